This is an optimization exercise on Yosys and OpenROAD, whose aim is small area, a short achievable clock period and few clock cycles per item, not a production implementation.
The RTL was checked by simulation tests, not by an equivalence proof against the original design.
Order is by start time. A run may have started before the one above it ended, and the first run may already hold edits.
The series may have gaps, and a smaller design here may also do less where the tests do not look.
No activity file was given, so power comes from the tool's default toggle rates.

`design/flow/design.v`:
```
package npu_pkg;
    typedef struct packed {
        logic [32-16-8-1:0] sat_hi;
        logic [16-1:0]                          q8_8;
        logic [8-1:0]                       frac_lo;
    } acc_fields_t;
    typedef union packed {
        logic [32-1:0] raw;
        acc_fields_t           f;
    } acc_word_t;
    typedef enum logic [1:0] {
        act_identity = 2'd0,
        act_relu     = 2'd1,
        act_step     = 2'd2,
        act_spare    = 2'd3
    } act_type_t;
    typedef enum logic [1:0] {
        seq_idle  = 2'd0,
        seq_mac   = 2'd1,
        seq_drain = 2'd2
    } seq_state_t;
endpackage
`timescale 1ns/10ps
module npu_buffer #(
    parameter int depth = 8
) (
    input  logic                     aclk,
    input  logic                     wr_en,
    input  logic [$clog2(depth)-1:0] wr_addr,
    input  logic [16-1:0]   wr_data,
    input  logic [$clog2(depth)-1:0] rd_addr,
    output logic [16-1:0]   rd_data
);
    logic [16-1:0] mem [depth];
    always_ff @(posedge aclk) begin
        if (wr_en) begin
            mem[wr_addr] <= wr_data;
        end
        rd_data <= mem[rd_addr];
    end
endmodule
`timescale 1ns/10ps
module npu_index_counter (
    input  logic                          aclk,
    input  logic                          rst_n,
    input  logic                          en,
    input  logic                          clr,
    output logic [2*$clog2(8)-1:0] k,
    output logic [$clog2(8)-1:0]   row,
    output logic [$clog2(8)-1:0]   col,
    output logic                          row_first,
    output logic                          row_last,
    output logic                          last
);
    localparam int idx_w = $clog2(8);
    always_ff @(posedge aclk) begin
        if (!rst_n || clr) begin
            k <= '0;
        end else if (en) begin
            k <= k + 1'b1;
        end
    end
    assign row = k[2*idx_w-1:idx_w];
    assign col = k[idx_w-1:0];
    assign row_first = (col == '0);
    assign row_last  = (col == idx_w'(8 - 1));
    assign last      = (k == (2*idx_w)'(8 * 8 - 1));
endmodule
`timescale 1ns/10ps
module npu_mac_unit (
    input  logic                   aclk,
    input  logic                   rst_n,
    input  logic                   acc_first,
    input  logic [16-1:0] a,
    input  logic [16-1:0] b,
    output npu_pkg::acc_word_t     acc
);
    logic signed [32-1:0] product;
    assign product = $signed(a) * $signed(b);
    always_ff @(posedge aclk) begin
        if (!rst_n) begin
            acc.raw <= '0;
        end else if (acc_first) begin
            acc.raw <= product;
        end else begin
            acc.raw <= acc.raw + product;
        end
    end
endmodule
`timescale 1ns/10ps
module npu_activation (
    input  npu_pkg::act_type_t     act_sel,
    input  npu_pkg::acc_word_t     acc,
    output logic [16-1:0] result
);
    localparam logic [32-1:0] acc_one = 1 << (2 * 8);
    localparam logic [16-1:0] sat_max = {1'b0, {(16-1){1'b1}}};
    localparam logic [16-1:0] sat_min = {1'b1, {(16-1){1'b0}}};
    npu_pkg::acc_word_t shaped;
    logic      overflow;
    always_comb begin
        shaped = acc;
        case (act_sel)
            npu_pkg::act_relu: begin
                if (acc.raw[32-1]) begin
                    shaped.raw = '0;
                end
            end
            npu_pkg::act_step: begin
                shaped.raw = (!acc.raw[32-1] && acc.raw != '0) ? acc_one : '0;
            end
            default: shaped = acc;
        endcase
    end
    assign overflow = shaped.f.sat_hi != {$bits(shaped.f.sat_hi){shaped.f.q8_8[16-1]}};
    assign result = !overflow ? shaped.f.q8_8 :
                    shaped.raw[32-1] ? sat_min : sat_max;
endmodule
`timescale 1ns/10ps
module npu_reg_bank (
    input  logic                           aclk,
    input  logic                           rst_n,
    input  logic                           reg_wr,
    input  logic                           reg_rd,
    input  logic [8-1:0]     reg_addr,
    input  logic [16-1:0]         reg_wdata,
    output logic [16-1:0]         reg_rdata,
    output logic                           reg_rvalid,
    output logic                           start,
    output npu_pkg::act_type_t             act_sel,
    input  logic                           run_done,
    input  logic                           busy,
    output logic                           interrupt,
    output logic                           in_wr_en,
    output logic [$clog2(8)-1:0]    in_wr_addr,
    output logic                           wt_wr_en,
    output logic [2*$clog2(8)-1:0]  wt_wr_addr,
    output logic [16-1:0]         wr_data,
    output logic [$clog2(8)-1:0]    out_rd_addr,
    input  logic [16-1:0]         out_rd_data
);
    localparam int idx_w  = $clog2(8);
    localparam int addr_w = 8;
    localparam logic [addr_w-1:0] input_base  = 8'h10;
    localparam logic [addr_w-1:0] output_base = 8'h20;
    localparam logic [addr_w-1:0] weight_base = 8'h40;
    logic                   ctrl_wr;
    logic                   input_hit;
    logic                   output_hit;
    logic                   weight_hit;
    logic                   done;
    logic                   rd_out_q;
    logic [16-1:0] status;
    logic [16-1:0] stat_q;
    assign input_hit  = reg_addr[addr_w-1:idx_w] == input_base[addr_w-1:idx_w];
    assign output_hit = reg_addr[addr_w-1:idx_w] == output_base[addr_w-1:idx_w];
    assign weight_hit = reg_addr[addr_w-1:2*idx_w] == weight_base[addr_w-1:2*idx_w];
    assign ctrl_wr    = reg_wr && (reg_addr == 8'h00);
    assign in_wr_en    = reg_wr && input_hit;
    assign in_wr_addr  = reg_addr[idx_w-1:0];
    assign wt_wr_en    = reg_wr && weight_hit;
    assign wt_wr_addr  = reg_addr[2*idx_w-1:0];
    assign wr_data     = reg_wdata;
    assign out_rd_addr = reg_addr[idx_w-1:0];
    assign start = ctrl_wr && reg_wdata[0];
    always_ff @(posedge aclk) begin
        if (!rst_n) begin
            act_sel <= npu_pkg::act_identity;
            done    <= 1'b0;
        end else begin
            if (ctrl_wr && !busy) begin
                act_sel <= npu_pkg::act_type_t'(reg_wdata[2:1]);
            end
            if (run_done) begin
                done <= 1'b1;
            end else if (start && !busy) begin
                done <= 1'b0;
            end
        end
    end
    assign interrupt = done;
    assign status    = {{(16-2){1'b0}}, done, busy};
    always_ff @(posedge aclk) begin
        if (!rst_n) begin
            reg_rvalid <= 1'b0;
            rd_out_q   <= 1'b0;
        end else begin
            reg_rvalid <= reg_rd;
            rd_out_q   <= reg_rd && output_hit;
        end
    end
    always_ff @(posedge aclk) begin
        if (reg_rd) begin
            stat_q <= (reg_addr == 8'h01) ? status : '0;
        end
    end
    assign reg_rdata = rd_out_q ? out_rd_data : stat_q;
endmodule
`timescale 1ns/10ps
module npu_seq_fsm (
    input  logic       aclk,
    input  logic       rst_n,
    input  logic       start,
    input  logic       row_first,
    input  logic       row_last,
    input  logic       last,
    input  logic [2:0] row,
    output logic       cnt_en,
    output logic       cnt_clr,
    output logic       acc_first,
    output logic       out_wr_en,
    output logic [2:0] out_wr_addr,
    output logic       busy,
    output logic       run_done
);
    npu_pkg::seq_state_t state;
    logic       drain_cnt;
    logic       wr_d1;
    logic [2:0] row_d1;
    always_ff @(posedge aclk) begin
        if (!rst_n) begin
            state     <= npu_pkg::seq_idle;
            drain_cnt <= 1'b0;
        end else begin
            case (state)
                npu_pkg::seq_idle: begin
                    drain_cnt <= 1'b0;
                    if (start) begin
                        state <= npu_pkg::seq_mac;
                    end
                end
                npu_pkg::seq_mac: begin
                    if (last) begin
                        state <= npu_pkg::seq_drain;
                    end
                end
                npu_pkg::seq_drain: begin
                    drain_cnt <= ~drain_cnt;
                    if (drain_cnt) begin
                        state <= npu_pkg::seq_idle;
                    end
                end
                default: state <= npu_pkg::seq_idle;
            endcase
        end
    end
    assign cnt_en   = (state == npu_pkg::seq_mac);
    assign cnt_clr  = (state == npu_pkg::seq_idle);
    assign busy     = (state != npu_pkg::seq_idle);
    assign run_done = (state == npu_pkg::seq_drain) && drain_cnt;
    always_ff @(posedge aclk) begin
        if (!rst_n) begin
            acc_first <= 1'b0;
            wr_d1     <= 1'b0;
            out_wr_en <= 1'b0;
        end else begin
            acc_first <= row_first && cnt_en;
            wr_d1     <= row_last && cnt_en;
            out_wr_en <= wr_d1;
        end
    end
    always_ff @(posedge aclk) begin
        row_d1      <= row;
        out_wr_addr <= row_d1;
    end
endmodule
`timescale 1ns/10ps
module npu_top (
    input  logic                       aclk,
    input  logic                       rst_n,
    input  logic                       reg_wr,
    input  logic                       reg_rd,
    input  logic [8-1:0] reg_addr,
    input  logic [16-1:0]     reg_wdata,
    output logic [16-1:0]     reg_rdata,
    output logic                       reg_rvalid,
    output logic                       interrupt
);
    localparam int idx_w = $clog2(8);
    logic                   start;
    logic                   run_done;
    logic                   busy;
    npu_pkg::act_type_t              act_sel;
    logic                   in_wr_en;
    logic [idx_w-1:0]       in_wr_addr;
    logic                   wt_wr_en;
    logic [2*idx_w-1:0]     wt_wr_addr;
    logic [16-1:0] wr_data;
    logic [idx_w-1:0]       out_rd_addr;
    logic [16-1:0] out_rd_data;
    logic                   cnt_en;
    logic                   cnt_clr;
    logic [2*idx_w-1:0]     k;
    logic [idx_w-1:0]       row;
    logic [idx_w-1:0]       col;
    logic                   row_first;
    logic                   row_last;
    logic                   last;
    logic                   acc_first;
    logic                   out_wr_en;
    logic [idx_w-1:0]       out_wr_addr;
    logic [16-1:0] in_rd_data;
    logic [16-1:0] wt_rd_data;
    npu_pkg::acc_word_t              acc;
    logic [16-1:0] act_result;
    npu_reg_bank i_reg_bank (
        .aclk        (aclk),
        .rst_n       (rst_n),
        .reg_wr      (reg_wr),
        .reg_rd      (reg_rd),
        .reg_addr    (reg_addr),
        .reg_wdata   (reg_wdata),
        .reg_rdata   (reg_rdata),
        .reg_rvalid  (reg_rvalid),
        .start       (start),
        .act_sel     (act_sel),
        .run_done    (run_done),
        .busy        (busy),
        .interrupt   (interrupt),
        .in_wr_en    (in_wr_en),
        .in_wr_addr  (in_wr_addr),
        .wt_wr_en    (wt_wr_en),
        .wt_wr_addr  (wt_wr_addr),
        .wr_data     (wr_data),
        .out_rd_addr (out_rd_addr),
        .out_rd_data (out_rd_data)
    );
    npu_seq_fsm i_seq_fsm (
        .aclk        (aclk),
        .rst_n       (rst_n),
        .start       (start),
        .row_first   (row_first),
        .row_last    (row_last),
        .last        (last),
        .row         (row),
        .cnt_en      (cnt_en),
        .cnt_clr     (cnt_clr),
        .acc_first   (acc_first),
        .out_wr_en   (out_wr_en),
        .out_wr_addr (out_wr_addr),
        .busy        (busy),
        .run_done    (run_done)
    );
    npu_index_counter i_index_counter (
        .aclk      (aclk),
        .rst_n     (rst_n),
        .en        (cnt_en),
        .clr       (cnt_clr),
        .k         (k),
        .row       (row),
        .col       (col),
        .row_first (row_first),
        .row_last  (row_last),
        .last      (last)
    );
    npu_buffer #(.depth(8)) i_input_buffer (
        .aclk    (aclk),
        .wr_en   (in_wr_en),
        .wr_addr (in_wr_addr),
        .wr_data (wr_data),
        .rd_addr (col),
        .rd_data (in_rd_data)
    );
    npu_buffer #(.depth(8 * 8)) i_weight_buffer (
        .aclk    (aclk),
        .wr_en   (wt_wr_en),
        .wr_addr (wt_wr_addr),
        .wr_data (wr_data),
        .rd_addr (k),
        .rd_data (wt_rd_data)
    );
    npu_buffer #(.depth(8)) i_output_buffer (
        .aclk    (aclk),
        .wr_en   (out_wr_en),
        .wr_addr (out_wr_addr),
        .wr_data (act_result),
        .rd_addr (out_rd_addr),
        .rd_data (out_rd_data)
    );
    npu_mac_unit i_mac_unit (
        .aclk      (aclk),
        .rst_n     (rst_n),
        .acc_first (acc_first),
        .a         (wt_rd_data),
        .b         (in_rd_data),
        .acc       (acc)
    );
    npu_activation i_activation (
        .act_sel (act_sel),
        .acc     (acc),
        .result  (act_result)
    );
endmodule
```
`design/flow/run.sh`:
```
#!/bin/bash
# synth_recipe.tcl (not shown) runs the flow's synth.tcl, then flattens the netlist and writes it again
# the make line also repeats each setting of config.mk as NAME=value (left out here)
make -C /OpenROAD-flow-scripts/flow DESIGN_CONFIG=/design/flow/config.mk WORK_HOME=/design/flow/orfs CLKGATE_MAP_FILE= SYNTH_SCRIPT=/design/flow/synth_recipe.tcl finish
```
`design/flow/config.mk`:
```
export PLATFORM = sky130hd
export DESIGN_NAME = npu_top
export DESIGN_NICKNAME = npu_top
export VERILOG_FILES = /design/flow/design.v
export SDC_FILE = /design/flow/constraint.sdc
export NUM_CORES = 4
export LEC_CHECK = 0
export CAP_MARGIN = 20
export CORE_MARGIN = 2
export CORE_UTILIZATION = 40
export SLEW_MARGIN = 20
```
`design/flow/constraint.sdc`:
```
create_clock -name core_clock -period 10.0 [get_ports {aclk}]
set_input_delay 2.0000 -clock core_clock [delete_from_list [all_inputs] [get_ports {aclk}]]
set_output_delay 2.0000 -clock core_clock [all_outputs]
set_load 0.01 [all_outputs]
```
==> results of run 1 <==
-- placed cells by master (no fill, tap or decap), types with 27 or more instances in the layout --
cell type	n
dfxtp_1	99
fa_1	263
a21oi_1	79
clkdlybuf4s50_1	27
a21o_1	47
edfxtp_1	1282
clkbuf_1	44
clkinv_1	31
nand2_1	183
mux4_2	400
clkbuf_16	143
inv_1	323
mux2_2	35
ha_1	120
and2_1	143
buf_4	105
nor2_1	137
xnor2_1	37
-- layer usage --
metal | global-route usage, % | vias up | wire, um
met4 | 4.49 | 4 | 2810
met1 | 26.6 | 17000 | 65900
li1 | - | 13900 | -
met5 | 0 | - | 27
met2 | 28.6 | 917 | 68400
met3 | 2.79 | 185 | 8100
-- through the flow --
stage	hold slack [ns]	util, %	worst slack [ns]	power, W	instance area (um2)
floorplan	0.310	-	2.19	0.00763	63800
global placement	0.311	42.3	1.67	0.00801	67000
detailed placement	0.312	42.3	1.62	0.00804	67000
CTS	0.326	45.1	1.56	0.0131	71400
global route	0.331	45.1	0.964	0.0135	71500
finish	0.327	45.1	1.58	0.0130	71500
-- cell families (layout without fill, tap and decap cells) --
group	count (synthesis)	in the layout	share of synthesized area, %
AO/OA/AOI/OAI	230	230	2.44
XOR/XNOR	52	52	0.714
buffers and inverters	485	738	2.97
adder cells (fa/ha/maj)	383	383	10.6
AND/OR/NAND/NOR	625	625	4.77
flip-flops	1385	1385	63.6
other	0	3	0
multiplexers	443	443	14.9
-- flip-flops by register name (all words and copies together) (netlist names), 2 cells and up --
signal / count
i_seq_fsm.out_wr_addr: 3
i_weight_buffer.mem: 1024
i_reg_bank.act_sel: 2
i_output_buffer.mem: 128
i_seq_fsm.state: 2
i_mac_unit.acc: 32
i_input_buffer.mem: 128
i_output_buffer.rd_data: 16
i_reg_bank.stat_q: 2
i_seq_fsm.row_d1: 3
i_weight_buffer.rd_data: 16
i_index_counter.k: 6
i_input_buffer.rd_data: 16
-- worst min path at each step --
stage | start | slack (ns) | end | cells past startpoint
after global placement | i_seq_fsm.row_d1[1] | 0.31 | i_seq_fsm.out_wr_addr[1] | 0
after detailed placement | i_seq_fsm.row_d1[1] | 0.31 | i_seq_fsm.out_wr_addr[1] | 0
after global routing | i_seq_fsm.row_d1[2] | 0.33 | i_seq_fsm.out_wr_addr[2] | 0
after CTS | i_seq_fsm.row_d1[1] | 0.33 | i_seq_fsm.out_wr_addr[1] | 0
final | i_seq_fsm.row_d1[2] | 0.33 | i_seq_fsm.out_wr_addr[2] | 0
after floorplan | i_seq_fsm.row_d1[0] | 0.31 | i_seq_fsm.out_wr_addr[0] | 0
-- power groups by stage --
stage | clock, W | combinational (W) | sequential (W)
final | 0.00506 | 0.00136 | 0.00656
after global routing | 0.00541 | 0.00153 | 0.00656
after CTS | 0.00517 | 0.00136 | 0.00656
after detailed placement | 0 | 0.00135 | 0.00668
after global placement | 0 | 0.00133 | 0.00668
after floorplan | 0 | 0.000981 | 0.00665
-- cell type report --
type / count / area (um2)
fill: 13500 / 86900
clock buffer: 187 / 3740
antenna: 3 / 7.51
sequential: 1385 / 40600
multi-input combinational: 1733 / 21400
clock inverter: 73 / 712
timing repair buffer: 154 / 1220
inverter: 324 / 1220
tap: 2072 / 2590
-- worst register-to-register path: cells and delay by family (launching register included) --
family	cells	cell delay [ns]
AO/OA/AOI/OAI	13	2.66
XOR/XNOR	1	0.14
adder cells (fa/ha/maj)	8	3.76
buffers and inverters	3	0.14
flip-flops	1	0.74
multiplexers	1	0.19
AND/OR/NAND/NOR	3	0.61
==> flow_summary.yaml, run 1 <==
critical_path:
  cp-start-kind: "flip-flop"
  critPathRequiredTime_ns: 10.59
  crit_type: "reg2reg"
  cp_common_cell: "fa_1"
  slowest_delay_ns: 0.74
  endpoint_kind: "flip-flop"
  cpLargestDelayFamily: "adder cells"
  critical_path.max_fanout: 16
  crit_buf_inv: 3
  rr_endpoint: "i_mac_unit.acc[30]"
  crit_end: "i_mac_unit.acc[30]"
  cp.depth: 29
  worst_path_max_delay_cell: "dfxtp_1"
  critPathLaunch: "i_weight_buffer.rd_data[8]"
  cp_data_arrival_time_ns: 9.02
  reg2regPathDepth: 29
  reg2reg_slack_ns: 1.58
  timing.rr.start: "i_weight_buffer.rd_data[8]"
floorplan:
  core_area_um2: 158000
  die_x_um: 403
  io_pins: 46
  start_util_pct: 40.3
  die_h_um: 403
  num_rows: 146
  dieArea_um2: 163000
power:
  vdd_ir_drop_max_mv: 0.127
  swShare_pct: 24.3
  p_int_w: 0.00983
  pwr-share-comb_pct: 10.5
  p_seq_share_pct: 50.5
  clockPowerShare_pct: 39.0
  cellPowerDensity_nw_per_um2: 182
  p_leak_nw: 24.2
  p_sw_w: 0.00315
logic_synthesis:
  async_flop_share_pct: 0
  synth_edf_count: 1282
  synth-seq-cells: 1385
  yosys.area.top_type: "edfxtp_1"
  synth_common_cells: "edfxtp_1, mux4_2, inv_1, fa_1, nand2_1"
  yosysSeqAreaShare_pct: 63.6
  syn_area_um2: 63800
  syn_area_per_cell_um2: 17.7
  synth_nets: 4014
  synth_cell_types: 70
  ys_dominant_reg_cell: "edfxtp_1"
  synth_area_leaders: "edfxtp_1, mux4_2, fa_1, dfxtp_1, ha_1"
  synth_cells: 3603
  yosysMostFrequentCell: "edfxtp_1"
  yosysTopAreaCellShare_pct: 60.4
  yosys_warnings: 7
sta:
  rsz0062_at_grt: "no"
  finalSetupTns_ns: 0
  final_max_slew_viol_count: 0
  hold_violations: 0
  slew_headroom_pct: 32.5
  finalSetupViolations: 0
  tightestPinTransition_ns: 1.01
  min_period_over_period_pct: 84.2
  finalCriticalPeriod_ns: 8.42
  skew_ns: 0.0386
  fmax_mhz: 119
flow_run:
  drv_cap: 0
cells_and_area:
  drive_above_1_share_pct: 20.6
  fin_nets: 4151
  final_cells: 5931
  area_growth_pct: 12.1
grt:
  grt_start_max_net_pins: 120
  grt_pass1_vias: 33200
  antenna_found_initial: 11
  grt_pass1_wl_um: 220000
  gr-total-overflow: 0
  grt_usage_pct: 18.2
status:
  outcome: "timing/DRC/antenna clean"
clock_network:
  clk_pin_slew_ns: 0.06
  cts_root_buf: "clkbuf_16"
  ctsHtreeMaxLevel: 4
  cts_setup_buffers: 0
  cts_resized: 0
  cts_tree: "done"
  numCtsBuffers: 142
  insertion_delay_ns: 0.76
  cts_sinks: 1385
  cts_hold_buffers: 0
  max-clock-path-buffers: 3
place:
  numPortBuffers: 45
  routabilityCongestion: 0.848
  dp_hpwl_um: 91300
  dp_cells: 5668
routing:
  drt-total-wl_um: 145000
  avgViaCountPerCell: 5.40
  drt_iter0_drc: 2812
  dr.pass1.iters: 5
  drt-wirelength-per-cell_um: 24.5
  route.detailed.drc: 0
  vias: 32000
  ant_nets: 0
worst_hold_path:
  hold_class: "reg2reg"
Testbench counts, summed over its fixed seeds: cycles 23,936, runs 256.
==> run 2: changes to the inputs <==
==> design/flow/design.v (replaced) <==
package npu_pkg;
    typedef struct packed {
        logic [32-16-8-1:0] sat_hi;
        logic [16-1:0]                          q8_8;
        logic [8-1:0]                       frac_lo;
    } acc_fields_t;
    typedef union packed {
        logic [32-1:0] raw;
        acc_fields_t           f;
    } acc_word_t;
    typedef enum logic [1:0] {
        act_identity = 2'd0,
        act_relu     = 2'd1,
        act_step     = 2'd2,
        act_spare    = 2'd3
    } act_type_t;
    typedef enum logic [1:0] {
        seq_idle  = 2'd0,
        seq_mac   = 2'd1,
        seq_drain = 2'd2
    } seq_state_t;
endpackage
`timescale 1ns/10ps
module npu_mac_unit (
    input  logic        aclk,
    input  logic        clr,
    input  logic [15:0] w,
    input  logic [7:0]  one,
    input  logic [7:0]  two,
    input  logic [7:0]  neg,
    output logic [31:0] acc_s,
    output logic [31:0] acc_c
);
    logic [31:0] sa, ca, sd, cd;
    logic [17:0] pp0, pp1, pp2, pp3, pp4, pp5, pp6, pp7;
    logic [16:0] wx;
    assign sa = clr ? 32'd0 : acc_s;
    assign ca = clr ? 32'd0 : acc_c;
    assign wx = {w[15], w};
    always_comb begin
        for (int b = 0; b < 17; b++) begin
            pp0[b] = ((one[0] & wx[b]) | (two[0] & (b == 0 ? 1'b0 : wx[b == 0 ? 0 : b - 1]))) ^ neg[0];
        end
        pp0[17] = ~pp0[16];
    end
    always_comb begin
        for (int b = 0; b < 17; b++) begin
            pp1[b] = ((one[1] & wx[b]) | (two[1] & (b == 0 ? 1'b0 : wx[b == 0 ? 0 : b - 1]))) ^ neg[1];
        end
        pp1[17] = ~pp1[16];
    end
    always_comb begin
        for (int b = 0; b < 17; b++) begin
            pp2[b] = ((one[2] & wx[b]) | (two[2] & (b == 0 ? 1'b0 : wx[b == 0 ? 0 : b - 1]))) ^ neg[2];
        end
        pp2[17] = ~pp2[16];
    end
    always_comb begin
        for (int b = 0; b < 17; b++) begin
            pp3[b] = ((one[3] & wx[b]) | (two[3] & (b == 0 ? 1'b0 : wx[b == 0 ? 0 : b - 1]))) ^ neg[3];
        end
        pp3[17] = ~pp3[16];
    end
    always_comb begin
        for (int b = 0; b < 17; b++) begin
            pp4[b] = ((one[4] & wx[b]) | (two[4] & (b == 0 ? 1'b0 : wx[b == 0 ? 0 : b - 1]))) ^ neg[4];
        end
        pp4[17] = ~pp4[16];
    end
    always_comb begin
        for (int b = 0; b < 17; b++) begin
            pp5[b] = ((one[5] & wx[b]) | (two[5] & (b == 0 ? 1'b0 : wx[b == 0 ? 0 : b - 1]))) ^ neg[5];
        end
        pp5[17] = ~pp5[16];
    end
    always_comb begin
        for (int b = 0; b < 17; b++) begin
            pp6[b] = ((one[6] & wx[b]) | (two[6] & (b == 0 ? 1'b0 : wx[b == 0 ? 0 : b - 1]))) ^ neg[6];
        end
        pp6[17] = ~pp6[16];
    end
    always_comb begin
        for (int b = 0; b < 17; b++) begin
            pp7[b] = ((one[7] & wx[b]) | (two[7] & (b == 0 ? 1'b0 : wx[b == 0 ? 0 : b - 1]))) ^ neg[7];
        end
        pp7[17] = ~pp7[16];
    end
    wire s1 = pp0[12] ^ pp1[10];
    wire k2 = pp0[12] & pp1[10];
    wire s3 = pp0[13] ^ pp1[11];
    wire k4 = pp0[13] & pp1[11];
    wire s5 = pp0[14] ^ pp1[12] ^ pp2[10];
    wire k6 = (pp0[14] & pp1[12]) | (pp2[10] & (pp0[14] ^ pp1[12]));
    wire s7 = pp3[8] ^ pp4[6];
    wire k8 = pp3[8] & pp4[6];
    wire s9 = pp0[15] ^ pp1[13] ^ pp2[11];
    wire k10 = (pp0[15] & pp1[13]) | (pp2[11] & (pp0[15] ^ pp1[13]));
    wire s11 = pp3[9] ^ pp4[7];
    wire k12 = pp3[9] & pp4[7];
    wire s13 = pp0[16] ^ pp1[14] ^ pp2[12];
    wire k14 = (pp0[16] & pp1[14]) | (pp2[12] & (pp0[16] ^ pp1[14]));
    wire s15 = pp3[10] ^ pp4[8];
    wire k16 = pp3[10] & pp4[8];
    wire s17 = pp0[17] ^ pp1[15] ^ pp2[13];
    wire k18 = (pp0[17] & pp1[15]) | (pp2[13] & (pp0[17] ^ pp1[15]));
    wire s19 = pp3[11] ^ pp4[9] ^ pp5[7];
    wire k20 = (pp3[11] & pp4[9]) | (pp5[7] & (pp3[11] ^ pp4[9]));
    wire s21 = pp1[16] ^ pp2[14] ^ pp3[12];
    wire k22 = (pp1[16] & pp2[14]) | (pp3[12] & (pp1[16] ^ pp2[14]));
    wire s23 = pp4[10] ^ pp5[8];
    wire k24 = pp4[10] & pp5[8];
    wire s25 = pp1[17] ^ pp2[15] ^ pp3[13];
    wire k26 = (pp1[17] & pp2[15]) | (pp3[13] & (pp1[17] ^ pp2[15]));
    wire s27 = pp2[16] ^ pp3[14];
    wire k28 = pp2[16] & pp3[14];
    wire s29 = pp0[6] ^ pp1[4];
    wire k30 = pp0[6] & pp1[4];
    wire s31 = pp0[7] ^ pp1[5];
    wire k32 = pp0[7] & pp1[5];
    wire s33 = pp0[8] ^ pp1[6] ^ pp2[4];
    wire k34 = (pp0[8] & pp1[6]) | (pp2[4] & (pp0[8] ^ pp1[6]));
    wire s35 = pp3[2] ^ pp4[0];
    wire k36 = pp3[2] & pp4[0];
    wire s37 = pp0[9] ^ pp1[7] ^ pp2[5];
    wire k38 = (pp0[9] & pp1[7]) | (pp2[5] & (pp0[9] ^ pp1[7]));
    wire s39 = pp3[3] ^ pp4[1];
    wire k40 = pp3[3] & pp4[1];
    wire s41 = pp0[10] ^ pp1[8] ^ pp2[6];
    wire k42 = (pp0[10] & pp1[8]) | (pp2[6] & (pp0[10] ^ pp1[8]));
    wire s43 = pp3[4] ^ pp4[2] ^ pp5[0];
    wire k44 = (pp3[4] & pp4[2]) | (pp5[0] & (pp3[4] ^ pp4[2]));
    wire s45 = neg[5] ^ sa[10];
    wire k46 = neg[5] & sa[10];
    wire s47 = pp0[11] ^ pp1[9] ^ pp2[7];
    wire k48 = (pp0[11] & pp1[9]) | (pp2[7] & (pp0[11] ^ pp1[9]));
    wire s49 = pp3[5] ^ pp4[3] ^ pp5[1];
    wire k50 = (pp3[5] & pp4[3]) | (pp5[1] & (pp3[5] ^ pp4[3]));
    wire s51 = sa[11] ^ ca[11];
    wire k52 = sa[11] & ca[11];
    wire s53 = s1 ^ pp2[8] ^ pp3[6];
    wire k54 = (s1 & pp2[8]) | (pp3[6] & (s1 ^ pp2[8]));
    wire s55 = pp4[4] ^ pp5[2] ^ pp6[0];
    wire k56 = (pp4[4] & pp5[2]) | (pp6[0] & (pp4[4] ^ pp5[2]));
    wire s57 = neg[6] ^ sa[12] ^ ca[12];
    wire k58 = (neg[6] & sa[12]) | (ca[12] & (neg[6] ^ sa[12]));
    wire s59 = k2 ^ s3 ^ pp2[9];
    wire k60 = (k2 & s3) | (pp2[9] & (k2 ^ s3));
    wire s61 = pp3[7] ^ pp4[5] ^ pp5[3];
    wire k62 = (pp3[7] & pp4[5]) | (pp5[3] & (pp3[7] ^ pp4[5]));
    wire s63 = pp6[1] ^ sa[13] ^ ca[13];
    wire k64 = (pp6[1] & sa[13]) | (ca[13] & (pp6[1] ^ sa[13]));
    wire s65 = k4 ^ s5 ^ s7;
    wire k66 = (k4 & s5) | (s7 & (k4 ^ s5));
    wire s67 = pp5[4] ^ pp6[2] ^ pp7[0];
    wire k68 = (pp5[4] & pp6[2]) | (pp7[0] & (pp5[4] ^ pp6[2]));
    wire s69 = neg[7] ^ sa[14] ^ ca[14];
    wire k70 = (neg[7] & sa[14]) | (ca[14] & (neg[7] ^ sa[14]));
    wire s71 = k6 ^ k8 ^ s9;
    wire k72 = (k6 & k8) | (s9 & (k6 ^ k8));
    wire s73 = s11 ^ pp5[5] ^ pp6[3];
    wire k74 = (s11 & pp5[5]) | (pp6[3] & (s11 ^ pp5[5]));
    wire s75 = pp7[1] ^ sa[15] ^ ca[15];
    wire k76 = (pp7[1] & sa[15]) | (ca[15] & (pp7[1] ^ sa[15]));
    wire s77 = k10 ^ k12 ^ s13;
    wire k78 = (k10 & k12) | (s13 & (k10 ^ k12));
    wire s79 = s15 ^ pp5[6] ^ pp6[4];
    wire k80 = (s15 & pp5[6]) | (pp6[4] & (s15 ^ pp5[6]));
    wire s81 = pp7[2] ^ sa[16] ^ ca[16];
    wire k82 = (pp7[2] & sa[16]) | (ca[16] & (pp7[2] ^ sa[16]));
    wire s83 = k14 ^ k16 ^ s17;
    wire k84 = (k14 & k16) | (s17 & (k14 ^ k16));
    wire s85 = s19 ^ pp6[5] ^ pp7[3];
    wire k86 = (s19 & pp6[5]) | (pp7[3] & (s19 ^ pp6[5]));
    wire s87 = 1'b1 ^ sa[17] ^ ca[17];
    wire k88 = (1'b1 & sa[17]) | (ca[17] & (1'b1 ^ sa[17]));
    wire s89 = k18 ^ k20 ^ s21;
    wire k90 = (k18 & k20) | (s21 & (k18 ^ k20));
    wire s91 = s23 ^ pp6[6] ^ pp7[4];
    wire k92 = (s23 & pp6[6]) | (pp7[4] & (s23 ^ pp6[6]));
    wire s93 = 1'b1 ^ sa[18] ^ ca[18];
    wire k94 = (1'b1 & sa[18]) | (ca[18] & (1'b1 ^ sa[18]));
    wire s95 = k22 ^ k24 ^ s25;
    wire k96 = (k22 & k24) | (s25 & (k22 ^ k24));
    wire s97 = pp4[11] ^ pp5[9] ^ pp6[7];
    wire k98 = (pp4[11] & pp5[9]) | (pp6[7] & (pp4[11] ^ pp5[9]));
    wire s99 = pp7[5] ^ sa[19] ^ ca[19];
    wire k100 = (pp7[5] & sa[19]) | (ca[19] & (pp7[5] ^ sa[19]));
    wire s101 = k26 ^ s27 ^ pp4[12];
    wire k102 = (k26 & s27) | (pp4[12] & (k26 ^ s27));
    wire s103 = pp5[10] ^ pp6[8] ^ pp7[6];
    wire k104 = (pp5[10] & pp6[8]) | (pp7[6] & (pp5[10] ^ pp6[8]));
    wire s105 = 1'b1 ^ sa[20] ^ ca[20];
    wire k106 = (1'b1 & sa[20]) | (ca[20] & (1'b1 ^ sa[20]));
    wire s107 = k28 ^ pp2[17] ^ pp3[15];
    wire k108 = (k28 & pp2[17]) | (pp3[15] & (k28 ^ pp2[17]));
    wire s109 = pp4[13] ^ pp5[11] ^ pp6[9];
    wire k110 = (pp4[13] & pp5[11]) | (pp6[9] & (pp4[13] ^ pp5[11]));
    wire s111 = pp7[7] ^ sa[21] ^ ca[21];
    wire k112 = (pp7[7] & sa[21]) | (ca[21] & (pp7[7] ^ sa[21]));
    wire s113 = pp3[16] ^ pp4[14] ^ pp5[12];
    wire k114 = (pp3[16] & pp4[14]) | (pp5[12] & (pp3[16] ^ pp4[14]));
    wire s115 = pp6[10] ^ pp7[8] ^ 1'b1;
    wire k116 = (pp6[10] & pp7[8]) | (1'b1 & (pp6[10] ^ pp7[8]));
    wire s117 = sa[22] ^ ca[22];
    wire k118 = sa[22] & ca[22];
    wire s119 = pp3[17] ^ pp4[15] ^ pp5[13];
    wire k120 = (pp3[17] & pp4[15]) | (pp5[13] & (pp3[17] ^ pp4[15]));
    wire s121 = pp6[11] ^ pp7[9] ^ sa[23];
    wire k122 = (pp6[11] & pp7[9]) | (sa[23] & (pp6[11] ^ pp7[9]));
    wire s123 = pp4[16] ^ pp5[14] ^ pp6[12];
    wire k124 = (pp4[16] & pp5[14]) | (pp6[12] & (pp4[16] ^ pp5[14]));
    wire s125 = pp7[10] ^ 1'b1;
    wire k126 = pp7[10] & 1'b1;
    wire s127 = pp4[17] ^ pp5[15] ^ pp6[13];
    wire k128 = (pp4[17] & pp5[15]) | (pp6[13] & (pp4[17] ^ pp5[15]));
    wire s129 = pp5[16] ^ pp6[14];
    wire k130 = pp5[16] & pp6[14];
    wire s131 = pp0[2] ^ pp1[0];
    wire k132 = pp0[2] & pp1[0];
    wire s133 = pp0[3] ^ pp1[1];
    wire k134 = pp0[3] & pp1[1];
    wire s135 = pp0[4] ^ pp1[2] ^ pp2[0];
    wire k136 = (pp0[4] & pp1[2]) | (pp2[0] & (pp0[4] ^ pp1[2]));
    wire s137 = neg[2] ^ sa[4];
    wire k138 = neg[2] & sa[4];
    wire s139 = pp0[5] ^ pp1[3] ^ pp2[1];
    wire k140 = (pp0[5] & pp1[3]) | (pp2[1] & (pp0[5] ^ pp1[3]));
    wire s141 = sa[5] ^ ca[5];
    wire k142 = sa[5] & ca[5];
    wire s143 = s29 ^ pp2[2] ^ pp3[0];
    wire k144 = (s29 & pp2[2]) | (pp3[0] & (s29 ^ pp2[2]));
    wire s145 = neg[3] ^ sa[6] ^ ca[6];
    wire k146 = (neg[3] & sa[6]) | (ca[6] & (neg[3] ^ sa[6]));
    wire s147 = k30 ^ s31 ^ pp2[3];
    wire k148 = (k30 & s31) | (pp2[3] & (k30 ^ s31));
    wire s149 = pp3[1] ^ sa[7] ^ ca[7];
    wire k150 = (pp3[1] & sa[7]) | (ca[7] & (pp3[1] ^ sa[7]));
    wire s151 = k32 ^ s33 ^ s35;
    wire k152 = (k32 & s33) | (s35 & (k32 ^ s33));
    wire s153 = neg[4] ^ sa[8] ^ ca[8];
    wire k154 = (neg[4] & sa[8]) | (ca[8] & (neg[4] ^ sa[8]));
    wire s155 = k34 ^ k36 ^ s37;
    wire k156 = (k34 & k36) | (s37 & (k34 ^ k36));
    wire s157 = s39 ^ sa[9] ^ ca[9];
    wire k158 = (s39 & sa[9]) | (ca[9] & (s39 ^ sa[9]));
    wire s159 = k38 ^ k40 ^ s41;
    wire k160 = (k38 & k40) | (s41 & (k38 ^ k40));
    wire s161 = s43 ^ s45 ^ ca[10];
    wire k162 = (s43 & s45) | (ca[10] & (s43 ^ s45));
    wire s163 = k42 ^ k44 ^ k46;
    wire k164 = (k42 & k44) | (k46 & (k42 ^ k44));
    wire s165 = s47 ^ s49 ^ s51;
    wire k166 = (s47 & s49) | (s51 & (s47 ^ s49));
    wire s167 = k48 ^ k50 ^ k52;
    wire k168 = (k48 & k50) | (k52 & (k48 ^ k50));
    wire s169 = s53 ^ s55 ^ s57;
    wire k170 = (s53 & s55) | (s57 & (s53 ^ s55));
    wire s171 = k54 ^ k56 ^ k58;
    wire k172 = (k54 & k56) | (k58 & (k54 ^ k56));
    wire s173 = s59 ^ s61 ^ s63;
    wire k174 = (s59 & s61) | (s63 & (s59 ^ s61));
    wire s175 = k60 ^ k62 ^ k64;
    wire k176 = (k60 & k62) | (k64 & (k60 ^ k62));
    wire s177 = s65 ^ s67 ^ s69;
    wire k178 = (s65 & s67) | (s69 & (s65 ^ s67));
    wire s179 = k66 ^ k68 ^ k70;
    wire k180 = (k66 & k68) | (k70 & (k66 ^ k68));
    wire s181 = s71 ^ s73 ^ s75;
    wire k182 = (s71 & s73) | (s75 & (s71 ^ s73));
    wire s183 = k72 ^ k74 ^ k76;
    wire k184 = (k72 & k74) | (k76 & (k72 ^ k74));
    wire s185 = s77 ^ s79 ^ s81;
    wire k186 = (s77 & s79) | (s81 & (s77 ^ s79));
    wire s187 = k78 ^ k80 ^ k82;
    wire k188 = (k78 & k80) | (k82 & (k78 ^ k80));
    wire s189 = s83 ^ s85 ^ s87;
    wire k190 = (s83 & s85) | (s87 & (s83 ^ s85));
    wire s191 = k84 ^ k86 ^ k88;
    wire k192 = (k84 & k86) | (k88 & (k84 ^ k86));
    wire s193 = s89 ^ s91 ^ s93;
    wire k194 = (s89 & s91) | (s93 & (s89 ^ s91));
    wire s195 = k90 ^ k92 ^ k94;
    wire k196 = (k90 & k92) | (k94 & (k90 ^ k92));
    wire s197 = s95 ^ s97 ^ s99;
    wire k198 = (s95 & s97) | (s99 & (s95 ^ s97));
    wire s199 = k96 ^ k98 ^ k100;
    wire k200 = (k96 & k98) | (k100 & (k96 ^ k98));
    wire s201 = s101 ^ s103 ^ s105;
    wire k202 = (s101 & s103) | (s105 & (s101 ^ s103));
    wire s203 = k102 ^ k104 ^ k106;
    wire k204 = (k102 & k104) | (k106 & (k102 ^ k104));
    wire s205 = s107 ^ s109 ^ s111;
    wire k206 = (s107 & s109) | (s111 & (s107 ^ s109));
    wire s207 = k108 ^ k110 ^ k112;
    wire k208 = (k108 & k110) | (k112 & (k108 ^ k110));
    wire s209 = s113 ^ s115 ^ s117;
    wire k210 = (s113 & s115) | (s117 & (s113 ^ s115));
    wire s211 = k114 ^ k116 ^ k118;
    wire k212 = (k114 & k116) | (k118 & (k114 ^ k116));
    wire s213 = s119 ^ s121 ^ ca[23];
    wire k214 = (s119 & s121) | (ca[23] & (s119 ^ s121));
    wire s215 = k120 ^ k122 ^ s123;
    wire k216 = (k120 & k122) | (s123 & (k120 ^ k122));
    wire s217 = s125 ^ sa[24] ^ ca[24];
    wire k218 = (s125 & sa[24]) | (ca[24] & (s125 ^ sa[24]));
    wire s219 = k124 ^ k126 ^ s127;
    wire k220 = (k124 & k126) | (s127 & (k124 ^ k126));
    wire s221 = pp7[11] ^ sa[25] ^ ca[25];
    wire k222 = (pp7[11] & sa[25]) | (ca[25] & (pp7[11] ^ sa[25]));
    wire s223 = k128 ^ s129 ^ pp7[12];
    wire k224 = (k128 & s129) | (pp7[12] & (k128 ^ s129));
    wire s225 = 1'b1 ^ sa[26] ^ ca[26];
    wire k226 = (1'b1 & sa[26]) | (ca[26] & (1'b1 ^ sa[26]));
    wire s227 = k130 ^ pp5[17] ^ pp6[15];
    wire k228 = (k130 & pp5[17]) | (pp6[15] & (k130 ^ pp5[17]));
    wire s229 = pp7[13] ^ sa[27] ^ ca[27];
    wire k230 = (pp7[13] & sa[27]) | (ca[27] & (pp7[13] ^ sa[27]));
    wire s231 = pp6[16] ^ pp7[14] ^ 1'b1;
    wire k232 = (pp6[16] & pp7[14]) | (1'b1 & (pp6[16] ^ pp7[14]));
    wire s233 = sa[28] ^ ca[28];
    wire k234 = sa[28] & ca[28];
    wire s235 = pp6[17] ^ pp7[15] ^ sa[29];
    wire k236 = (pp6[17] & pp7[15]) | (sa[29] & (pp6[17] ^ pp7[15]));
    wire s237 = pp7[16] ^ 1'b1;
    wire k238 = pp7[16] & 1'b1;
    wire s239 = pp0[0] ^ neg[0];
    wire k240 = pp0[0] & neg[0];
    wire s241 = pp0[1] ^ sa[1];
    wire k242 = pp0[1] & sa[1];
    wire s243 = s131 ^ neg[1] ^ sa[2];
    wire k244 = (s131 & neg[1]) | (sa[2] & (s131 ^ neg[1]));
    wire s245 = k132 ^ s133 ^ sa[3];
    wire k246 = (k132 & s133) | (sa[3] & (k132 ^ s133));
    wire s247 = k134 ^ s135 ^ s137;
    wire k248 = (k134 & s135) | (s137 & (k134 ^ s135));
    wire s249 = k136 ^ k138 ^ s139;
    wire k250 = (k136 & k138) | (s139 & (k136 ^ k138));
    wire s251 = k140 ^ k142 ^ s143;
    wire k252 = (k140 & k142) | (s143 & (k140 ^ k142));
    wire s253 = k144 ^ k146 ^ s147;
    wire k254 = (k144 & k146) | (s147 & (k144 ^ k146));
    wire s255 = k148 ^ k150 ^ s151;
    wire k256 = (k148 & k150) | (s151 & (k148 ^ k150));
    wire s257 = k152 ^ k154 ^ s155;
    wire k258 = (k152 & k154) | (s155 & (k152 ^ k154));
    wire s259 = k156 ^ k158 ^ s159;
    wire k260 = (k156 & k158) | (s159 & (k156 ^ k158));
    wire s261 = k160 ^ k162 ^ s163;
    wire k262 = (k160 & k162) | (s163 & (k160 ^ k162));
    wire s263 = k164 ^ k166 ^ s167;
    wire k264 = (k164 & k166) | (s167 & (k164 ^ k166));
    wire s265 = k168 ^ k170 ^ s171;
    wire k266 = (k168 & k170) | (s171 & (k168 ^ k170));
    wire s267 = k172 ^ k174 ^ s175;
    wire k268 = (k172 & k174) | (s175 & (k172 ^ k174));
    wire s269 = k176 ^ k178 ^ s179;
    wire k270 = (k176 & k178) | (s179 & (k176 ^ k178));
    wire s271 = k180 ^ k182 ^ s183;
    wire k272 = (k180 & k182) | (s183 & (k180 ^ k182));
    wire s273 = k184 ^ k186 ^ s187;
    wire k274 = (k184 & k186) | (s187 & (k184 ^ k186));
    wire s275 = k188 ^ k190 ^ s191;
    wire k276 = (k188 & k190) | (s191 & (k188 ^ k190));
    wire s277 = k192 ^ k194 ^ s195;
    wire k278 = (k192 & k194) | (s195 & (k192 ^ k194));
    wire s279 = k196 ^ k198 ^ s199;
    wire k280 = (k196 & k198) | (s199 & (k196 ^ k198));
    wire s281 = k200 ^ k202 ^ s203;
    wire k282 = (k200 & k202) | (s203 & (k200 ^ k202));
    wire s283 = k204 ^ k206 ^ s207;
    wire k284 = (k204 & k206) | (s207 & (k204 ^ k206));
    wire s285 = k208 ^ k210 ^ s211;
    wire k286 = (k208 & k210) | (s211 & (k208 ^ k210));
    wire s287 = k212 ^ k214 ^ s215;
    wire k288 = (k212 & k214) | (s215 & (k212 ^ k214));
    wire s289 = k216 ^ k218 ^ s219;
    wire k290 = (k216 & k218) | (s219 & (k216 ^ k218));
    wire s291 = k220 ^ k222 ^ s223;
    wire k292 = (k220 & k222) | (s223 & (k220 ^ k222));
    wire s293 = k224 ^ k226 ^ s227;
    wire k294 = (k224 & k226) | (s227 & (k224 ^ k226));
    wire s295 = k228 ^ k230 ^ s231;
    wire k296 = (k228 & k230) | (s231 & (k228 ^ k230));
    wire s297 = k232 ^ k234 ^ s235;
    wire k298 = (k232 & k234) | (s235 & (k232 ^ k234));
    wire s299 = k236 ^ s237 ^ sa[30];
    wire k300 = (k236 & s237) | (sa[30] & (k236 ^ s237));
    wire s301 = k238 ^ pp7[17] ^ sa[31];
    wire k302 = (k238 & pp7[17]) | (sa[31] & (k238 ^ pp7[17]));
    wire s303 = s239 ^ sa[0];
    wire k304 = s239 & sa[0];
    wire s305 = k240 ^ s241 ^ ca[1];
    wire k306 = (k240 & s241) | (ca[1] & (k240 ^ s241));
    wire s307 = k242 ^ s243 ^ ca[2];
    wire k308 = (k242 & s243) | (ca[2] & (k242 ^ s243));
    wire s309 = k244 ^ s245 ^ ca[3];
    wire k310 = (k244 & s245) | (ca[3] & (k244 ^ s245));
    wire s311 = k246 ^ s247 ^ ca[4];
    wire k312 = (k246 & s247) | (ca[4] & (k246 ^ s247));
    wire s313 = k248 ^ s249 ^ s141;
    wire k314 = (k248 & s249) | (s141 & (k248 ^ s249));
    wire s315 = k250 ^ s251 ^ s145;
    wire k316 = (k250 & s251) | (s145 & (k250 ^ s251));
    wire s317 = k252 ^ s253 ^ s149;
    wire k318 = (k252 & s253) | (s149 & (k252 ^ s253));
    wire s319 = k254 ^ s255 ^ s153;
    wire k320 = (k254 & s255) | (s153 & (k254 ^ s255));
    wire s321 = k256 ^ s257 ^ s157;
    wire k322 = (k256 & s257) | (s157 & (k256 ^ s257));
    wire s323 = k258 ^ s259 ^ s161;
    wire k324 = (k258 & s259) | (s161 & (k258 ^ s259));
    wire s325 = k260 ^ s261 ^ s165;
    wire k326 = (k260 & s261) | (s165 & (k260 ^ s261));
    wire s327 = k262 ^ s263 ^ s169;
    wire k328 = (k262 & s263) | (s169 & (k262 ^ s263));
    wire s329 = k264 ^ s265 ^ s173;
    wire k330 = (k264 & s265) | (s173 & (k264 ^ s265));
    wire s331 = k266 ^ s267 ^ s177;
    wire k332 = (k266 & s267) | (s177 & (k266 ^ s267));
    wire s333 = k268 ^ s269 ^ s181;
    wire k334 = (k268 & s269) | (s181 & (k268 ^ s269));
    wire s335 = k270 ^ s271 ^ s185;
    wire k336 = (k270 & s271) | (s185 & (k270 ^ s271));
    wire s337 = k272 ^ s273 ^ s189;
    wire k338 = (k272 & s273) | (s189 & (k272 ^ s273));
    wire s339 = k274 ^ s275 ^ s193;
    wire k340 = (k274 & s275) | (s193 & (k274 ^ s275));
    wire s341 = k276 ^ s277 ^ s197;
    wire k342 = (k276 & s277) | (s197 & (k276 ^ s277));
    wire s343 = k278 ^ s279 ^ s201;
    wire k344 = (k278 & s279) | (s201 & (k278 ^ s279));
    wire s345 = k280 ^ s281 ^ s205;
    wire k346 = (k280 & s281) | (s205 & (k280 ^ s281));
    wire s347 = k282 ^ s283 ^ s209;
    wire k348 = (k282 & s283) | (s209 & (k282 ^ s283));
    wire s349 = k284 ^ s285 ^ s213;
    wire k350 = (k284 & s285) | (s213 & (k284 ^ s285));
    wire s351 = k286 ^ s287 ^ s217;
    wire k352 = (k286 & s287) | (s217 & (k286 ^ s287));
    wire s353 = k288 ^ s289 ^ s221;
    wire k354 = (k288 & s289) | (s221 & (k288 ^ s289));
    wire s355 = k290 ^ s291 ^ s225;
    wire k356 = (k290 & s291) | (s225 & (k290 ^ s291));
    wire s357 = k292 ^ s293 ^ s229;
    wire k358 = (k292 & s293) | (s229 & (k292 ^ s293));
    wire s359 = k294 ^ s295 ^ s233;
    wire k360 = (k294 & s295) | (s233 & (k294 ^ s295));
    wire s361 = k296 ^ s297 ^ ca[29];
    wire k362 = (k296 & s297) | (ca[29] & (k296 ^ s297));
    wire s363 = k298 ^ s299 ^ ca[30];
    wire k364 = (k298 & s299) | (ca[30] & (k298 ^ s299));
    wire s365 = k300 ^ s301 ^ ca[31];
    wire k366 = (k300 & s301) | (ca[31] & (k300 ^ s301));
    assign sd = {k364, k362, k360, k358, k356, k354, k352, k350, k348, k346, k344, k342, k340, k338, k336, k334, k332, k330, k328, k326, k324, k322, k320, k318, k316, k314, k312, k310, k308, k306, k304, s303};
    assign cd = {s365, s363, s361, s359, s357, s355, s353, s351, s349, s347, s345, s343, s341, s339, s337, s335, s333, s331, s329, s327, s325, s323, s321, s319, s317, s315, s313, s311, s309, s307, s305, ca[0]};
    always_ff @(posedge aclk) begin
        acc_s <= sd;
        acc_c <= cd;
    end
endmodule
`timescale 1ns/10ps
module npu_activation (
    input  npu_pkg::act_type_t     act_sel,
    input  logic [32-1:0]  acc_s,
    input  logic [32-1:0]  acc_c,
    output logic [16-1:0] result
);
    localparam logic [16-1:0] sat_max = {1'b0, {(16-1){1'b1}}};
    localparam logic [16-1:0] sat_min = {1'b1, {(16-1){1'b0}}};
    localparam logic [16-1:0] q_one = 16'h0100;
    npu_pkg::acc_word_t sum;
    logic               overflow;
    logic [16-1:0] reduced;
    assign sum.raw = acc_s + acc_c;
    assign overflow = sum.f.sat_hi != {$bits(sum.f.sat_hi){sum.f.q8_8[16-1]}};
    assign reduced  = !overflow ? sum.f.q8_8 :
                      sum.raw[32-1] ? sat_min : sat_max;
    always_comb begin
        case (act_sel)
            npu_pkg::act_relu: result = sum.raw[32-1] ? '0 : reduced;
            npu_pkg::act_step: result = (!sum.raw[32-1] && sum.raw != '0) ? q_one : '0;
            default:           result = reduced;
        endcase
    end
endmodule
`timescale 1ns/10ps
module npu_top (
    input  logic                       aclk,
    input  logic                       rst_n,
    input  logic                       reg_wr,
    input  logic                       reg_rd,
    input  logic [8-1:0] reg_addr,
    input  logic [16-1:0]     reg_wdata,
    output logic [16-1:0]     reg_rdata,
    output logic                       reg_rvalid,
    output logic                       interrupt
);
    localparam int dim = 8;
    localparam int dw  = 16;
    logic ctrl_wr, in_wr, wt_wr, start;
    logic [2:0] col_addr;
    assign ctrl_wr  = reg_wr && (reg_addr == 8'h00);
    assign in_wr    = reg_wr && (reg_addr[7:3] == 5'b00010);
    assign wt_wr    = reg_wr && (reg_addr[7:6] == 2'b01);
    assign col_addr = reg_addr[2:0];
    logic [dw-1:0] x_mem [dim];
    logic [dw-1:0] w_mem [dim][dim];
    always_ff @(posedge aclk) begin
        for (int j = 0; j < dim; j++) begin
            if (in_wr && col_addr == 3'(j)) x_mem[j] <= reg_wdata;
        end
        for (int i = 0; i < dim; i++) begin
            for (int j = 0; j < dim; j++) begin
                if (wt_wr && reg_addr[5:3] == 3'(i) && col_addr == 3'(j)) w_mem[i][j] <= reg_wdata;
            end
        end
    end
    logic       busy, done;
    logic [7:0] issued;      
    logic       col_valid;   
    logic       kill;        
    logic       all_issued, conflict, issue, fire, acc_clr;
    logic [2:0] next_col, sel_col;
    npu_pkg::act_type_t act_sel;
    assign all_issued = &issued;
    assign start      = ctrl_wr && reg_wdata[0] && !busy;
    assign conflict   = (in_wr || wt_wr) && issued[col_addr];
    assign fire       = busy && all_issued && !col_valid;
    assign issue      = busy ? !all_issued : in_wr;
    assign acc_clr    = kill || fire;
    always_comb begin
        next_col = '0;
        for (int j = dim - 1; j >= 0; j--) begin
            if (!issued[j]) next_col = 3'(j);
        end
    end
    assign sel_col = busy ? next_col : col_addr;
    always_ff @(posedge aclk) begin
        if (!rst_n) begin
            busy      <= 1'b0;
            done      <= 1'b0;
            issued    <= '0;
            col_valid <= 1'b0;
            kill      <= 1'b1;
            act_sel   <= npu_pkg::act_identity;
        end else begin
            col_valid <= issue;
            kill      <= conflict;
            if (fire) begin
                issued <= '0;
            end else begin
                issued <= (conflict ? 8'd0 : issued) | (issue ? (8'd1 << sel_col) : 8'd0);
            end
            if (start) begin
                busy    <= 1'b1;
                done    <= 1'b0;
                act_sel <= npu_pkg::act_type_t'(reg_wdata[2:1]);
            end else if (fire) begin
                busy <= 1'b0;
                done <= 1'b1;
            end
        end
    end
    assign interrupt = done;
    logic [dw-1:0] col_w [dim];
    logic [dw-1:0] x_val;
    logic [dw:0]   x_ext;
    logic [7:0]    b_one, b_two, b_neg;
    assign x_val = busy ? x_mem[next_col] : reg_wdata;
    assign x_ext = {x_val, 1'b0};
    always_ff @(posedge aclk) begin
        for (int i = 0; i < dim; i++) col_w[i] <= w_mem[i][sel_col];
        for (int k = 0; k < 8; k++) begin
            b_one[k] <= rst_n && issue && (x_ext[2*k+1] ^ x_ext[2*k]);
            b_two[k] <= rst_n && issue &&
                        ((x_ext[2*k+2] && !x_ext[2*k+1] && !x_ext[2*k]) ||
                         (!x_ext[2*k+2] && x_ext[2*k+1] && x_ext[2*k]));
            b_neg[k] <= rst_n && issue && x_ext[2*k+2] && !(x_ext[2*k+1] && x_ext[2*k]);
        end
    end
    logic [32-1:0] acc_s [dim];
    logic [32-1:0] acc_c [dim];
    logic [dw-1:0]         row_y [dim];
    logic [dw-1:0]         y_mem [dim];
    for (genvar i = 0; i < dim; i++) begin : g_row
        npu_mac_unit i_mac (
            .aclk  (aclk),
            .clr   (acc_clr),
            .w     (col_w[i]),
            .one   (b_one),
            .two   (b_two),
            .neg   (b_neg),
            .acc_s (acc_s[i]),
            .acc_c (acc_c[i])
        );
        npu_activation i_act (
            .act_sel (act_sel),
            .acc_s   (acc_s[i]),
            .acc_c   (acc_c[i]),
            .result  (row_y[i])
        );
    end
    always_ff @(posedge aclk) begin
        if (fire) begin
            for (int i = 0; i < dim; i++) y_mem[i] <= row_y[i];
        end
    end
    always_ff @(posedge aclk) begin
        reg_rvalid <= rst_n && reg_rd;
        if (reg_addr[7:3] == 5'b00100) begin
            reg_rdata <= y_mem[col_addr];
        end else if (reg_addr == 8'h01) begin
            reg_rdata <= {{(dw-2){1'b0}}, done, busy};
        end else begin
            reg_rdata <= '0;
        end
    end
endmodule
==> flow_summary.yaml, run 2 <==
status:
  outcome: "timing/DRC/antenna clean"
routing:
  drt-total-wl_um: 422000
  route.detailed.drc: 0
  dr.pass1.iters: 10
  avgViaCountPerCell: 5.66
  drt_iter0_drc: 10400
  ant_nets: 0
  drt-wirelength-per-cell_um: 24.7
  vias: 96700
clock_network:
  cts_resized: 0
  numCtsBuffers: 220
  insertion_delay_ns: 0.95
  cts_hold_buffers: 0
  clk_pin_slew_ns: 0.06
  max-clock-path-buffers: 4
  cts_root_buf: "clkbuf_16"
  cts_setup_buffers: 0
  ctsHtreeMaxLevel: 4
  cts_sinks: 1967
  cts_tree: "done"
cells_and_area:
  nFillCells: 31500
  fin_nets: 14200
  drive_above_1_share_pct: 5.70
  reg_top3: "w_mem (1024), g_row.i_mac.acc_s (256), g_row.i_mac.acc_c (248)"
  regMostFlops: "w_mem"
  area_growth_pct: 8.67
  final_util_pct: 43.7
  final_cell_mix: "inv_1, nand2_1, edfxtp_1"
  layout_commonest_cell: "inv_1"
  largest_reg_flops: 1024
critical_path:
  cp_data_arrival_time_ns: 6.05
  cp-start-kind: "flip-flop"
  endpoint_kind: "flip-flop"
  reg2reg_slack_ns: 4.70
  critical_path.max_fanout: 48
  crit_type: "reg2reg"
  rr_endpoint: "g_row[5].i_mac.acc_c[18]"
  critPathRequiredTime_ns: 10.75
  reg2regPathDepth: 11
  timing.rr.start: "b_two[0]"
sta:
  hold_violations: 0
  slew_headroom_pct: 15.8
  fmax_mhz: 189
  final_max_slew_viol_count: 0
  rsz0062_at_grt: "no"
  finalSetupViolations: 0
  min_period_over_period_pct: 53.0
  skew_ns: 0.110
  setup_ws_ns: 4.70
  tightestPinTransition_ns: 1.26
  finalCriticalPeriod_ns: 5.30
  finalSetupTns_ns: 0
floorplan:
  num_rows: 212
  die_x_um: 583
  io_pins: 46
  start_util_pct: 40.2
  dieArea_um2: 340000
  core_area_um2: 334000
  die_h_um: 583
power:
  vdd_ir_drop_max_mv: 0.208
  p_int_w: 0.0172
  p_sw_w: 0.00974
  clockPowerShare_pct: 30.1
  pwr-share-comb_pct: 32.1
  cellPowerDensity_nw_per_um2: 185
  p_leak_nw: 57.7
  p_seq_share_pct: 37.7
  swShare_pct: 36.1
place:
  pre_cts_ws_ns: 4.45
  dp_hpwl_um: 278000
  numPortBuffers: 45
  routabilityCongestion: 0.942
flow_run:
  drv_cap: 0
logic_synthesis:
  async_flop_share_pct: 0
  syn_area_per_cell_um2: 10.4
  yosysTopAreaCellShare_pct: 28.6
  synth_nets: 14700
  yosys.area.top_type: "edfxtp_1"
  synth_edf_count: 1280
  syn_area_um2: 134000
  yosys_warnings: 14
  synth-seq-cells: 1967
  synth_area_leaders: "edfxtp_1, fa_1, dfxtp_1, xnor2_1, a22oi_1"
  yosysMostFrequentCell: "inv_1"
  synth_cells: 13000
  ys_dominant_reg_cell: "edfxtp_1"
  synth_cell_types: 115
  synth_common_cells: "inv_1, nand2_1, edfxtp_1, fa_1, a22oi_1"
  yosysSeqAreaShare_pct: 38.9
grt:
  grt_pass1_vias: 97700
  grt_usage_pct: 24.6
  grt_start_max_net_pins: 184
  gr-total-overflow: 0
  grt_pass1_wl_um: 634000
  antenna_found_initial: 20
worst_hold_path:
  hold_class: "reg2reg"
  hold_path_end: "col_w[1][10]"
  hp-start: "w_mem[12][10]"
  hold_path_depth: 2
run 2: cell type report:
class | count | area, um2 | area share, %
multi-input combinational | 8427 | 72600 | 49.7
sequential | 1967 | 52300 | 35.8
clock buffer | 303 | 6120 | 4.20
inverter | 1614 | 6080 | 4.17
tap | 4387 | 5490 | 3.76
timing repair buffer | 281 | 2330 | 1.60
clock inverter | 107 | 992 | 0.680
antenna | 13 | 32.5 | 0.0223
run 2: worst max-delay path by stage:
stage                     start                       end  slack (ns)  cells past startpoint
finish                 b_two[0]  g_row[5].i_mac.acc_c[18]        4.70                     11
global route               busy  g_row[4].i_mac.acc_c[15]        4.61                     11
CTS                    b_two[0]  g_row[5].i_mac.acc_c[18]        4.91                     11
detailed placement  reg_addr[2]               col_w[6][8]        4.45                     10
global placement    reg_addr[2]                 issued[4]        4.15                      9
floorplan             issued[1]  g_row[6].i_mac.acc_c[14]        0.88                     13
run 2: kinds of logic after synthesis:
kind of cell,Yosys count,synth area share [%]
simple gates,2972,10.0
buf+inv,2567,7.21
compound gates,2392,12.4
flops,1967,38.9
fa+ha+maj,1704,22.5
xor+xnor,1306,8.52
mux,53,0.456
run 2: power groups by stage:
stage	clock, W	combinational (W)	sequential (W)
2_1_floorplan	0	0.00603	0.00991
3_3_place_gp	0	0.00842	0.0103
3_5_place_dp	0	0.00850	0.0103
4_1_cts	0.00824	0.00855	0.0101
5_1_grt	0.00856	0.00954	0.0102
6_report	0.00812	0.00866	0.0102
run 2: routing by layer:
layer	global-route usage [%]	vias up	wire, um
li1	-	42800	-
met1	33.5	48600	177000
met2	37.8	4513	185000
met3	5.48	819	41300
met4	9.75	8	18400
met5	0	-	54
run 2: per-stage QoR:
step	cells	cell area [um2]	total power [W]	hold WS [ns]
2_1_floorplan	13000	134000	0.0159	0.435
4_1_cts	17100	146000	0.0269	0.464
5_1_grt	17100	146000	0.0283	0.485
3_5_place_dp	16700	139000	0.0188	0.448
6_report	17100	146000	0.0269	0.462
3_3_place_gp	16700	139000	0.0187	0.439
run 2: critical path: stages (launching register included):
cell and delay [ns]:
dfxtp_4 0.97, or2_2 0.85, nand2_1 0.31, xnor2_1 0.39
inv_1 0.10, fa_1 0.48, inv_1 0.05, fa_1 0.51
fa_1 0.41, fa_1 0.51, inv_1 0.05, fa_1 0.44
Testbench counts for the RTL of run 2, summed over its fixed seeds: cycles 7,296, runs 256.
==> run 3: changes to the inputs <==
--- a/design/flow/design.v
+++ b/design/flow/design.v
@@ -29,2 +29,3 @@
     input  logic [7:0]  two,
+    input  logic [7:0]  nz,
     input  logic [7:0]  neg,
@@ -40,5 +41,6 @@
     always_comb begin
-        for (int b = 0; b < 17; b++) begin
+        for (int b = 0; b < 16; b++) begin
             pp0[b] = ((one[0] & wx[b]) | (two[0] & (b == 0 ? 1'b0 : wx[b == 0 ? 0 : b - 1]))) ^ neg[0];
         end
+        pp0[16] = (nz[0] & w[15]) ^ neg[0];
         pp0[17] = ~pp0[16];
@@ -46,5 +48,6 @@
     always_comb begin
-        for (int b = 0; b < 17; b++) begin
+        for (int b = 0; b < 16; b++) begin
             pp1[b] = ((one[1] & wx[b]) | (two[1] & (b == 0 ? 1'b0 : wx[b == 0 ? 0 : b - 1]))) ^ neg[1];
         end
+        pp1[16] = (nz[1] & w[15]) ^ neg[1];
         pp1[17] = ~pp1[16];
@@ -52,5 +55,6 @@
     always_comb begin
-        for (int b = 0; b < 17; b++) begin
+        for (int b = 0; b < 16; b++) begin
             pp2[b] = ((one[2] & wx[b]) | (two[2] & (b == 0 ? 1'b0 : wx[b == 0 ? 0 : b - 1]))) ^ neg[2];
         end
+        pp2[16] = (nz[2] & w[15]) ^ neg[2];
         pp2[17] = ~pp2[16];
@@ -58,5 +62,6 @@
     always_comb begin
-        for (int b = 0; b < 17; b++) begin
+        for (int b = 0; b < 16; b++) begin
             pp3[b] = ((one[3] & wx[b]) | (two[3] & (b == 0 ? 1'b0 : wx[b == 0 ? 0 : b - 1]))) ^ neg[3];
         end
+        pp3[16] = (nz[3] & w[15]) ^ neg[3];
         pp3[17] = ~pp3[16];
@@ -64,5 +69,6 @@
     always_comb begin
-        for (int b = 0; b < 17; b++) begin
+        for (int b = 0; b < 16; b++) begin
             pp4[b] = ((one[4] & wx[b]) | (two[4] & (b == 0 ? 1'b0 : wx[b == 0 ? 0 : b - 1]))) ^ neg[4];
         end
+        pp4[16] = (nz[4] & w[15]) ^ neg[4];
         pp4[17] = ~pp4[16];
@@ -70,5 +76,6 @@
     always_comb begin
-        for (int b = 0; b < 17; b++) begin
+        for (int b = 0; b < 16; b++) begin
             pp5[b] = ((one[5] & wx[b]) | (two[5] & (b == 0 ? 1'b0 : wx[b == 0 ? 0 : b - 1]))) ^ neg[5];
         end
+        pp5[16] = (nz[5] & w[15]) ^ neg[5];
         pp5[17] = ~pp5[16];
@@ -76,5 +83,6 @@
     always_comb begin
-        for (int b = 0; b < 17; b++) begin
+        for (int b = 0; b < 16; b++) begin
             pp6[b] = ((one[6] & wx[b]) | (two[6] & (b == 0 ? 1'b0 : wx[b == 0 ? 0 : b - 1]))) ^ neg[6];
         end
+        pp6[16] = (nz[6] & w[15]) ^ neg[6];
         pp6[17] = ~pp6[16];
@@ -82,5 +90,6 @@
     always_comb begin
-        for (int b = 0; b < 17; b++) begin
+        for (int b = 0; b < 16; b++) begin
             pp7[b] = ((one[7] & wx[b]) | (two[7] & (b == 0 ? 1'b0 : wx[b == 0 ? 0 : b - 1]))) ^ neg[7];
         end
+        pp7[16] = (nz[7] & w[15]) ^ neg[7];
         pp7[17] = ~pp7[16];
@@ -520,4 +529,7 @@
     logic       col_valid;   
-    logic       kill;        
-    logic       all_issued, conflict, issue, fire, acc_clr;
+    logic       fire;        
+    logic       acc_clr;     
+    logic       all_issued, conflict, issue;
+    logic       busy_n, col_valid_n;
+    logic [7:0] issued_n;
     logic [2:0] next_col, sel_col;
@@ -527,5 +539,3 @@
     assign conflict   = (in_wr || wt_wr) && issued[col_addr];
-    assign fire       = busy && all_issued && !col_valid;
     assign issue      = busy ? !all_issued : in_wr;
-    assign acc_clr    = kill || fire;
     always_comb begin
@@ -537,26 +547,31 @@
     assign sel_col = busy ? next_col : col_addr;
+    always_comb begin
+        busy_n      = busy;
+        col_valid_n = issue;
+        issued_n    = (conflict ? 8'd0 : issued) | (issue ? (8'd1 << sel_col) : 8'd0);
+        if (start) busy_n = 1'b1;
+        if (fire) begin
+            busy_n   = 1'b0;
+            issued_n = '0;
+        end
+        if (!rst_n) begin
+            busy_n      = 1'b0;
+            col_valid_n = 1'b0;
+            issued_n    = '0;
+        end
+    end
     always_ff @(posedge aclk) begin
+        busy      <= busy_n;
+        col_valid <= col_valid_n;
+        issued    <= issued_n;
+        fire      <= busy_n && (&issued_n) && !col_valid_n;
+        acc_clr   <= !rst_n || conflict || (busy_n && (&issued_n) && !col_valid_n);
         if (!rst_n) begin
-            busy      <= 1'b0;
-            done      <= 1'b0;
-            issued    <= '0;
-            col_valid <= 1'b0;
-            kill      <= 1'b1;
-            act_sel   <= npu_pkg::act_identity;
-        end else begin
-            col_valid <= issue;
-            kill      <= conflict;
-            if (fire) begin
-                issued <= '0;
-            end else begin
-                issued <= (conflict ? 8'd0 : issued) | (issue ? (8'd1 << sel_col) : 8'd0);
-            end
-            if (start) begin
-                busy    <= 1'b1;
-                done    <= 1'b0;
-                act_sel <= npu_pkg::act_type_t'(reg_wdata[2:1]);
-            end else if (fire) begin
-                busy <= 1'b0;
-                done <= 1'b1;
-            end
+            done    <= 1'b0;
+            act_sel <= npu_pkg::act_identity;
+        end else if (start) begin
+            done    <= 1'b0;
+            act_sel <= npu_pkg::act_type_t'(reg_wdata[2:1]);
+        end else if (fire) begin
+            done    <= 1'b1;
         end
@@ -567,15 +582,30 @@
     logic [dw:0]   x_ext;
-    logic [7:0]    b_one, b_two, b_neg;
+    logic [7:0]    b_one, b_two, b_nz, b_neg;
+    logic [7:0]    n_one, n_two, n_nz, n_neg;
+    logic [7:0]    d_one, d_two, d_nz, d_neg, d_top;
+    logic          d_en;
     assign x_val = busy ? x_mem[next_col] : reg_wdata;
     assign x_ext = {x_val, 1'b0};
-    always_ff @(posedge aclk) begin
-        for (int i = 0; i < dim; i++) col_w[i] <= w_mem[i][sel_col];
+    assign d_en = rst_n && issue;
+    always_comb begin
         for (int k = 0; k < 8; k++) begin
-            b_one[k] <= rst_n && issue && (x_ext[2*k+1] ^ x_ext[2*k]);
-            b_two[k] <= rst_n && issue &&
-                        ((x_ext[2*k+2] && !x_ext[2*k+1] && !x_ext[2*k]) ||
-                         (!x_ext[2*k+2] && x_ext[2*k+1] && x_ext[2*k]));
-            b_neg[k] <= rst_n && issue && x_ext[2*k+2] && !(x_ext[2*k+1] && x_ext[2*k]);
+            d_one[k] = d_en && (x_ext[2*k+1] ^ x_ext[2*k]);
+            d_two[k] = d_en && ((x_ext[2*k+2] && !x_ext[2*k+1] && !x_ext[2*k]) ||
+                                (!x_ext[2*k+2] && x_ext[2*k+1] && x_ext[2*k]));
+            d_nz[k]  = d_en && (x_ext[2*k+2] != x_ext[2*k+1] || x_ext[2*k+1] != x_ext[2*k]);
+            d_neg[k] = d_en && x_ext[2*k+2] && !(x_ext[2*k+1] && x_ext[2*k]);
+            d_top[k] = d_en && x_ext[2*k+2];
         end
     end
+    always_ff @(posedge aclk) begin
+        for (int i = 0; i < dim; i++) col_w[i] <= w_mem[i][sel_col];
+        b_one <= d_one;
+        b_two <= d_two;
+        b_nz  <= d_nz;
+        b_neg <= d_neg;
+        n_one <= ~d_one;
+        n_two <= ~d_two;
+        n_nz  <= ~d_nz;
+        n_neg <= ~d_top;
+    end
     logic [32-1:0] acc_s [dim];
@@ -589,5 +619,6 @@
             .w     (col_w[i]),
-            .one   (b_one),
-            .two   (b_two),
-            .neg   (b_neg),
+            .one   (i < dim / 2 ? b_one : ~n_one),
+            .two   (i < dim / 2 ? b_two : ~n_two),
+            .nz    (i < dim / 2 ? b_nz  : ~n_nz),
+            .neg   (i < dim / 2 ? b_neg : ~n_neg),
             .acc_s (acc_s[i]),
--- a/design/flow/config.mk
+++ b/design/flow/config.mk
@@ -10,2 +10,3 @@
 export CORE_UTILIZATION = 40
+export SETUP_SLACK_MARGIN = 5
 export SLEW_MARGIN = 20
==> flow_summary.yaml, run 3 <==
status:
  outcome: "timing/DRC/antenna clean"
clock_network:
  insertion_delay_ns: 0.93
  ctsHtreeMaxLevel: 4
  cts_tree: "done"
  clk_pin_slew_ns: 0.06
  numCtsBuffers: 222
  cts_sinks: 2007
  cts_setup_buffers: 0
  cts_hold_buffers: 0
  cts_root_buf: "clkbuf_16"
  max-clock-path-buffers: 4
cells_and_area:
  final_cell_mix: "inv_1, edfxtp_1, fa_1"
  drive_above_1_share_pct: 6.88
  area_growth_pct: 9.39
  regMostFlops: "w_mem"
  nFillCells: 30900
  fin_nets: 13700
  layout_commonest_cell: "inv_1"
  final_util_pct: 44.0
  reg_top3: "w_mem (1024), g_row.i_mac.acc_s (256), g_row.i_mac.acc_c (248)"
  largest_reg_flops: 1024
  final_cells: 16500
floorplan:
  core_area_um2: 333000
  num_rows: 212
  die_h_um: 583
  start_util_pct: 40.2
  die_x_um: 583
  io_pins: 46
  dieArea_um2: 340000
grt:
  grt_pass1_wl_um: 621000
  grt_pass1_vias: 93800
  gr-total-overflow: 0
  antenna_found_initial: 29
  grt_usage_pct: 24.2
  grt_start_max_net_pins: 181
critical_path:
  reg2reg_slack_ns: 5.20
  critPathRequiredTime_ns: 10.83
  crit_type: "in2reg"
  cp-start-kind: "input port"
  cp_data_arrival_time_ns: 5.65
  rr_endpoint: "g_row[0].i_mac.acc_c[18]"
  critical_path.max_fanout: 48
  timing.rr.start: "b_neg[0]"
  reg2regPathDepth: 11
  endpoint_kind: "flip-flop"
logic_synthesis:
  synth-seq-cells: 2007
  syn_area_um2: 134000
  yosys.area.top_type: "edfxtp_1"
  async_flop_share_pct: 0
  synth_common_cells: "inv_1, edfxtp_1, fa_1, dfxtp_1, xnor2_1"
  yosys_warnings: 14
  ys_dominant_reg_cell: "edfxtp_1"
  synth_edf_count: 1280
  yosysTopAreaCellShare_pct: 28.7
  yosysMostFrequentCell: "inv_1"
  synth_cells: 12300
  syn_area_per_cell_um2: 10.9
  synth_area_leaders: "edfxtp_1, fa_1, dfxtp_1, ha_1, xnor2_1"
  yosysSeqAreaShare_pct: 39.5
  synth_cell_types: 106
  synth_nets: 14000
worst_hold_path:
  hold_path_depth: 2
  hold_path_end: "col_w[6][13]"
  hold_class: "reg2reg"
  hp-start: "w_mem[53][13]"
sta:
  skew_ns: 0.0636
  slew_headroom_pct: 16.3
  rsz0062_at_grt: "no"
  fmax_mhz: 207
  final_max_slew_viol_count: 0
  finalSetupTns_ns: 0
  finalSetupViolations: 0
  finalCriticalPeriod_ns: 4.82
  min_period_over_period_pct: 48.2
  tightestPinTransition_ns: 1.24
  hold_violations: 0
routing:
  ant_nets: 0
  drt-total-wl_um: 416000
  drt_iter0_drc: 10300
  drt-wirelength-per-cell_um: 25.2
  dr.pass1.iters: 6
  route.detailed.drc: 0
  vias: 93400
  avgViaCountPerCell: 5.65
place:
  dp_hpwl_um: 283000
  numPortBuffers: 45
  routabilityCongestion: 0.938
  dp_cells: 16100
flow_run:
  drv_cap: 0
power:
  p_leak_nw: 57.5
  cellPowerDensity_nw_per_um2: 193
  vdd_ir_drop_max_mv: 0.204
[run 3: changes by cell type in the layout (fill, tap and decap cells not counted), moves of 68 or more]
cell | before | now
a22oi_1 | 1011 | 685
nand2b_1 | 28 | 383
nand2_1 | 1551 | 626
a21oi_1 | 401 | 469
xnor2_1 | 983 | 705
nor2_1 | 267 | 346
nor2b_1 | 25 | 221
and2_1 | 209 | 27
o22ai_1 | 28 | 497
nand3_1 | 553 | 196
xor2_1 | 323 | 579
[run 3: through the flow]
stage | hold slack, ns | power, W | instance area [um2] | setup slack, ns
global placement | 0.446 | 0.0195 | 139000 | 3.44
global route | 0.470 | 0.0296 | 147000 | 5.02
detailed placement | 0.447 | 0.0195 | 139000 | 3.49
CTS | 0.453 | 0.0282 | 146000 | 5.11
floorplan | 0.431 | 0.0164 | 134000 | 5.56
finish | 0.450 | 0.0283 | 147000 | 5.18
[run 3: final cells by class]
type	count	area, um2	area share [%]
sequential	2007	53100	36.2
antenna	13	32.5	0.0222
timing repair buffer	296	2310	1.58
tap	4387	5490	3.74
inverter	1575	5920	4.04
multi-input combinational	7839	72000	49.1
clock inverter	109	1450	0.986
clock buffer	304	6260	4.27
[run 3: routing by layer]
layer	up-vias	GRT usage, %	wire length (um)
li1	41300	-	-
met1	47000	34.0	177000
met2	4342	37.0	182000
met3	735	5.51	41500
met4	24	8.03	14700
met5	-	0	174
[run 3: logic make-up (layout without fill, tap and decap cells)]
kind of cell / Yosys count / count (layout) / synth area share (%)
other cells: 0 / 13 / 0
simple gates: 2111 / 2111 / 7.91
xor+xnor: 1285 / 1285 / 8.40
buf+inv: 2435 / 2284 / 6.86
fa+ha+maj: 1718 / 1718 / 22.7
flops: 2007 / 2007 / 39.5
mux: 122 / 122 / 1.49
compound gates: 2602 / 2603 / 13.1
[run 3: repair_timing]
item                       in CTS  in global routing
setup endpoints to repair      25                 48
gates cloned                    1                  0
resized for setup               5                  8
pin swaps                       1                  0
[run 3: power breakdown]
| group | leakage, nW | switching [W] | internal, W | total [W] |
|---|---|---|---|---|
| sequential | 17.5 | 0.000468 | 0.00972 | 0.0102 |
| combinational | 36.2 | 0.00622 | 0.00316 | 0.00938 |
| clock | 3.76 | 0.00351 | 0.00518 | 0.00869 |
[run 3: worst max-delay path by stage]
stage                                 start            to  depth (start not counted)
floorplan                       reg_addr[1]  w_mem[31][0]                          6
finish                          reg_addr[1]       acc_clr                         10
CTS                             reg_addr[1]   col_w[7][8]                          8
detailed placement              reg_addr[2]       acc_clr                         10
global route        g_row[1].i_mac.acc_s[8]   y_mem[1][3]                         10
global placement                reg_addr[2]       acc_clr                         10
[run 3: worst max-delay path, cell delays in order]
cell and delay, ns:
buf_2 0.28, mux2_4 0.64, buf_4 0.64, nand2_1 0.33
nor2_4 0.50, buf_4 0.45, a22oi_1 0.16, nor3_1 0.24
and4_1 0.23, nand3b_1 0.11
Testbench counts for the RTL of run 3, summed over its fixed seeds: cycles 7,296, runs 256.
==> run 4: changes to the inputs <==
==> design/flow/flow/run.sh (new file) <==
#!/bin/bash
set -uo pipefail
SETUP_MARGIN=6
R=$PWD/orfs/results/sky130hd/npu_top/base

bash standard.sh SETUP_SLACK_MARGIN=$SETUP_MARGIN $R/1_2_yosys.v > synth.log 2>&1 || { tail -20 synth.log; exit 1; }
cp $R/1_2_yosys.v $R/1_2_yosys.standard.v
python3 flow/fa_polarity.py $R/1_2_yosys.standard.v $R/1_2_yosys.fapol.v > fa_polarity.log 2>&1 || { cat fa_polarity.log; exit 1; }
cp $R/1_2_yosys.fapol.v $R/1_2_yosys.v
bash standard.sh SETUP_SLACK_MARGIN=$SETUP_MARGIN finish > layout.log 2>&1 || { tail -20 layout.log; exit 1; }
tail -3 layout.log
==> design/flow/flow/fa_polarity.py (new file) <==
#!/usr/bin/env python3
"""Re-balance inverters around full adders in a flat sky130 netlist.

A full adder is self-dual: inverting its three inputs inverts both of its
outputs. Synthesis leaves single inverters between many chained full
adders; this script chooses, for each full adder, whether it computes the
true or the inverted values so that as few inverters as possible remain.
Only inverters and the pin connections of full adders change; every other
cell, every flip-flop and every port keep their names and connections.

usage: fa_polarity.py in.v out.v
"""
import random
import re
import sys

src = open(sys.argv[1]).read()
lines = src.split("\n")

# ---- parse cell instances -------------------------------------------------
cell_re = re.compile(r"^\s*(sky130_fd_sc_hd__\w+)\s+(\S+)\s*\($")
pin_re = re.compile(r"^\s*\.(\w+)\((.*)\),?$")
cells = []          # dicts: type, name, pins (ordered list [pin, net]), start, end
i = 0
while i < len(lines):
    m = cell_re.match(lines[i])
    if m:
        c = {"type": m.group(1), "name": m.group(2), "pins": [], "start": i}
        j = i + 1
        while not lines[j].strip().startswith(");"):
            pm = pin_re.match(lines[j])
            assert pm, lines[j]
            c["pins"].append([pm.group(1), pm.group(2).strip()])
            j += 1
        c["end"] = j
        cells.append(c)
        i = j + 1
    else:
        i += 1

ports = set()
for l in lines:
    m = re.match(r"^\s*(input|output)\s+(\[\d+:\d+\]\s+)?(\S+);", l)
    if m:
        ports.add(m.group(3))


def base(net):
    return net.split("[")[0].strip() if not net.startswith("\\") else net


OUT_PINS = {"X", "Y", "Q", "Q_N", "SUM", "COUT", "HI", "LO"}
is_inv = lambda c: re.match(r"sky130_fd_sc_hd__(clk)?inv_\d+$", c["type"]) is not None
is_fa = lambda c: re.match(r"sky130_fd_sc_hd__fa_\d+$", c["type"]) is not None

driver = {}
for ci, c in enumerate(cells):
    for p, n in c["pins"]:
        if p in OUT_PINS:
            driver[n] = (ci, p)

# inverters we may remove: not driving a port net
inv_in = {}
removable = set()
for ci, c in enumerate(cells):
    if is_inv(c):
        pins = dict(c["pins"])
        if base(pins["Y"]) in ports or pins["Y"] in ports:
            continue
        inv_in[pins["Y"]] = pins["A"]
        removable.add(ci)


def root(net):
    p = 0
    seen = 0
    while net in inv_in:
        net = inv_in[net]
        p ^= 1
        seen += 1
        assert seen < 100
    return net, p


# consumer pins: inputs of every cell that is not a removable inverter
consumers = []      # (cell index, pin index, root, parity)
for ci, c in enumerate(cells):
    if ci in removable:
        continue
    for pi, (p, n) in enumerate(c["pins"]):
        if p in OUT_PINS:
            continue
        r, par = root(n)
        consumers.append((ci, pi, r, par))

fa_cells = [ci for ci, c in enumerate(cells) if is_fa(c)]
flip = {ci: 0 for ci in fa_cells}
fixed = set()
for ci in fa_cells:
    for p, n in cells[ci]["pins"]:
        if p in OUT_PINS and (n in ports or base(n) in ports):
            fixed.add(ci)


def root_flip(r):
    d = driver.get(r)
    if d is not None and d[0] in flip:
        return flip[d[0]]
    return 0


# per root: list of consumer indices
by_root = {}
for k, (ci, pi, r, par) in enumerate(consumers):
    by_root.setdefault(r, []).append(k)
fa_in = {ci: [] for ci in fa_cells}
for k, (ci, pi, r, par) in enumerate(consumers):
    if ci in flip:
        fa_in[ci].append(k)
fa_out_roots = {ci: [n for p, n in cells[ci]["pins"] if p in OUT_PINS] for ci in fa_cells}


def need(k):
    ci, pi, r, par = consumers[k]
    return par ^ flip.get(ci, 0) ^ root_flip(r)


cnt = {r: sum(need(k) for k in ks) for r, ks in by_root.items()}
cost = sum(1 for v in cnt.values() if v > 0)
start_cost = cost


def delta(ci):
    """cost change if full adder ci is flipped"""
    change = {}
    for k in fa_in[ci]:
        r = consumers[k][2]
        change[r] = change.get(r, 0) + (-1 if need(k) else 1)
    d = 0
    outs = fa_out_roots[ci]
    for r in outs:
        if r not in by_root:
            continue
        n_all = len(by_root[r])
        cur = cnt[r]
        # every consumer of r toggles, including pins of ci itself
        new = n_all - cur
        d += (1 if new > 0 else 0) - (1 if cur > 0 else 0)
    for r, ch in change.items():
        if r in outs:
            continue
        cur = cnt[r]
        d += (1 if cur + ch > 0 else 0) - (1 if cur > 0 else 0)
    return d


def apply(ci):
    global cost
    flip[ci] ^= 1
    touched = set(consumers[k][2] for k in fa_in[ci]) | set(r for r in fa_out_roots[ci] if r in by_root)
    for r in touched:
        cnt[r] = sum(need(k) for k in by_root[r])
    cost = sum(1 for v in cnt.values() if v > 0)


random.seed(1)
order = [ci for ci in fa_cells if ci not in fixed]
# simulated annealing, then greedy descent
import math
best = dict(flip)
best_cost = cost
T = 2.0
steps = 60 * len(order)
for step in range(steps):
    T = 2.0 * (1 - step / steps) + 0.02
    ci = random.choice(order)
    d = delta(ci)
    if d <= 0 or random.random() < math.exp(-d / T):
        apply(ci)
        if cost < best_cost:
            best_cost = cost
            best = dict(flip)
flip.update(best)
cnt = {r: sum(need(k) for k in ks) for r, ks in by_root.items()}
cost = sum(1 for v in cnt.values() if v > 0)
improved = True
rounds = 0
while improved and rounds < 50:
    improved = False
    rounds += 1
    random.shuffle(order)
    for ci in order:
        if delta(ci) < 0:
            before = cost
            apply(ci)
            assert cost < before, (cost, before)
            improved = True

# ---- rebuild ----------------------------------------------------------------
def fmt(n):
    # escaped identifiers end at white space
    return n + " " if n.startswith("\\") else n


new_inv = {}        # root -> inverted net name
extra_wires = []
extra_cells = []
n_new = [0]


def inv_of(r):
    if r not in new_inv:
        n_new[0] += 1
        nm = f"_fapol_n{n_new[0]}_"
        new_inv[r] = nm
        extra_wires.append(f"  wire {nm};")
        extra_cells.append(f"  sky130_fd_sc_hd__inv_1 _fapol_i{n_new[0]}_ (\n    .A({fmt(r)}),\n    .Y({nm})\n  );")
    return new_inv[r]


for k, (ci, pi, r, par) in enumerate(consumers):
    cells[ci]["pins"][pi][1] = inv_of(r) if need(k) else r

drop = set()
for ci in removable:
    drop.update(range(cells[ci]["start"], cells[ci]["end"] + 1))

out = []
cell_at = {c["start"]: c for ci, c in enumerate(cells) if ci not in removable}
i = 0
declared = False
while i < len(lines):
    if i in drop:
        i += 1
        continue
    if i in cell_at:
        c = cell_at[i]
        out.append(lines[i])
        body = [f"    .{p}({fmt(n)})" for p, n in c["pins"]]
        out.append(",\n".join(body))
        out.append("  );")
        i = c["end"] + 1
        continue
    if not declared and cell_re.match(lines[i]):
        pass
    if lines[i].strip() == "endmodule":
        out.extend(extra_cells)
    out.append(lines[i])
    # wires go right after the port list declarations
    if not declared and lines[i].strip().startswith("wire ") and i + 1 < len(lines) and not lines[i + 1].strip().startswith("wire ") and not lines[i + 1].strip().startswith(("input", "output")):
        out.extend(extra_wires)
        declared = True
    i += 1
assert declared
open(sys.argv[2], "w").write("\n".join(out))
print(f"fa_polarity: {len(fa_cells)} full adders, {sum(flip.values())} flipped, "
      f"inverters {len(removable)} -> {len(new_inv)} (cost {start_cost} -> {cost}), rounds {rounds}")

if len(sys.argv) > 3:
    from collections import Counter
    cat = Counter()
    for r, nm in new_inv.items():
        d = driver.get(r)
        dt = cells[d[0]]["type"].replace("sky130_fd_sc_hd__", "") if d else "port/none"
        if d and d[0] in flip:
            dt += "/flip" if flip[d[0]] else ""
        cons = Counter()
        for k in by_root[r]:
            if need(k):
                ct = cells[consumers[k][0]]["type"].replace("sky130_fd_sc_hd__", "")
                cons[ct] += 1
        cat[(dt, tuple(sorted(cons)))] += 1
    for k, v in cat.most_common(25):
        print(v, k)
==> design/flow/standard.sh (new file) <==
#!/bin/bash
# synth_recipe.tcl (not shown) runs the flow's synth.tcl, then flattens the netlist and writes it again
# the make line also repeats each setting of config.mk as NAME=value (left out here)
make -C /OpenROAD-flow-scripts/flow DESIGN_CONFIG=/design/flow/config.mk WORK_HOME=/design/flow/orfs CLKGATE_MAP_FILE= SYNTH_SCRIPT=/design/flow/synth_recipe.tcl "${@:-finish}"
--- a/design/flow/config.mk
+++ b/design/flow/config.mk
@@ -10,3 +10,2 @@
 export CORE_UTILIZATION = 40
-export SETUP_SLACK_MARGIN = 5
 export SLEW_MARGIN = 20
removed: design/flow/run.sh
==> flow_summary.yaml, run 4 <==
logic_synthesis:
  synth_cells: 11700
  syn_area_per_cell_um2: 11.3
  yosys_warnings: 14
  synth_nets: 13400
  syn_area_um2: 132000
clock_network:
  max-clock-path-buffers: 4
  cts_tree: "done"
  numCtsBuffers: 223
  clk_pin_slew_ns: 0.06
  cts_hold_buffers: 0
  ctsHtreeMaxLevel: 4
  insertion_delay_ns: 0.94
  cts_root_buf: "clkbuf_16"
  cts_sinks: 2007
cells_and_area:
  nFillCells: 29900
  largest_reg_flops: 1024
  fin_nets: 13300
  drive_above_1_share_pct: 11.4
  final_cell_mix: "edfxtp_1, fa_1, inv_1"
  regMostFlops: "w_mem"
  final_util_pct: 45.4
  layout_commonest_cell: "edfxtp_1"
  reg_top3: "w_mem (1024), g_row.i_mac.acc_s (256), g_row.i_mac.acc_c (248)"
  area_growth_pct: 13.0
critical_path:
  crit_type: "reg2reg"
  critical_path.max_fanout: 16
  cp_data_arrival_time_ns: 4.90
  endpoint_kind: "flip-flop"
  rr_endpoint: "y_mem[1][8]"
  cp-start-kind: "flip-flop"
  crit_buf_inv: 2
  critPathRequiredTime_ns: 10.71
  reg2reg_slack_ns: 5.81
  worst_path_max_delay_cell: "or4b_4"
  reg2regPathDepth: 15
  cp_common_cell: "buf_4"
  cpLargestDelayFamily: "compound AO/OA/AOI/OAI gates"
  cp_cell_sequence: "ha_4 -> fa_2 -> nand3_2 -> a21oi_4 -> o211a_4 -> o41ai_4 -> buf_4 -> o31ai_4 -> a2111oi_4 -> a211o_1 -> or4b_4 -> buf_4 -> o41a_4 -> nand2b_1 -> o211ai_1"
  timing.rr.start: "g_row[1].i_mac.acc_c[1]"
  slowest_delay_ns: 0.51
floorplan:
  die_x_um: 578
  io_pins: 46
  dieArea_um2: 334000
  core_area_um2: 327000
  start_util_pct: 40.2
  num_rows: 210
  die_h_um: 578
place:
  routabilityCongestion: 0.925
  pre_cts_ws_ns: 3.73
  dp_hpwl_um: 288000
  numPortBuffers: 45
routing:
  drt_iter0_drc: 11300
  avgViaCountPerCell: 5.94
  wl_met2_um: 195000
  vias: 95600
  wl_met3_um: 48000
  ant_nets: 0
  route.detailed.drc: 0
  drt-total-wl_um: 444000
  drt-wirelength-per-cell_um: 27.6
  dr.pass1.iters: 6
  wl_met1_um: 178000
  maxUsedRoutingLayer: "met5"
worst_hold_path:
  hold_path_end: "col_w[2][0]"
  hold_class: "reg2reg"
  hp-start: "w_mem[21][0]"
  hold_path_depth: 2
sta:
  finalSetupViolations: 0
  finalCriticalPeriod_ns: 4.19
  tightestPinTransition_ns: 1.13
  fmax_mhz: 238
  rsz0062_at_grt: "yes"
  hold_ws_ns: 0.448
  setup_ws_ns: 5.81
  min_period_over_period_pct: 41.9
  slew_headroom_pct: 24.7
  final_max_slew_viol_count: 0
  hold_violations: 0
  finalSetupTns_ns: 0
  skew_ns: 0.102
grt:
  grt_pass1_vias: 97300
  grt_pass1_wl_um: 648000
  grt_usage_pct: 25.9
  grt_start_max_net_pins: 126
  antenna_found_initial: 22
  gr-total-overflow: 0
power:
  power_w: 0.0296
  p_seq_share_pct: 34.4
  p_int_w: 0.0187
  p_leak_nw: 58.1
  cellPowerDensity_nw_per_um2: 199
  pwr-share-comb_pct: 36.9
  vdd_ir_drop_max_mv: 0.218
  swShare_pct: 36.9
  clockPowerShare_pct: 28.7
  p_sw_w: 0.0109
flow_run:
  drv_cap: 0
status:
  outcome: "timing/DRC/antenna clean"
-- run 4: timing repair --
action                     CTS  global route
pin swaps                   39            72
gates cloned                 5             9
resized for setup          348           259
setup endpoints to repair  980           494
setup buffers              106           123
-- run 4: power groups by stage --
stage	Sequential (W)	Combinational [W]	Clock, W
floorplan	0.0101	0.00633	0
global placement	0.0103	0.00906	0
detailed placement	0.0103	0.00921	0
CTS	0.0102	0.0100	0.00863
global route	0.0102	0.0118	0.00894
finish	0.0102	0.0109	0.00851
-- run 4: final cells by class --
cell class	count	area (um2)	share of cell area (%)
clock buffer	314	6320	4.25
inverter	962	3790	2.55
timing repair inverter	1	5.00	0.00336
antenna	11	27.5	0.0185
multi-input combinational	7843	73700	49.5
sequential	2007	53200	35.7
tap	4346	5440	3.65
timing repair buffer	494	5140	3.46
clock inverter	104	1220	0.817
-- run 4: tightest hold or removal path, cell delays in order, from the launching register on --
cell      delay [ns]
edfxtp_1        0.32
a22oi_1         0.07
nand3_1         0.09
-- run 4: worst max path at each step --
stage / startpoint / endpoint / slack (ns) / cells after the start
finish: g_row[1].i_mac.acc_c[1] / y_mem[1][8] / 5.81 / 15
global route: g_row[1].i_mac.acc_c[1] / y_mem[1][8] / 5.74 / 15
CTS: reg_addr[2] / w_mem[34][12] / 5.85 / 6
detailed placement: reg_addr[2] / acc_clr / 3.73 / 12
global placement: reg_addr[2] / col_w[1][9] / 3.76 / 10
floorplan: reg_addr[0] / w_mem[25][0] / 5.80 / 5
-- run 4: per-stage QoR --
stage | cell area, um2 | cells
after CTS | 146000 | 15900
after global placement | 136000 | 15400
after floorplan | 132000 | 11700
after detailed placement | 136000 | 15400
after global routing | 149000 | 16100
final | 149000 | 16100
-- run 4: metal layers --
layer	track usage, %	vias to the layer above
li1	-	40500
met1	34.9	48600
met4	11.2	12
met5	0	-
met3	6.42	1131
met2	39.7	5371
==> run 5: changes to the inputs <==
--- a/design/flow/config.mk
+++ b/design/flow/config.mk
@@ -9,3 +9,3 @@
 export CORE_MARGIN = 2
-export CORE_UTILIZATION = 40
+export CORE_UTILIZATION = 60
 export SLEW_MARGIN = 20
==> flow_summary.yaml, run 5 <==
flow_run:
  drv_cap: 0
critical_path:
  cpLargestDelayFamily: "simple AND/OR/NAND/NOR gates"
  critPathRequiredTime_ns: 10.45
  cp_cell_sequence: "buf_2 -> clkbuf_8 -> nand3b_1 -> nor2_2"
  critical_path.max_fanout: 56
  slowest_delay_ns: 1.14
  worst_path_max_delay_cell: "nor2_2"
  endpoint_kind: "flip-flop"
  cp_data_arrival_time_ns: 4.57
  rr_endpoint: "y_mem[1][8]"
  reg2regPathDepth: 15
  cp-start-kind: "input port"
  crit_type: "in2reg"
  reg2reg_slack_ns: 6.04
  cp.depth: 4
  crit_buf_inv: 2
  timing.rr.start: "g_row[1].i_mac.acc_c[1]"
sta:
  finalSetupViolations: 0
  finalCriticalPeriod_ns: 4.12
  setup_ws_ns: 5.88
  min_period_over_period_pct: 41.2
  skew_ns: 0.104
  finalSetupTns_ns: 0
  hold_violations: 0
  final_max_slew_viol_count: 0
  fmax_mhz: 243
  rsz0062_at_grt: "yes"
  slew_headroom_pct: 20.7
  tightestPinTransition_ns: 1.19
routing:
  vias: 95500
  route.detailed.drc: 0
  drt_iter0_drc: 11200
  avgViaCountPerCell: 6.55
  drt-wirelength-per-cell_um: 29.6
  drt-total-wl_um: 431000
  ant_nets: 0
  dr.pass1.iters: 8
cells_and_area:
  drive_above_1_share_pct: 11.1
  multi_input_area_um2: 73400
  layout_commonest_cell: "edfxtp_1"
  area_growth_pct: 11.2
  nFillCells: 16400
  ff_latch_area_um2: 53200
  largest_reg_flops: 1024
  regMostFlops: "w_mem"
  final_cell_mix: "edfxtp_1, fa_1, inv_1"
  fin_nets: 13300
  reg_top3: "w_mem (1024), g_row.i_mac.acc_s (256), g_row.i_mac.acc_c (248)"
  final_area_um2: 146000
worst_hold_path:
  hold_path_depth: 2
  hold_class: "reg2reg"
  hp-start: "w_mem[38][11]"
  hold_path_end: "col_w[4][11]"
clock_network:
  cts_sinks: 2007
  max-clock-path-buffers: 3
  cts_tree: "done"
  ctsHtreeMaxLevel: 4
  insertion_delay_ns: 0.92
  cts_root_buf: "clkbuf_16"
  clk_pin_slew_ns: 0.06
  numCtsBuffers: 210
place:
  numPortBuffers: 45
  placed_cell_area_um2: 134000
  pre_cts_ws_ns: 3.62
  dp_hpwl_um: 283000
  routabilityCongestion: 0.964
power:
  p_leak_nw: 57.9
  cellPowerDensity_nw_per_um2: 197
  vdd_ir_drop_max_mv: 0.258
grt:
  antenna_found_initial: 18
  gr-total-overflow: 0
  grt_pass1_vias: 95900
  grt_pass1_wl_um: 631000
  grt_start_max_net_pins: 162
  grt_usage_pct: 38.2
floorplan:
  start_util_pct: 60.5
  dieArea_um2: 223000
  core_area_um2: 218000
  die_x_um: 473
  io_pins: 46
  num_rows: 171
  die_h_um: 473
logic_synthesis:
  yosys_warnings: 14
  syn_area_um2: 132000
  syn_area_per_cell_um2: 11.3
  synth_cells: 11700
  synth_nets: 13400
status:
  outcome: "timing/DRC/antenna clean"
## run 5: final cells by class
cell class                 count  area share (%)
antenna                       12          0.0205
clock buffer                 282            3.95
clock inverter               115            1.00
inverter                     962            2.60
multi-input combinational   7846            50.1
sequential                  2007            36.4
tap                         2854            2.44
timing repair buffer         502            3.51
## run 5: per-layer routing
layer | vias to the layer above | GRT usage (%) | routed length [um]
li1 | 40400 | - | -
met1 | 48200 | 52.4 | 169000
met2 | 5664 | 57.8 | 191000
met3 | 1097 | 9.73 | 49400
met4 | 16 | 16.3 | 21600
met5 | - | 0 | 103
## run 5: worst max-delay path by stage
stage,start,to
after floorplan,reg_addr[0],w_mem[25][0]
after global placement,reg_addr[2],acc_clr
after detailed placement,reg_addr[2],acc_clr
after CTS,g_row[3].i_mac.acc_c[1],y_mem[3][7]
after global routing,reg_addr[5],n_nz[0]
final,reg_addr[0],w_mem[34][15]
## run 5: power breakdown
group / switching (W) / total, W / internal (W)
Combinational: 0.00647 / 0.0104 / 0.00395
Clock: 0.00352 / 0.00817 / 0.00465
Sequential: 0.000543 / 0.0103 / 0.00972
Total: 0.0105 / 0.0288 / 0.0183
## run 5: metrics by stage
step	std cells	total power [W]	util [%]	hold WS, ns
floorplan	11700	0.0164	-	0.431
global placement	13900	0.0191	61.7	0.448
detailed placement	13900	0.0192	61.7	0.446
CTS	14400	0.0281	66.2	0.431
global route	14600	0.0301	67.3	0.466
finish	14600	0.0288	67.3	0.437
## run 5: timing repair
action / CTS / global route
cloned: 5 / 9
hold buffers: 0 / 0
resized for setup: 336 / 251
endpoints found under the setup margin: 1013 / 417
pin swaps: 25 / 52
setup buffers: 110 / 145
hold endpoints to repair: 0 / 0
## run 5: worst register-to-register path: stages (launching register included)
cell,delay (ns)
dfxtp_2,0.34
ha_2,0.20
fa_2,0.22
nand3_1,0.13
a21oi_2,0.23
o211a_4,0.20
o41ai_4,0.07
buf_4,0.17
o31ai_4,0.35
a2111oi_4,0.13
a211o_1,0.31
or4b_4,0.58
or3_4,0.36
a21oi_4,0.15
buf_12,0.15
o211ai_1,0.11
==> run 6: changes to the inputs <==
--- a/design/flow/design.v
+++ b/design/flow/design.v
@@ -479,13 +479,22 @@
     localparam logic [16-1:0] q_one = 16'h0100;
-    npu_pkg::acc_word_t sum;
-    logic               overflow;
-    logic [16-1:0] reduced;
-    assign sum.raw = acc_s + acc_c;
-    assign overflow = sum.f.sat_hi != {$bits(sum.f.sat_hi){sum.f.q8_8[16-1]}};
-    assign reduced  = !overflow ? sum.f.q8_8 :
-                      sum.raw[32-1] ? sat_min : sat_max;
+    logic [23:0] low;
+    logic [8:0]  top0, top1, top;
+    logic        c23, ovf0, ovf1, ovf, sign, nonzero;
+    logic [16-1:0] q8_8, reduced;
+    assign low  = {1'b0, acc_s[22:0]} + {1'b0, acc_c[22:0]};
+    assign c23  = low[23];
+    assign top0 = acc_s[31:23] + acc_c[31:23];
+    assign top1 = acc_s[31:23] + acc_c[31:23] + 9'd1;
+    assign ovf0 = !(&top0 || !(|top0));
+    assign ovf1 = !(&top1 || !(|top1));
+    assign ovf  = c23 ? ovf1 : ovf0;
+    assign top  = c23 ? top1 : top0;
+    assign sign = top[8];
+    assign q8_8 = {top[0], low[22:8]};
+    assign nonzero = (acc_s ^ acc_c) != {acc_s[30:0] | acc_c[30:0], 1'b0};
+    assign reduced = !ovf ? q8_8 : sign ? sat_min : sat_max;
     always_comb begin
         case (act_sel)
-            npu_pkg::act_relu: result = sum.raw[32-1] ? '0 : reduced;
-            npu_pkg::act_step: result = (!sum.raw[32-1] && sum.raw != '0) ? q_one : '0;
+            npu_pkg::act_relu: result = sign ? '0 : reduced;
+            npu_pkg::act_step: result = (!sign && nonzero) ? q_one : '0;
             default:           result = reduced;
--- a/design/flow/flow/run.sh
+++ b/design/flow/flow/run.sh
@@ -2,3 +2,3 @@
 set -uo pipefail
-SETUP_MARGIN=6
+SETUP_MARGIN=6.5
 R=$PWD/orfs/results/sky130hd/npu_top/base
--- a/design/flow/config.mk
+++ b/design/flow/config.mk
@@ -9,3 +9,3 @@
 export CORE_MARGIN = 2
-export CORE_UTILIZATION = 60
+export CORE_UTILIZATION = 40
 export SLEW_MARGIN = 20
==> flow_summary.yaml, run 6 <==
place:
  pre_cts_ws_ns: 4.32
  numPortBuffers: 45
  placed_cell_area_um2: 140000
  routabilityCongestion: 0.918
  dp_hpwl_um: 276000
cells_and_area:
  nFillCells: 29400
  layout_commonest_cell: "inv_1"
  drive_above_1_share_pct: 21.1
  reg_top3: "w_mem (1024), g_row.i_mac.acc_s (256), g_row.i_mac.acc_c (248)"
  final_util_pct: 48.6
  fin_nets: 14400
  area_growth_pct: 21.1
  final_area_um2: 163000
  final_cell_mix: "inv_1, edfxtp_1, fa_1"
  largest_reg_flops: 1024
  regMostFlops: "w_mem"
routing:
  dr.pass1.iters: 9
  drt_iter0_drc: 11800
  vias: 97700
  route.detailed.drc: 0
  avgViaCountPerCell: 5.71
  ant_nets: 0
  drt-total-wl_um: 475000
  drt-wirelength-per-cell_um: 27.8
worst_hold_path:
  hold_class: "reg2reg"
logic_synthesis:
  syn_area_per_cell_um2: 11.3
  syn_area_um2: 135000
  synth_cells: 12000
  yosys_warnings: 14
  synth_nets: 14000
power:
  p_leak_nw: 64.9
  vdd_ir_drop_max_mv: 0.237
  cellPowerDensity_nw_per_um2: 178
floorplan:
  core_area_um2: 336000
  start_util_pct: 40.1
  die_h_um: 585
  io_pins: 46
  dieArea_um2: 342000
  num_rows: 213
  die_x_um: 585
critical_path:
  crit_type: "reg2reg"
  endpoint_kind: "flip-flop"
  cp-start-kind: "flip-flop"
  critPathRequiredTime_ns: 10.79
  cp_data_arrival_time_ns: 4.59
  critical_path.max_fanout: 4
sta:
  fmax_mhz: 263
  finalSetupViolations: 0
  tightestPinTransition_ns: 1.04
  finalCriticalPeriod_ns: 3.80
  skew_ns: 0.0590
  hold_ws_ns: 0.425
  slew_headroom_pct: 30.9
  min_period_over_period_pct: 38.0
  final_max_slew_viol_count: 0
  setup_ws_ns: 6.20
  hold_violations: 0
  rsz0062_at_grt: "yes"
  finalSetupTns_ns: 0
grt:
  grt_pass1_vias: 97200
  gr-total-overflow: 0
  antenna_found_initial: 15
  grt_start_max_net_pins: 91
  grt_pass1_wl_um: 674000
  grt_usage_pct: 26.9
clock_network:
  ctsHtreeMaxLevel: 4
  cts_tree: "done"
  clk_pin_slew_ns: 0.06
  insertion_delay_ns: 0.92
  numCtsBuffers: 222
  cts_root_buf: "clkbuf_16"
  cts_sinks: 2007
  max-clock-path-buffers: 4
status:
  outcome: "timing/DRC/antenna clean"
flow_run:
  drv_cap: 0
## run 6: what timing repair did
action | in CTS | in global routing
gates cloned | 71 | 15
hold buffers | 0 | 0
endpoints found under the setup margin | 1901 | 1396
pin swaps | 337 | 430
setup buffers | 508 | 184
resized for setup | 1015 | 650
## run 6: through the flow
stage,total power (W),std cells
after global placement,0.0189,15900
after floorplan,0.0163,12000
final,0.0290,17100
after CTS,0.0284,16900
after detailed placement,0.0190,15900
after global routing,0.0304,17100
## run 6: metal layers
layer | global-route usage, % | part of all wire, % | vias to the layer above
li1 | - | - | 41600
met5 | 0.476 | 0.050 | -
met4 | 12.6 | 5.9 | 8
met2 | 40.1 | 43 | 5749
met3 | 7.92 | 12 | 1383
met1 | 36.0 | 39 | 49000
## run 6: layout make-up
cell class                      instances  area [um2]  share of cell area (%)
Antenna cell                           10        25.0                  0.0153
Clock buffer                          299        6200                    3.79
Clock inverter                        116        1340                   0.820
Inverter                             1407        5550                    3.40
Multi-Input combinational cell       7753       78500                    48.0
Sequential cell                      2007       53500                    32.7
Tap cell                             4515        5650                    3.46
Timing Repair Buffer                  991       12700                    7.77
Timing Repair inverter                  1        16.3                 0.00995
## run 6: report_power, final
part	internal, W	switching [W]	total, W	leakage (nW)
combinational	0.00408	0.00610	0.0102	43.7
clock	0.00502	0.00355	0.00858	3.69
sequential	0.00970	0.000594	0.0103	17.5
total	0.0188	0.0102	0.0290	64.9
## run 6: worst max-delay path: stages (launching register included)
cell,delay [ns]
dfxtp_4,0.44
clkinvlp_4,0.23
buf_4,0.20
buf_8,0.12
o22ai_2,0.17
xnor2_1,0.14
ha_1,0.31
inv_1,0.06
fa_2,0.40
fa_2,0.58
fa_2,0.45
fa_2,0.53
inv_1,0.03
## run 6: worst paths after layout
check | startpoint | end | slack (ns) | cells after the start
worst max-delay path | col_w[7][10] | g_row[7].i_mac.acc_c[19] | 6.20 | 12
worst min-delay path | w_mem[15][8] | col_w[1][8] | 0.43 | 2
worst max register to register | col_w[7][10] | g_row[7].i_mac.acc_c[19] | 6.20 | 12
worst min register to register | w_mem[15][8] | col_w[1][8] | 0.43 | 2
Testbench counts for the RTL of run 6, summed over its fixed seeds: cycles 7,296, runs 256.
==> run 7: changes to the inputs <==
--- a/design/flow/config.mk
+++ b/design/flow/config.mk
@@ -9,3 +9,3 @@
 export CORE_MARGIN = 2
-export CORE_UTILIZATION = 40
+export CORE_UTILIZATION = 60
 export SLEW_MARGIN = 20
==> flow_summary.yaml, run 7 <==
status:
  outcome: "timing/DRC/antenna clean"
sta:
  final_max_slew_viol_count: 0
  finalSetupTns_ns: 0
  min_period_over_period_pct: 41.9
  rsz0062_at_grt: "yes"
  fmax_mhz: 238
  tightestPinTransition_ns: 1.17
  finalCriticalPeriod_ns: 4.19
  finalSetupViolations: 0
  slew_headroom_pct: 22.1
  hold_ws_ns: 0.442
  skew_ns: 0.0803
  hold_violations: 0
critical_path:
  worst_path_max_delay_cell: "a211oi_4"
  cp_common_cell: "o211ai_1"
  cp_data_arrival_time_ns: 4.83
  endpoint_kind: "flip-flop"
  reg2reg_slack_ns: 5.81
  critical_path.max_fanout: 6
  slowest_delay_ns: 0.55
  crit_type: "reg2reg"
  critPathRequiredTime_ns: 10.64
  cp_cell_sequence: "inv_2 -> ha_4 -> o211ai_1 -> o211ai_1 -> nand4_1 -> a211oi_4 -> o211ai_1 -> a31oi_1 -> mux2i_2 -> buf_4 -> buf_12 -> buf_8 -> buf_4 -> nand2_1 -> a22oi_2"
  cp-start-kind: "flip-flop"
floorplan:
  io_pins: 46
  num_rows: 174
  dieArea_um2: 229000
  start_util_pct: 60.2
  die_h_um: 478
  die_x_um: 478
  core_area_um2: 224000
power:
  swShare_pct: 37.1
  cellPowerDensity_nw_per_um2: 185
  pwr-share-comb_pct: 37.4
  p_seq_share_pct: 34.3
  clockPowerShare_pct: 28.4
  vdd_ir_drop_max_mv: 0.203
  p_sw_w: 0.0112
  power_w: 0.0301
  p_leak_nw: 65.0
  p_int_w: 0.0189
grt:
  antenna_found_initial: 35
  grt_pass1_vias: 101000
  grt_usage_pct: 42.7
  grt_pass1_wl_um: 706000
  grt_start_max_net_pins: 104
  gr-total-overflow: 0
clock_network:
  ctsHtreeMaxLevel: 4
  cts_root_buf: "clkbuf_16"
  clk_pin_slew_ns: 0.06
  max-clock-path-buffers: 3
  insertion_delay_ns: 0.94
  numCtsBuffers: 214
  cts_tree: "done"
  cts_sinks: 2007
logic_synthesis:
  yosys_warnings: 14
  syn_area_um2: 135000
  synth_cells: 12000
  synth_nets: 14000
  syn_area_per_cell_um2: 11.3
routing:
  ant_nets: 0
  dr.pass1.iters: 8
  drt-wirelength-per-cell_um: 32.6
  vias: 101000
  route.detailed.drc: 0
  drt-total-wl_um: 508000
  drt_iter0_drc: 13100
  avgViaCountPerCell: 6.51
place:
  dp_hpwl_um: 292000
  placed_cell_area_um2: 138000
  numPortBuffers: 45
  routabilityCongestion: 0.972
cells_and_area:
  final_area_um2: 163000
  fin_nets: 14400
  area_growth_pct: 20.6
  drive_above_1_share_pct: 22.2
  reg_top3: "w_mem (1024), g_row.i_mac.acc_s (256), g_row.i_mac.acc_c (248)"
  largest_reg_flops: 1024
  nFillCells: 15000
  regMostFlops: "w_mem"
  layout_commonest_cell: "edfxtp_1"
  final_cell_mix: "edfxtp_1, inv_1, fa_1"
flow_run:
  drv_cap: 0
worst_hold_path:
  hold_class: "reg2reg"
==> run 7: cell types whose count changed in the layout (fill, tap and decap cells not counted), moves of 14 or more <==
| cell | change |
|---|---|
| a22oi_1 | -16 |
| diode_2 | +14 |
| a22oi_2 | +16 |
| clkbuf_8 | -14 |
| buf_4 | -18 |
| dfxtp_1 | -47 |
| dfxtp_4 | +25 |
| o22ai_1 | -17 |
| dfxtp_2 | +22 |
| buf_16 | +18 |
==> run 7: worst paths after layout <==
| path | startpoint | end | depth (start not counted) |
|---|---|---|---|
| min | w_mem[23][0] | col_w[2][0] | 2 |
| min reg2reg | w_mem[23][0] | col_w[2][0] | 2 |
| max reg2reg | g_row[4].i_mac.acc_s[4] | y_mem[4][10] | 15 |
| max | g_row[4].i_mac.acc_s[4] | y_mem[4][10] | 15 |
==> run 7: critical path, delay by kind of cell, from the launching register on <==
family	cells	cell delay (ns)
and+or+nand+nor	2	0.41
adders and majority gates	1	0.26
buffers and inverters	5	0.60
muxes	1	0.23
DFF	1	0.34
AOI/OAI and AO/OA	6	2.07
==> run 7: power by group through the flow <==
stage	clock, W	combinational, W	sequential [W]
floorplan	0	0.00619	0.0101
global placement	0	0.00880	0.0105
detailed placement	0	0.00897	0.0105
CTS	0.00859	0.0101	0.0103
global route	0.00890	0.0120	0.0104
finish	0.00855	0.0113	0.0103
==> run 7: area by class of cell <==
type                    count  area [um2]  area share (%)
well taps                2992        3740            2.30
multi-input cells        7756       79400            48.8
inverters                1407        5570            3.42
clock buffers             264        5650            3.47
clock inverters           143        1920            1.18
flip-flops and latches   2007       53600            32.9
diodes                     24        60.1          0.0369
repair buffers            984       12900            7.92
==> run 7: per-layer routing <==
metal  track usage [%]  wire, um
met1              52.0    174000
met2              64.2    219000
met3              14.8     67800
met4              29.0     46100
met5                 0       210
==> run 7: through the flow <==
stage          std cells  setup WS [ns]  util (%)
4_1_cts            15300           6.27      70.2
6_report           15600           5.81      72.6
5_1_grt            15600           5.78      72.6
3_5_place_dp       14400           3.79      61.6
3_3_place_gp       14400           3.88      61.6
2_1_floorplan      12000           6.15         -
==> run 7: repair_timing <==
action / CTS / global route
hold buffers: 0 / 0
resized for setup: 1233 / 720
setup buffers: 516 / 181
pin swaps: 323 / 482
setup endpoints to repair: 1904 / 1166
gates cloned: 75 / 24
==> run 8: changes to the inputs <==
--- a/design/flow/flow/run.sh
+++ b/design/flow/flow/run.sh
@@ -2,3 +2,3 @@
 set -uo pipefail
-SETUP_MARGIN=6.5
+SETUP_MARGIN=6.25
 R=$PWD/orfs/results/sky130hd/npu_top/base
==> flow_summary.yaml, run 8 <==
cells_and_area:
  final_cells: 15200
  largest_reg_flops: 1024
  layout_commonest_cell: "inv_1"
  final_cell_mix: "inv_1, edfxtp_1, fa_1"
  reg_top3: "w_mem (1024), g_row.i_mac.acc_s (256), g_row.i_mac.acc_c (248)"
  fin_nets: 14000
  regMostFlops: "w_mem"
  drive_above_1_share_pct: 13.3
  area_growth_pct: 13.6
floorplan:
  num_rows: 174
  dieArea_um2: 229000
  start_util_pct: 60.2
  core_area_um2: 224000
  io_pins: 46
  die_x_um: 478
  die_h_um: 478
place:
  pre_cts_ws_ns: 3.89
  dp_hpwl_um: 286000
  dp_cells: 14400
  numPortBuffers: 45
  routabilityCongestion: 0.971
logic_synthesis:
  syn_area_um2: 135000
  syn_area_per_cell_um2: 11.3
  synth_nets: 14000
  yosys_warnings: 14
  synth_cells: 12000
critical_path:
  critical_path.max_fanout: 16
  cp-start-kind: "input port"
  crit_type: "in2reg"
  endpoint_kind: "flip-flop"
  cp_data_arrival_time_ns: 4.44
  critPathRequiredTime_ns: 10.57
routing:
  wl_met2_um: 201000
  route.detailed.drc: 0
  ant_nets: 0
  drt_iter0_drc: 12100
  wl_met1_um: 176000
  dr.pass1.iters: 8
  avgViaCountPerCell: 6.42
  maxUsedRoutingLayer: "met5"
  wl_met3_um: 57300
  drt-total-wl_um: 460000
  drt-wirelength-per-cell_um: 30.2
  vias: 97900
grt:
  grt_pass1_wl_um: 654000
  antenna_found_initial: 35
  grt_usage_pct: 38.8
  gr-total-overflow: 0
  grt_pass1_vias: 98200
  grt_start_max_net_pins: 187
clock_network:
  cts_hold_buffers: 0
  ctsHtreeMaxLevel: 4
  max-clock-path-buffers: 3
  insertion_delay_ns: 0.91
  clk_pin_slew_ns: 0.06
  cts_tree: "done"
  numCtsBuffers: 214
  cts_root_buf: "clkbuf_16"
  cts_sinks: 2007
sta:
  hold_violations: 0
  finalSetupTns_ns: 0
  finalCriticalPeriod_ns: 3.88
  final_max_slew_viol_count: 0
  min_period_over_period_pct: 38.8
  finalSetupViolations: 0
  tightestPinTransition_ns: 1.14
  setup_ws_ns: 6.12
  rsz0062_at_grt: "yes"
  hold_ws_ns: 0.439
  skew_ns: 0.0870
  fmax_mhz: 258
  slew_headroom_pct: 23.9
power:
  vdd_ir_drop_max_mv: 0.190
  p_leak_nw: 61.7
  cellPowerDensity_nw_per_um2: 184
status:
  outcome: "timing/DRC/antenna clean"
worst_hold_path:
  hold_class: "reg2reg"
flow_run:
  drv_cap: 0
==> run 8: report_power, final <==
| part | internal, W | switching, W |
|---|---|---|
| registers | 0.00970 | 0.000617 |
| logic | 0.00370 | 0.00613 |
| clock network | 0.00454 | 0.00356 |
==> run 8: per-stage QoR <==
| step | cell area (um2) | power (W) | util [%] |
|---|---|---|---|
| 3_5_place_dp | 138000 | 0.0192 | 61.5 |
| 2_1_floorplan | 135000 | 0.0163 | - |
| 4_1_cts | 149000 | 0.0276 | 66.6 |
| 6_report | 153000 | 0.0283 | 68.4 |
| 5_1_grt | 153000 | 0.0294 | 68.4 |
| 3_3_place_gp | 138000 | 0.0190 | 61.5 |
==> run 8: final timing paths <==
path | depth (start not counted) | slack (ns) | start | to
setup / recovery | 6 | 6.12 | reg_addr[7] | w_mem[29][11]
hold / removal | 2 | 0.44 | w_mem[23][10] | col_w[2][10]
setup reg to reg | 8 | 6.20 | col_w[4][11] | g_row[4].i_mac.acc_c[15]
hold reg to reg | 2 | 0.44 | w_mem[23][10] | col_w[2][10]
==> run 8: layout make-up <==
| type | count | area (um2) |
|---|---|---|
| Clock inverter | 109 | 1280 |
| Timing Repair Buffer | 675 | 8050 |
| Fill cell | 16500 | 70900 |
| Clock buffer | 288 | 5870 |
| Tap cell | 2992 | 3740 |
| Timing Repair inverter | 3 | 20.0 |
| Sequential cell | 2007 | 53400 |
| Inverter | 1407 | 5520 |
| Multi-Input combinational cell | 7746 | 75400 |
| Antenna cell | 15 | 37.5 |
==> run 8: per-layer routing <==
metal  vias to the layer above  GRT usage [%]
li1                      40800              -
met1                     49200           53.2
met2                      6394           58.1
met3                      1434           10.4
met4                        22           17.5
met5                         -              0
==> run 8: timing repair <==
| action | in CTS | in global routing |
|---|---|---|
| setup buffers | 241 | 167 |
| gates resized for setup | 440 | 316 |
| setup endpoints to repair | 1629 | 766 |
| gates cloned | 16 | 33 |
| pin swaps | 29 | 106 |
==> run 8: critical path, stage by stage <==
cell and delay [ns]:
clkdlybuf4s50_1 0.59, nand3b_1 0.31, nor2_1 0.24, nand3_1 0.63
nor2_1 0.31, buf_4 0.34

==> separate check: timing with driven ports <==
How much do the figures lean on ideal ports? The routed layouts below were timed once more, with nothing changed but the port constraints.
Step 1 assumes that a clkbuf_16 drives the clock port and a buf_2 every other input.
Step 2 also shifts input and output timing later by t, the mid clock arrival at the registers, as if the neighbouring blocks saw the same clock.
Three values: ideal ports, drivers, drivers and shift; two values: the first two.
run	t, ns	setup WS [ns]	worst data-port slew with drivers (ns)
run 1	0.824	1.575 / 1.575 / 1.575	0.14
run 2	1.020	4.704 / 4.704 / 4.303	0.14
run 3	0.990	5.180 / 4.981 / 3.991	0.31
run 4	0.990	5.805 / 5.805 / 4.896	0.11
run 5	0.979	5.878 / 5.960 / 4.981	0.04
run 6	0.995	6.203 / 6.203 / 5.473	0.04
run 7	0.999	5.807 / 5.807 / 5.496	0.05
run 8	0.969	6.123 / 6.197 / 5.233	0.21
After both steps setup and hold are still met in every run listed. The setup slack of run 3, which loses most, moves by -0.199 ns with the drivers and by -1.189 ns with both steps.
